Source: an optimization exercise on an open RTL-to-GDS flow (aim: small area, a short achievable clock period and few clock cycles). Production flows keep margins and buffers that such runs may drop. The RTL was checked by simulation tests, not by an equivalence proof against the original design. Runs are listed by start time; runs that overlapped did not see each other's results, and the first one shown may already differ from the original design. Not every run is shown, and edits may drop behaviour that the tests do not exercise.

==> flow/design.v <==
`default_nettype none
package mold_proto_pkg;
	localparam int unsigned HDR_BYTES = 20;
	localparam int unsigned LEN_BYTES = 2;
	localparam logic [15:0] EOS_MSG_CNT = 16'hFFFF;
	typedef logic [79:0] sid_t;
	typedef logic [63:0] seq_t;
	typedef logic [15:0] msg_len_t;
endpackage
`default_nettype wire
`default_nettype none
package mold_stream_pkg;
	localparam int unsigned BEAT_BYTES = 8;
	typedef logic [3:0] byte_cnt_t;
	typedef struct packed {
		logic [BEAT_BYTES*8-1:0] data;
		logic [BEAT_BYTES-1:0]   keep;
		logic                    last;
	} axis_beat_t;
	typedef struct packed {
		logic [BEAT_BYTES*8-1:0] data;
		logic [BEAT_BYTES-1:0]   mask;
		logic                    start;
		logic                    last;
		logic [79:0]             sid;
		logic [63:0]             seq;
	} msg_beat_t;
endpackage
`default_nettype wire
`default_nettype none
`timescale 1ns/1ps
module mold_skid_buffer #(
	parameter int WIDTH = 1
) (
	input  logic     clk,
	input  logic     nreset,
	input  logic     in_v_i,
	input  logic [WIDTH-1:0] in_data_i,
	output logic     in_ready_o,
	output logic     out_v_o,
	output logic [WIDTH-1:0] out_data_o,
	input  logic     out_ready_i
);
	logic     out_v_q;
	logic     skid_v_q;
	logic [WIDTH-1:0] out_q;
	logic [WIDTH-1:0] skid_q;
	logic     out_free;
	assign out_free = out_ready_i | ~out_v_q;
	assign in_ready_o = ~skid_v_q;
	always_ff @(posedge clk) begin
		if (~nreset) begin
			out_v_q  <= 1'b0;
			skid_v_q <= 1'b0;
		end else if (out_free) begin
			out_v_q  <= skid_v_q | in_v_i;
			skid_v_q <= 1'b0;
		end else if (in_v_i & in_ready_o) begin
			skid_v_q <= 1'b1;
		end
	end
	always_ff @(posedge clk) begin
		if (out_free) begin
			out_q <= skid_v_q ? skid_q : in_data_i;
		end
		if (~out_free & in_v_i & in_ready_o) begin
			skid_q <= in_data_i;
		end
	end
	assign out_v_o    = out_v_q;
	assign out_data_o = out_q;
endmodule
`default_nettype wire
`default_nettype none
`timescale 1ns/1ps
module mold_byte_buffer #(
	parameter int BUF_BYTES = 16
) (
	input  logic                                      clk,
	input  logic                                      nreset,
	input  logic                                      beat_v_i,
	input  mold_stream_pkg::axis_beat_t               beat_i,
	output logic                                      beat_ready_o,
	output logic [mold_stream_pkg::BEAT_BYTES-1:0][7:0] win_data_o,
	output mold_stream_pkg::byte_cnt_t                win_cnt_o,
	output logic                                      win_eop_o,
	input  mold_stream_pkg::byte_cnt_t                pop_i,
	input  logic                                      flush_i
);
	localparam int CW = $clog2(BUF_BYTES + 1);
	localparam int BB = mold_stream_pkg::BEAT_BYTES;
	logic [BUF_BYTES-1:0][7:0] buf_q;
	logic [BUF_BYTES-1:0][7:0] buf_d;
	logic [BUF_BYTES-1:0] eop_q;
	logic [BUF_BYTES-1:0] eop_d;
	logic [CW-1:0]        cnt_q;
	logic [CW-1:0]        kept_cnt;
	mold_stream_pkg::byte_cnt_t beat_cnt;
	mold_stream_pkg::byte_cnt_t drop;
	logic                 accept;
	always_comb begin
		win_eop_o = 1'b0;
		win_cnt_o = (cnt_q >= CW'(BB)) ? mold_stream_pkg::byte_cnt_t'(BB)
			: mold_stream_pkg::byte_cnt_t'(cnt_q);
		for (int i = 0; i < BB; i++) begin
			win_data_o[i] = buf_q[i];
			if (~win_eop_o && CW'(i) < cnt_q && eop_q[i]) begin
				win_eop_o = 1'b1;
				win_cnt_o = mold_stream_pkg::byte_cnt_t'(i + 1);
			end
		end
	end
	always_comb begin
		beat_cnt = '0;
		for (int i = 0; i < BB; i++) begin
			beat_cnt = beat_cnt + mold_stream_pkg::byte_cnt_t'(beat_i.keep[i]);
		end
	end
	assign drop     = flush_i ? win_cnt_o : pop_i;
	assign kept_cnt = cnt_q - CW'(drop);
	assign beat_ready_o = kept_cnt <= CW'(BUF_BYTES - BB);
	assign accept       = beat_v_i & beat_ready_o;
	always_comb begin
		int src;
		int lane;
		for (int j = 0; j < BUF_BYTES; j++) begin
			buf_d[j] = buf_q[j];
			eop_d[j] = eop_q[j];
			src      = j + int'(drop);
			lane     = j - int'(kept_cnt);
			if (src < BUF_BYTES) begin
				buf_d[j] = buf_q[src];
				eop_d[j] = eop_q[src];
			end
			if (accept && lane >= 0 && lane < int'(beat_cnt)) begin
				buf_d[j] = beat_i.data[8*lane +: 8];
				eop_d[j] = beat_i.last && (lane == int'(beat_cnt) - 1);
			end
		end
	end
	always_ff @(posedge clk) begin
		if (~nreset) begin
			cnt_q <= '0;
		end else begin
			cnt_q <= kept_cnt + (accept ? CW'(beat_cnt) : CW'(0));
		end
	end
	always_ff @(posedge clk) begin
		buf_q <= buf_d;
		eop_q <= eop_d;
	end
endmodule
`default_nettype wire
`default_nettype none
`timescale 1ns/1ps
module mold_frame_parser (
	input  logic                                        clk,
	input  logic                                        nreset,
	input  logic [mold_stream_pkg::BEAT_BYTES-1:0][7:0] win_data_i,
	input  mold_stream_pkg::byte_cnt_t                  win_cnt_i,
	input  logic                                        win_eop_i,
	output mold_stream_pkg::byte_cnt_t                  pop_o,
	output logic                                        flush_o,
	output logic                                        msg_v_o,
	output mold_stream_pkg::msg_beat_t                  msg_o,
	input  logic                                        msg_ready_i,
	output logic                                        eos_v_o
);
	localparam int HB      = mold_proto_pkg::HDR_BYTES;
	localparam int BB      = mold_stream_pkg::BEAT_BYTES;
	localparam int HCW     = $clog2(HB + 1);
	localparam int SEQ_OFS = 10;  
	localparam int CNT_OFS = SEQ_OFS + 8;  
	typedef enum logic [1:0] {S_HDR, S_LEN, S_BODY, S_DRAIN} state_t;
	state_t                     state_q, state_d;
	logic [HCW-1:0]             hdr_cnt_q, hdr_left;
	logic [0:HB-1][7:0]         hdr_q, hdr_d;
	mold_proto_pkg::seq_t       seq_q;
	mold_proto_pkg::msg_len_t   cnt_q, hdr_msg_cnt, len_val, rem_q;
	logic                       len_got_q;
	logic [7:0]                 len_hi_q;
	logic                       first_q, eos_q;
	mold_stream_pkg::byte_cnt_t hdr_take, len_take, need;
	logic hdr_done, hdr_eos, len_done, fire, body_last, msg_done, pkt_done, eop_pop;
	assign hdr_left = HCW'(HB) - hdr_cnt_q;
	assign hdr_take = ({1'b0, win_cnt_i} < hdr_left) ? win_cnt_i
		: mold_stream_pkg::byte_cnt_t'(hdr_left);
	always_comb begin
		hdr_d = hdr_q;
		for (int j = 0; j < HB; j++) begin
			for (int i = 0; i < BB; i++) begin
				if (i < int'(hdr_take) && int'(hdr_cnt_q) + i == j) begin
					hdr_d[j] = win_data_i[i];
				end
			end
		end
	end
	assign hdr_done    = (state_q == S_HDR) && (hdr_cnt_q + HCW'(hdr_take) == HCW'(HB));
	assign hdr_msg_cnt = {hdr_d[CNT_OFS], hdr_d[CNT_OFS+1]};
	assign hdr_eos     = hdr_msg_cnt == mold_proto_pkg::EOS_MSG_CNT;
	assign len_take = len_got_q ? ((win_cnt_i != '0) ? 4'd1 : 4'd0)
		: ((win_cnt_i >= 4'd2) ? 4'd2 : win_cnt_i);
	assign len_done = (state_q == S_LEN) && (len_got_q ? (win_cnt_i != '0)
		: (win_cnt_i >= mold_stream_pkg::byte_cnt_t'(mold_proto_pkg::LEN_BYTES)));
	assign len_val  = len_got_q ? {len_hi_q, win_data_i[0]} : {win_data_i[0], win_data_i[1]};
	assign need = (rem_q >= mold_proto_pkg::msg_len_t'(BB))
		? mold_stream_pkg::byte_cnt_t'(BB) : mold_stream_pkg::byte_cnt_t'(rem_q);
	assign body_last = rem_q <= mold_proto_pkg::msg_len_t'(BB);
	assign msg_v_o   = (state_q == S_BODY) && (win_cnt_i >= need);
	assign fire      = msg_v_o & msg_ready_i;
	assign msg_done = (len_done && len_val == '0) || (fire && body_last);
	assign pkt_done = (hdr_done && (hdr_msg_cnt == '0 || hdr_eos)) || (msg_done && cnt_q == 16'd1);
	always_comb begin
		case (state_q)
			S_HDR:   pop_o = hdr_take;
			S_LEN:   pop_o = len_take;
			S_BODY:  pop_o = fire ? need : 4'd0;
			default: pop_o = 4'd0;
		endcase
	end
	assign flush_o = state_q == S_DRAIN;
	assign eop_pop = win_eop_i && (pop_o == win_cnt_i) && (pop_o != '0);
	always_comb begin
		state_d = state_q;
		if (pkt_done) begin
			state_d = eop_pop ? S_HDR : S_DRAIN;
		end else if (hdr_done) begin
			state_d = S_LEN;
		end else if (len_done && len_val != '0) begin
			state_d = S_BODY;
		end else if (fire && body_last) begin
			state_d = S_LEN;
		end else if (state_q == S_DRAIN && win_eop_i) begin
			state_d = S_HDR;
		end
	end
	always_ff @(posedge clk) begin
		if (~nreset) begin
			state_q   <= S_HDR;
			hdr_cnt_q <= '0;
			len_got_q <= 1'b0;
			first_q   <= 1'b0;
			eos_q     <= 1'b0;
		end else begin
			state_q   <= state_d;
			eos_q     <= hdr_done & hdr_eos;
			if (hdr_done) begin
				hdr_cnt_q <= '0;
			end else if (state_q == S_HDR) begin
				hdr_cnt_q <= hdr_cnt_q + HCW'(hdr_take);
			end
			if (len_done) begin
				len_got_q <= 1'b0;
			end else if (state_q == S_LEN && win_cnt_i == 4'd1) begin
				len_got_q <= 1'b1;
			end
			if (len_done) begin
				first_q <= 1'b1;
			end else if (fire) begin
				first_q <= 1'b0;
			end
		end
	end
	always_ff @(posedge clk) begin
		if (state_q == S_HDR) begin
			hdr_q <= hdr_d;
		end
		if (state_q == S_LEN && ~len_got_q) begin
			len_hi_q <= win_data_i[0];
		end
		if (len_done) begin
			rem_q <= len_val;
		end else if (fire) begin
			rem_q <= rem_q - mold_proto_pkg::msg_len_t'(need);
		end
		if (hdr_done) begin
			seq_q <= hdr_d[SEQ_OFS:CNT_OFS-1];
			cnt_q <= hdr_msg_cnt;
		end else if (msg_done) begin
			seq_q <= seq_q + 64'd1;
			cnt_q <= cnt_q - 16'd1;
		end
	end
	always_comb begin
		logic lane_en;
		msg_o.start = first_q;
		msg_o.last  = body_last;
		msg_o.sid   = hdr_q[0:SEQ_OFS-1];
		msg_o.seq   = seq_q;
		for (int i = 0; i < BB; i++) begin
			lane_en              = i < int'(need);
			msg_o.mask[i]        = lane_en;
			msg_o.data[8*i +: 8] = lane_en ? win_data_i[i] : 8'h00;
		end
	end
	assign eos_v_o = eos_q;
endmodule
`default_nettype wire
`default_nettype none
`timescale 1ns/1ps
module mold_parser #(
	parameter int BUF_BYTES = 16
) (
	input  logic                                  clk,
	input  logic                                  nreset,
	input  logic                                  axis_tvalid_i,
	input  logic [mold_stream_pkg::BEAT_BYTES*8-1:0] axis_tdata_i,
	input  logic [mold_stream_pkg::BEAT_BYTES-1:0]   axis_tkeep_i,
	input  logic                                  axis_tlast_i,
	output logic                                  axis_tready_o,
	output logic                                  mold_msg_v_o,
	output mold_stream_pkg::msg_beat_t            mold_msg_o,
	input  logic                                  mold_msg_ready_i,
	output logic                                  eos_v_o
);
	mold_stream_pkg::axis_beat_t in_beat;
	mold_stream_pkg::axis_beat_t ing_beat;
	logic                        ing_v;
	logic                        ing_ready;
	logic [mold_stream_pkg::BEAT_BYTES-1:0][7:0] win_data;
	mold_stream_pkg::byte_cnt_t  win_cnt;
	mold_stream_pkg::byte_cnt_t  pop;
	logic                        win_eop;
	logic                        flush;
	mold_stream_pkg::msg_beat_t  msg;
	logic                        msg_v;
	logic                        msg_ready;
	assign in_beat = {axis_tdata_i, axis_tkeep_i, axis_tlast_i};
	mold_skid_buffer #(.WIDTH($bits(in_beat))) u_ingress (
		.clk        (clk),
		.nreset     (nreset),
		.in_v_i     (axis_tvalid_i),
		.in_data_i  (in_beat),
		.in_ready_o (axis_tready_o),
		.out_v_o    (ing_v),
		.out_data_o (ing_beat),
		.out_ready_i(ing_ready)
	);
	mold_byte_buffer #(.BUF_BYTES(BUF_BYTES)) u_byte_buffer (
		.clk         (clk),
		.nreset      (nreset),
		.beat_v_i    (ing_v),
		.beat_i      (ing_beat),
		.beat_ready_o(ing_ready),
		.win_data_o  (win_data),
		.win_cnt_o   (win_cnt),
		.win_eop_o   (win_eop),
		.pop_i       (pop),
		.flush_i     (flush)
	);
	mold_frame_parser u_frame_parser (
		.clk        (clk),
		.nreset     (nreset),
		.win_data_i (win_data),
		.win_cnt_i  (win_cnt),
		.win_eop_i  (win_eop),
		.pop_o      (pop),
		.flush_o    (flush),
		.msg_v_o    (msg_v),
		.msg_o      (msg),
		.msg_ready_i(msg_ready),
		.eos_v_o    (eos_v_o)
	);
	mold_skid_buffer #(.WIDTH($bits(msg))) u_egress (
		.clk        (clk),
		.nreset     (nreset),
		.in_v_i     (msg_v),
		.in_data_i  (msg),
		.in_ready_o (msg_ready),
		.out_v_o    (mold_msg_v_o),
		.out_data_o (mold_msg_o),
		.out_ready_i(mold_msg_ready_i)
	);
endmodule
`default_nettype wire
==> flow/run.sh <==
#!/bin/bash
# synth_recipe.tcl (not shown) runs the flow's synth.tcl, then flattens the netlist and writes it again
# the make line also repeats each setting of config.mk as NAME=value (left out here)
make -C /OpenROAD-flow-scripts/flow DESIGN_CONFIG=/design/flow/config.mk WORK_HOME=/design/flow/orfs CLKGATE_MAP_FILE= SYNTH_SCRIPT=/design/flow/synth_recipe.tcl finish
==> flow/config.mk <==
export PLATFORM = sky130hd
export DESIGN_NAME = mold_parser
export DESIGN_NICKNAME = mold_parser
export VERILOG_FILES = /design/flow/design.v
export SDC_FILE = /design/flow/constraint.sdc
export NUM_CORES = 4
export LEC_CHECK = 0
export CAP_MARGIN = 20
export CORE_MARGIN = 2
export CORE_UTILIZATION = 40
export SLEW_MARGIN = 20
==> flow/constraint.sdc <==
create_clock -name core_clock -period 8.5 [get_ports {clk}]
set_input_delay 1.7000 -clock core_clock [delete_from_list [all_inputs] [get_ports {clk}]]
set_output_delay 1.7000 -clock core_clock [all_outputs]
set_load 0.01 [all_outputs]
==> results of run 1 <==
==> layout by cell type, fill, tap and decap left out, drive strengths merged, types with 16 or more instances in the layout <==
cell type	Yosys	routed
xor2	52	52
a22oi	26	26
o22a	19	19
edfxtp	990	990
nand2b	30	30
or2	19	19
o22ai	121	121
a21o	70	70
and2	84	84
and3	61	61
o21ai	332	332
a311oi	43	43
a211oi	157	157
clkdlybuf4s50	0	297
a221oi	51	51
nor4	39	39
a22o	16	16
o211ai	99	99
nor2	537	537
mux2i	408	408
mux4	64	64
dfxtp	19	19
nor3	83	83
buf	95	196
inv	102	109
nor2b	16	16
xnor2	93	93
o31ai	38	38
clkbuf	400	127
mux2	345	345
a21oi	414	414
nand4	44	44
a31oi	38	38
ha	83	83
nand3	149	149
clkinv	6	64
a211o	40	40
nand2	585	585
==> through the flow <==
step | instances | hold WS (ps) | area [um2] | worst slack [ps] | utilization
after floorplan | 5992 | 422 | 63100 | -4870 | -
after global placement | 8046 | 435 | 68200 | 674 | 0.437
after detailed placement | 8047 | 439 | 68300 | 563 | 0.437
after CTS | 8256 | 456 | 71900 | 520 | 0.461
after global routing | 8259 | 469 | 72000 | 38.1 | 0.461
final | 8273 | 447 | 72000 | 477 | 0.461
==> sequential cells by signal (all words and copies together), names as in the netlist <==
name / cells
u_frame_parser.state_q: 2
u_frame_parser.cnt_q: 16
u_frame_parser.len_got_q: 1
u_byte_buffer.buf_q: 128
u_frame_parser.hdr_q: 160
u_egress.out_v_q: 1
u_frame_parser.rem_q: 16
u_frame_parser.seq_q: 64
u_egress.out_q: 218
u_ingress.out_q: 73
u_frame_parser.len_hi_q: 8
u_byte_buffer.cnt_q: 5
u_ingress.skid_q: 73
u_frame_parser.hdr_cnt_q: 5
u_frame_parser.eos_q: 1
u_frame_parser.first_q: 1
u_egress.skid_q: 218
u_ingress.skid_v_q: 1
u_egress.skid_v_q: 1
u_byte_buffer.eop_q: 16
u_ingress.out_v_q: 1
==> metal layers <==
layer,part of all wire,GRT usage
met1,0.41,0.409
met2,0.41,0.423
met3,0.12,0.0803
met4,0.062,0.150
met5,0.00032,0.00208
==> synthesized netlist by cell type, drive strengths merged (99+ instances only) <==
library cell	instances	area, um2
a211oi	157	1200
a21oi	414	2090
clkbuf	400	1500
edfxtp	990	29700
inv	102	385
mux2	345	3880
mux2i	408	4080
nand2	585	2200
nand3	149	746
nor2	537	2050
o211ai	99	743
o21ai	332	1680
o22ai	121	757
==> worst paths after layout <==
kind                                                 from                      end  slack (ps)  depth (start not counted)
worst min-delay path            u_frame_parser.hdr_q[129]     u_egress.skid_q[113]         450                          0
worst min register to register  u_frame_parser.hdr_q[129]     u_egress.skid_q[113]         450                          0
worst max-delay path               u_byte_buffer.cnt_q[1]  u_byte_buffer.buf_q[68]         480                         31
worst max register to register     u_byte_buffer.cnt_q[1]  u_byte_buffer.buf_q[68]         480                         31
==> worst register-to-register path: cells and delay by family, from the launching register on <==
kind / cells / cell delay, ps
AO/OA/AOI/OAI: 11 / 2520
XOR/XNOR: 2 / 490
adder cells (fa/ha/maj): 5 / 1290
buffers and inverters: 6 / 790
flip-flops: 1 / 440
AND/OR/NAND/NOR: 7 / 2170
==> cells by family after synthesis <==
kind of cell | after synthesis | synth area share
AO/OA/AOI/OAI | 1609 | 0.168
XOR/XNOR | 145 | 0.0216
flip-flops | 1009 | 0.479
buffers and inverters | 603 | 0.0377
adder cells (fa/ha/maj) | 90 | 0.0186
other | 1 | 0.0000597
AND/OR/NAND/NOR | 1718 | 0.125
multiplexers | 817 | 0.150
==> layout make-up <==
cell class	instances	area, um2
diodes	15	37.5
inverters	108	412
flip-flops and latches	1009	30100
clock buffers	126	2840
fillers	14300	84200
well taps	2058	2570
repair buffers	494	4510
multi-input cells	4380	30700
clock inverters	83	835
==> what timing repair did <==
action,4_1_cts,5_1_grt
setup buffers,0,1
hold buffers,0,0
endpoints found under the setup margin,0,8
==> summary.md, run 1 <==
| Metric | Value |
|---|---|
| Result of the run | no timing/DRC/antenna violations |
| Slew at the pin with the worst max-slew slack | 1080 ps |
| Vias after detailed routing | 52700 |
| Endpoint class of the critical path | flop |
| Initial antenna violation count | 19 |
| Via-to-Cell Ratio | 6.37 |
| RSZ-0062 raised after global routing | false |
| Die Ht | 400 um |
| Final setup violating endpoints | 0 |
| Final hold violation count | 0 |
| Reg clk slew, reported paths | 60 ps |
| Layout Nets | 6270 |
| Wire length per cell | 29.7 um |
| Post-route DRC violation count | 0 |
| Number of top-level design ports | 298 |
| Half-perimeter wire length after detailed placement | 165000 um |
| PortBufs | 297 |
| Post-synthesis to final-layout area growth | 14.6% |
| Data required, critical path | 8960 ps |
| Critical Path Source Type | flop |
| Clock tree from TritonCTS | built |
| Max Slew Vio Count | 0 |
| Headroom to the max-slew limit | 0.257 |
| Initial standard-cell utilization of the core | 0.402 |
| Total Die Area | 0.160 mm2 |
| Core area | 0.156 mm2 |
| Pin count of the biggest net entering global routing | 121 |
| Minimum clock period after layout | 8020 ps |
| Cts bufs inserted | 111 |
| Startpoint-to-endpoint class of the critical path | flop to flop |
| Reported max-cap violation count | 0 |
| Iteration-0 DRC Markers | 7853 |
| Register area share after synthesis | 0.479 |
| Proportion of layout cells with a drive suffix above 1 | 0.145 |
| Setup TNS Final | 0 ps |
| Cell at the slowest stage of the critical path | sky130_fd_sc_hd__or4_4 |
| Delay-heaviest family, CP | compound AO/OA/AOI/OAI gates |
| Maximum clock frequency | 125 MHz |
| Count of nets left with antenna violations after detail routing | 0 |
| Synth async-reset ratio | 0 |
| Dominant cell type by count on the critical path | sky130_fd_sc_hd__ha_1 |
| Max clock buf depth | 3 |
| Maximum fanout along the worst path | 13 |
| Net Count, Synth | 6158 |
| Overall track demand over capacity in global routing | 0.295 |
| Crit path buf inv count | 6 |
| Number of enable-type register cells in the synthesized netlist | 990 |
| First-pass GRT wire length | 350000 um |
| Die width | 400 um |
| Number of global-route vias before repair | 48900 |
| Source-to-sink clock delay at the later pin of the worst-skew pair | 780 ps |
| Pre-antenna DRT Iters | 10 |
| Max stage delay on crit path | 630 ps |
| Floorplan row count | 145 |
| Data arrival, critical path | 8480 ps |
| Gate count of the mapped netlist | 5992 |
| Aggregate global routing overflow | 0 |
| CTS root buffer | sky130_fd_sc_hd__clkbuf_16 |
| Routability congestion estimate from global placement | 1.00 |
| H-tree depth | 3 |
| Fin crit share | 0.944 |
| Cts repair resizes | 0 |
| Number of unique standard cell types used by synthesis | 104 |
| Clock sink count | 1009 |
| Hold Crit Class | flop to flop |
| Final wirelength | 246000 um |
| Post-synthesis area per instance | 10.5 um2 |
| Yosys warning total | 4 |
| Clock Skews | 43.9 ps |
| Most used DFF post-synth | sky130_fd_sc_hd__edfxtp_1 |
| Flip-flop and latch count after synthesis | 1009 |
| Cell Area, Synth | 0.0628 mm2 |
Testbench counts, summed over its fixed seeds: cycles 83,901.
Power of run 1 is left out: the tool's default activity adds up to more than one toggle a clock period on the data nets, which glitch-free logic cannot reach.
==> run 2, diff against run 1 <==
==> flow/design.v (replaced) <==
`default_nettype none
package mold_proto_pkg;
	localparam int unsigned HDR_BYTES = 20;
	localparam int unsigned LEN_BYTES = 2;
	localparam logic [15:0] EOS_MSG_CNT = 16'hFFFF;
	typedef logic [79:0] sid_t;
	typedef logic [63:0] seq_t;
	typedef logic [15:0] msg_len_t;
endpackage
`default_nettype wire
`default_nettype none
package mold_stream_pkg;
	localparam int unsigned BEAT_BYTES = 8;
	typedef logic [3:0] byte_cnt_t;
	typedef struct packed {
		logic [BEAT_BYTES*8-1:0] data;
		logic [BEAT_BYTES-1:0]   keep;
		logic                    last;
	} axis_beat_t;
	typedef struct packed {
		logic [BEAT_BYTES*8-1:0] data;
		logic [BEAT_BYTES-1:0]   mask;
		logic                    start;
		logic                    last;
		logic [79:0]             sid;
		logic [63:0]             seq;
	} msg_beat_t;
endpackage
`default_nettype wire
`default_nettype none
`timescale 1ns/1ps
module mold_parser (
	input  logic                                  clk,
	input  logic                                  nreset,
	input  logic                                  axis_tvalid_i,
	input  logic [mold_stream_pkg::BEAT_BYTES*8-1:0] axis_tdata_i,
	input  logic [mold_stream_pkg::BEAT_BYTES-1:0]   axis_tkeep_i,
	input  logic                                  axis_tlast_i,
	output logic                                  axis_tready_o,
	output logic                                  mold_msg_v_o,
	output mold_stream_pkg::msg_beat_t            mold_msg_o,
	input  logic                                  mold_msg_ready_i,
	output logic                                  eos_v_o
);
	localparam int S_HDR0  = 0;  
	localparam int S_HDR0B = 1;  
	localparam int S_HDR1  = 2;  
	localparam int S_HDR1B = 3;  
	localparam int S_LEN   = 4;  
	localparam int S_BODY  = 5;  
	localparam int S_DRAIN = 6;  
	logic [15:0][7:0] slot_q;
	logic [4:0]       wp_q, rp_q, end_q;
	logic [4:0]       cnt_q;            
	logic             end_v_q;          
	logic [6:0]       st_q, st_d;
	logic [15:0]      rem_q, rem_d;     
	logic             le8_q, le8_d;     
	logic [3:0]       need_q, need_d;   
	logic [15:0]      mcnt_q, mcnt_d;   
	logic             one_q, one_d;     
	logic             first_q, first_d, adv_q, adv_d, eos_q;
	logic             out_v_q;
	logic [63:0]      dat_q;
	logic [7:0]       msk_q;
	logic             start_q, last_q;
	logic [79:0]      sid_q;
	logic [63:0]      seq_q;
	logic             go, fits;
	logic        ir_v_q, ir_last_q;
	logic [63:0] ir_dat_q;
	logic [3:0]  ir_k_q;
	logic [3:0]  in_k, src_k;
	logic [63:0] src_dat;
	logic        src_v, src_last, acc, wr;
	always_comb begin
		in_k = 4'd0;
		for (int i = 0; i < 8; i++) begin
			if (axis_tkeep_i[i]) in_k = 4'(i + 1);
		end
	end
	assign axis_tready_o = ~ir_v_q;
	assign acc           = axis_tvalid_i & ~ir_v_q;
	assign src_v         = ir_v_q | axis_tvalid_i;
	assign src_dat       = ir_v_q ? ir_dat_q : axis_tdata_i;
	assign src_k         = ir_v_q ? ir_k_q : in_k;
	assign src_last      = ir_v_q ? ir_last_q : axis_tlast_i;
	assign wr            = src_v & fits;
	logic [7:0][7:0] ir0, ir1, ir2;
	always_comb begin
		for (int l = 0; l < 8; l++) begin
			ir0[l] = wp_q[0] ? src_dat[8*((l+7)%8) +: 8] : src_dat[8*l +: 8];
		end
		for (int l = 0; l < 8; l++) ir1[l] = wp_q[1] ? ir0[(l+6)%8] : ir0[l];
		for (int l = 0; l < 8; l++) ir2[l] = wp_q[2] ? ir1[(l+4)%8] : ir1[l];
	end
	always_ff @(posedge clk) begin
		for (int s = 0; s < 16; s++) begin
			if (fits && (4'(s - int'(wp_q[3:0])) < 4'd8)) begin
				slot_q[s] <= ir2[s % 8];
			end
		end
	end
	always_ff @(posedge clk) begin
		if (~nreset) begin
			ir_v_q <= 1'b0;
		end else if (acc && !fits) begin
			ir_v_q <= 1'b1;
		end else if (fits) begin
			ir_v_q <= 1'b0;
		end
	end
	always_ff @(posedge clk) begin
		if (acc) begin
			ir_dat_q  <= axis_tdata_i;
			ir_k_q    <= in_k;
			ir_last_q <= axis_tlast_i;
		end
	end
	logic [15:0][7:0] ra;
	logic [14:0][7:0] rb;
	logic [12:0][7:0] rc;
	logic [11:0][7:0] win;
	always_comb begin
		for (int i = 0; i < 16; i++) ra[i] = rp_q[3] ? slot_q[(i+8)%16] : slot_q[i];
		for (int i = 0; i < 15; i++) rb[i] = rp_q[2] ? ra[(i+4)%16] : ra[i];
		for (int i = 0; i < 13; i++) rc[i] = rp_q[1] ? rb[i+2] : rb[i];
		for (int i = 0; i < 12; i++) win[i] = rp_q[0] ? rc[i+1] : rc[i];
	end
	logic [15:0] len;
	always_comb begin
		case (rem_q[3:0])
			4'd0:    len = {win[0], win[1]};
			4'd1:    len = {win[1], win[2]};
			4'd2:    len = {win[2], win[3]};
			4'd3:    len = {win[3], win[4]};
			4'd4:    len = {win[4], win[5]};
			4'd5:    len = {win[5], win[6]};
			4'd6:    len = {win[6], win[7]};
			4'd7:    len = {win[7], win[8]};
			4'd8:    len = {win[8], win[9]};
			default: len = {win[10], win[11]};
		endcase
	end
	logic [4:0] edist, tail, lft_n, lft_n2;
	logic       ge_n, ge_n2;
	logic       a_h0f, a_h0p, a_h0b, a_h1p, a_h1l, a_h1n, a_h1bl, a_h1bn, a_len;
	logic       a_b8, a_bl, a_bll, a_de, a_da;
	logic       c2, c4, c8, c10, c12, cn, cn2;
	assign edist = end_q - rp_q;    
	assign tail  = wp_q - end_q;    
	assign {ge_n, lft_n}   = {1'b1, cnt_q} - {2'b00, need_q};
	assign {ge_n2, lft_n2} = {1'b1, cnt_q} - {2'b00, need_q} - 6'd2;
	assign a_h0f  = st_q[S_HDR0] && cnt_q >= 5'd10;
	assign a_h0p  = st_q[S_HDR0] && cnt_q >= 5'd8 && cnt_q < 5'd10;
	assign a_h0b  = st_q[S_HDR0B] && cnt_q >= 5'd2;
	assign a_h1p  = st_q[S_HDR1] && cnt_q >= 5'd8 && cnt_q < 5'd10;
	assign a_h1l  = st_q[S_HDR1] && cnt_q >= 5'd12 && (!end_v_q || edist >= 5'd12);
	assign a_h1n  = st_q[S_HDR1] && cnt_q >= 5'd10 && !a_h1l;
	assign a_h1bl = st_q[S_HDR1B] && cnt_q >= 5'd4 && (!end_v_q || edist >= 5'd4);
	assign a_h1bn = st_q[S_HDR1B] && cnt_q >= 5'd2 && !a_h1bl;
	assign a_len  = st_q[S_LEN] && cnt_q >= 5'd2;
	assign a_b8   = st_q[S_BODY] && !le8_q && cnt_q >= 5'd8;
	assign a_bl   = st_q[S_BODY] && le8_q && ge_n && (one_q || !ge_n2);
	assign a_bll  = st_q[S_BODY] && le8_q && !one_q && ge_n2;
	assign a_de   = st_q[S_DRAIN] && end_v_q;
	assign a_da   = st_q[S_DRAIN] && !end_v_q;
	assign c2  = a_h0b | a_h1bn | a_len;
	assign c4  = a_h1bl;
	assign c8  = a_h0p | a_h1p | a_b8;
	assign c10 = a_h0f | a_h1n;
	assign c12 = a_h1l;
	assign cn  = a_bl;
	assign cn2 = a_bll;
	logic act;
	assign act = c2 | c4 | c8 | c10 | c12 | cn | cn2 | a_de | a_da;
	logic [4:0] lft_go, rp_go;
	always_comb begin
		lft_go = ({5{c2}}  & (cnt_q - 5'd2))
		       | ({5{c4}}  & (cnt_q - 5'd4))
		       | ({5{c8}}  & (cnt_q - 5'd8))
		       | ({5{c10}} & (cnt_q - 5'd10))
		       | ({5{c12}} & (cnt_q - 5'd12))
		       | ({5{cn}}  & lft_n)
		       | ({5{cn2}} & lft_n2)
		       | ({5{a_de}} & tail)
		       | ({5{!act}} & cnt_q);
		rp_go  = ({5{c2}}  & (rp_q + 5'd2))
		       | ({5{c4}}  & (rp_q + 5'd4))
		       | ({5{c8}}  & (rp_q + 5'd8))
		       | ({5{c10}} & (rp_q + 5'd10))
		       | ({5{c12}} & (rp_q + 5'd12))
		       | ({5{cn}}  & (rp_q + 5'(need_q)))
		       | ({5{cn2}} & (rp_q + 5'(need_q) + 5'd2))
		       | ({5{a_de}} & end_q)
		       | ({5{a_da}} & wp_q)
		       | ({5{!act}} & rp_q);
	end
	logic fits_go, fits_stay;
	assign fits_stay = cnt_q <= 5'd8;
	assign fits_go   = fits_stay | c8 | c10 | c12 | a_da
	                 | (c2 & (cnt_q <= 5'd10)) | (c4 & (cnt_q <= 5'd12))
	                 | (cn & (lft_n <= 5'd8)) | (cn2 & (lft_n2 <= 5'd8))
	                 | (a_de & (tail <= 5'd8));
	assign go        = ~out_v_q | mold_msg_ready_i;
	assign fits      = go ? fits_go : fits_stay;
	logic        beat, sid_hi_en, sid_lo_en, seq_ld, seq_inc, eos_d, end_clr, hdr1, pkt_end, take_len;
	logic [15:0] hcnt, rem_m8;
	logic        hspecial;
	logic [4:0]  c_end;
	logic [7:0]  mask;
	assign hdr1     = a_h1l | a_h1n | a_h1bl | a_h1bn;
	assign hcnt     = st_q[S_HDR1B] ? {win[0], win[1]} : {win[8], win[9]};
	assign hspecial = hcnt == 16'hFFFF || hcnt == 16'd0;
	assign rem_m8   = rem_q - 16'd8;
	assign beat     = a_b8 | ((a_bl | a_bll) & (need_q != 4'd0));
	assign sid_hi_en = a_h0f | a_h0p;
	assign sid_lo_en = a_h0f | a_h0b;
	assign seq_ld   = a_h1p | a_h1l | a_h1n;
	assign seq_inc  = adv_q & (a_b8 | a_bl | a_bll);
	assign eos_d    = hdr1 & (hcnt == 16'hFFFF);
	assign pkt_end  = (hdr1 & hspecial) | (a_bl & one_q);
	assign take_len = ((a_h1l | a_h1bl) & !hspecial) | a_len | a_bll;
	assign c_end    = a_h1l ? 5'd12 : a_h1n ? 5'd10 : a_h1bl ? 5'd4 : a_h1bn ? 5'd2 : 5'(need_q);
	always_comb begin
		for (int j = 0; j < 8; j++) mask[j] = 4'(j) < need_q;
	end
	always_comb begin
		st_d    = st_q;
		rem_d   = rem_q;
		le8_d   = le8_q;
		need_d  = need_q;
		mcnt_d  = mcnt_q;
		one_d   = one_q;
		first_d = first_q;
		adv_d   = adv_q;
		end_clr = 1'b0;
		if (a_h0f | a_h0b) begin
			rem_d = 16'd10;
			st_d  = 7'(1) << S_HDR1;
		end
		if (a_h0p) st_d = 7'(1) << S_HDR0B;
		if (a_h1p) begin
			rem_d = 16'd2;
			st_d  = 7'(1) << S_HDR1B;
		end
		if (hdr1) begin
			adv_d  = 1'b0;
			mcnt_d = hcnt;
			one_d  = hcnt == 16'd1;
			rem_d  = 16'd0;
			le8_d  = 1'b1;
			need_d = 4'd0;
			st_d   = 7'(1) << S_LEN;
		end
		if (a_b8) begin
			rem_d   = rem_m8;
			le8_d   = rem_q <= 16'd16;
			need_d  = (rem_q <= 16'd16) ? rem_m8[3:0] : 4'd8;
			first_d = 1'b0;
			adv_d   = 1'b0;
		end
		if (a_bl | a_bll) begin
			adv_d   = 1'b1;
			first_d = 1'b0;
			mcnt_d  = mcnt_q - 16'd1;
			one_d   = mcnt_q == 16'd2;
			rem_d   = 16'd0;
			le8_d   = 1'b1;
			need_d  = 4'd0;
			st_d    = 7'(1) << S_LEN;
		end
		if (take_len) begin
			rem_d   = len;
			le8_d   = len <= 16'd8;
			need_d  = (len <= 16'd8) ? len[3:0] : 4'd8;
			first_d = 1'b1;
			st_d    = 7'(1) << S_BODY;
		end
		if (pkt_end) begin
			if (end_v_q && edist == c_end) begin
				end_clr = 1'b1;
				st_d    = 7'(1) << S_HDR0;
			end else begin
				st_d    = 7'(1) << S_DRAIN;
			end
		end
		if (a_de) begin
			end_clr = 1'b1;
			st_d    = 7'(1) << S_HDR0;
		end
	end
	logic [4:0] wp_k;
	assign wp_k = wp_q + 5'(src_k);
	always_ff @(posedge clk) begin
		if (~nreset) begin
			st_q    <= 7'(1) << S_HDR0;
			wp_q    <= '0;
			rp_q    <= '0;
			cnt_q   <= '0;
			end_v_q <= 1'b0;
			out_v_q <= 1'b0;
			eos_q   <= 1'b0;
		end else begin
			if (wr) wp_q <= wp_k;
			if (go) begin
				rp_q  <= rp_go;
				cnt_q <= (src_v && fits_go) ? lft_go + 5'(src_k) : lft_go;
			end else begin
				cnt_q <= (src_v && fits_stay) ? cnt_q + 5'(src_k) : cnt_q;
			end
			eos_q <= go & eos_d;
			if (go) begin
				st_q    <= st_d;
				out_v_q <= beat;
			end
			if (wr && src_last) begin
				end_v_q <= 1'b1;
			end else if (go && end_clr) begin
				end_v_q <= 1'b0;
			end
		end
	end
	always_ff @(posedge clk) begin
		if (wr && src_last) end_q <= wp_k;
		if (go) begin
			rem_q   <= rem_d;
			le8_q   <= le8_d;
			need_q  <= need_d;
			mcnt_q  <= mcnt_d;
			one_q   <= one_d;
			first_q <= first_d;
			adv_q   <= adv_d;
			for (int j = 0; j < 8; j++) dat_q[8*j +: 8] <= mask[j] ? win[j] : 8'h00;
			msk_q   <= mask;
			start_q <= first_q;
			last_q  <= le8_q;
			if (sid_hi_en) sid_q[79:16] <= {win[0], win[1], win[2], win[3], win[4], win[5], win[6], win[7]};
			if (sid_lo_en) sid_q[15:0]  <= a_h0f ? {win[8], win[9]} : {win[0], win[1]};
			if (seq_ld) begin
				seq_q <= {win[0], win[1], win[2], win[3], win[4], win[5], win[6], win[7]};
			end else if (seq_inc) begin
				seq_q <= seq_q + 64'd1;
			end
		end
	end
	assign mold_msg_v_o     = out_v_q;
	assign mold_msg_o.data  = dat_q;
	assign mold_msg_o.mask  = msk_q;
	assign mold_msg_o.start = start_q;
	assign mold_msg_o.last  = last_q;
	assign mold_msg_o.sid   = sid_q;
	assign mold_msg_o.seq   = seq_q;
	assign eos_v_o          = eos_q;
endmodule
`default_nettype wire
--- a/flow/config.mk
+++ b/flow/config.mk
@@ -8,4 +8,5 @@
 export CAP_MARGIN = 20
 export CORE_MARGIN = 2
 export CORE_UTILIZATION = 40
+export SETUP_SLACK_MARGIN = 5
 export SLEW_MARGIN = 20
==> summary.md, run 2 <==
| Metric | Value |
|---|---|
| Count of nets left with antenna violations after detail routing | 0 (unchanged) |
| Cell Area, Synth | 0.0320 mm2 (-49%) |
| GRT met1 Usage | 0.412 (+0.00331) |
| Slew at the pin with the worst max-slew slack | 1390 ps (+310 ps) |
| Final wirelength | 132000 um (-47%) |
| Routing usage on met3 | 0.0429 (-0.0374) |
| Data arrival, critical path | 4640 ps (-3840 ps) |
| RSZ-0062 raised after global routing | true |
| Fin crit share | 0.490 (-0.454) |
| Data required, critical path | 8980 ps (+20 ps) |
| Total Die Area | 0.0822 mm2 (-49%) |
| Floorplan row count | 103 (-29%) |
| Maximum fanout along the worst path | 17 (+4) |
| N_diodes | 0 (-15) |
| Core area | 0.0791 mm2 (-49%) |
| Largest registers ranked by flip-flop count | slot_q: 128 flops, sid_q: 80 flops |
| Cts bufs inserted | 56 (-50%) |
| Number of unique standard cell types used by synthesis | 90 (-13%) |
| Initial antenna violation count | 0 (-19) |
| Iteration-0 DRC Markers | 3434 (-56%) |
| Die Ht | 287 um (-28%) |
| Headroom to the max-slew limit | 0.0613 (-0.196) |
| Yosys warning total | 1 (-3) |
| Source-to-sink clock delay at the later pin of the worst-skew pair | 640 ps (-140 ps) |
| Wire length per cell | 30.1 um (+1.1%) |
| Number of top-level design ports | 298 (unchanged) |
| Post-synthesis to final-layout area growth | 35.9% |
| Post-route DRC violation count | 0 (unchanged) |
| Final hold violation count | 0 (unchanged) |
| Reg clk slew, reported paths | 60 ps (about the same) |
| Reported max-cap violation count | 0 (unchanged) |
| Layout filler cell count | 6597 (-54%) |
| Most common cell after layout, fill and taps aside | sky130_fd_sc_hd__edfxtp_1 |
| Post-synth top cells | sky130_fd_sc_hd__edfxtp_1 (460), sky130_fd_sc_hd__nand2_1 (293), sky130_fd_sc_hd__nor2_1 (253) |
| Synth async-reset ratio | 0 (unchanged) |
| Hold Crit Class | flop to flop |
| Overall track demand over capacity in global routing | 0.299 (+0.00346) |
| Area fraction of the dominant cell type after synthesis | 0.432 (-0.0411) |
| Critical Path Source Type | flop |
| Via-to-Cell Ratio | 6.34 (-0.46%) |
| Top post-synthesis cells by area | sky130_fd_sc_hd__edfxtp_1 (43%), sky130_fd_sc_hd__mux4_2 (16%), sky130_fd_sc_hd__nand2_1 (3.4%), sky130_fd_sc_hd__mux2i_1 (3.3%), sky130_fd_sc_hd__nor2_1 (3.0%) |
| Initial standard-cell utilization of the core | 0.404 (+0.00182) |
| Number of enable-type register cells in the synthesized netlist | 460 (-54%) |
| CTS root buffer | sky130_fd_sc_hd__clkbuf_16 |
| Proportion of layout cells with a drive suffix above 1 | 0.318 (+0.173) |
| Clock Skews | 43.1 ps (-0.843 ps) |
| Cell accounting for the most synthesized area | sky130_fd_sc_hd__edfxtp_1 |
| Max Slew Vio Count | 0 (unchanged) |
| Highest-count cells in the layout ignoring fill and taps | sky130_fd_sc_hd__edfxtp_1 (460), sky130_fd_sc_hd__clkdlybuf4s50_1 (292), sky130_fd_sc_hd__nand2_1 (264) |
| Routability congestion estimate from global placement | 1.04 (+4.0%) |
| GRT busiest layer | met2 |
| Final setup violating endpoints | 0 (unchanged) |
| Top reg by flops | slot_q |
| Result of the run | no timing/DRC/antenna violations |
| Clock sink count | 486 (-52%) |
| Flip-flop and latch count after synthesis | 486 (-52%) |
| PortBufs | 297 (unchanged) |
| First-pass GRT wire length | 181000 um (-48%) |
| Half-perimeter wire length after detailed placement | 89400 um (-46%) |
| Post-synthesis area per instance | 11.6 um2 (+11%) |
| Endpoint class of the critical path | flop |
| Register area share after synthesis | 0.448 (-0.0309) |
| Minimum clock period after layout | 4170 ps (-3860 ps) |
| Most used DFF post-synth | sky130_fd_sc_hd__edfxtp_1 |
| Largest register FFs | 128 |
| Gate count of the mapped netlist | 2758 (-54%) |
| Clock tree from TritonCTS | built |
| H-tree depth | 2 (-1) |
| Startpoint-to-endpoint class of the critical path | flop to flop |
| Die width | 287 um (-28%) |
| Count leader, synth | sky130_fd_sc_hd__edfxtp_1 |
| Number of global-route vias before repair | 25900 (-47%) |
| Pre-antenna DRT Iters | 8 (-2) |
| Net Count, Synth | 2891 (-53%) |
| Layout Nets | 3416 (-46%) |
| Max clock buf depth | 3 (unchanged) |
| Maximum clock frequency | 240 MHz (+93%) |
| Aggregate global routing overflow | 0 (unchanged) |
| Pin count of the biggest net entering global routing | 73 (-40%) |
| Global-route met2 utilization | 0.471 (+0.0481) |
| Setup TNS Final | 0 ps (unchanged) |
| Vias after detailed routing | 27700 (-47%) |
run 2: repair_timing:
item | CTS | global route
setup buffers | 168 | 81
endpoints found under the hold margin | 0 | 0
pin swaps | 72 | 103
cloned | 23 | 29
resized for setup | 321 | 260
hold buffers | 0 | 0
setup endpoints to repair | 454 | 459
run 2: worst paths after layout:
| path | from | to | slack, ps | cells after the start |
|---|---|---|---|---|
| setup reg to reg | cnt_q[4] | cnt_q[4] | 4330 | 18 |
| hold reg to reg | first_q | start_q | 450 | 0 |
| hold / removal | first_q | start_q | 450 | 0 |
| setup / recovery | cnt_q[4] | cnt_q[4] | 4330 | 18 |
run 2: cells by family after synthesis:
family          count (synthesis)  synth area share
compound gates                561             0.115
xor+xnor                      122            0.0334
fa+ha+maj                      56            0.0236
buf+inv                       294            0.0401
flops                         486             0.448
mux                           413             0.222
simple gates                  826             0.118
run 2: final cells by class:
cell class | count | area [um2] | area share
inverters | 117 | 490 | 0.0113
well taps | 1050 | 1310 | 0.0302
repair inverters | 2 | 17.5 | 0.000403
clock buffers | 73 | 1510 | 0.0347
multi-input cells | 1986 | 18400 | 0.424
flip-flops and latches | 486 | 14400 | 0.331
clock inverters | 29 | 330 | 0.00760
repair buffers | 634 | 7010 | 0.161
run 2: metal layers:
metal	share of wire	up-vias
met3	0.083	328
met2	0.46	1757
met5	0	-
met1	0.40	13900
li1	-	11800
met4	0.058	0
run 2: through the flow:
step,instances,area (um2),setup WS [ps],util,hold slack [ps]
final,4377,43500,4330,0.549,450
after global routing,4377,43500,4160,0.549,460
after detailed placement,3974,36100,3010,0.456,446
after CTS,4267,41300,4370,0.522,456
after floorplan,2758,32400,3790,-,400
after global placement,3974,36100,3020,0.456,454
run 2: worst max-delay path, stage by stage, from the launching register on:
cell and delay (ps):
sky130_fd_sc_hd__dfxtp_2 600, sky130_fd_sc_hd__inv_1 300, sky130_fd_sc_hd__ha_1 310, sky130_fd_sc_hd__o21a_1 200, sky130_fd_sc_hd__o21a_2 340, sky130_fd_sc_hd__nor2_1 350, sky130_fd_sc_hd__a31o_4 180, sky130_fd_sc_hd__buf_4 130
sky130_fd_sc_hd__nand2_4 60, sky130_fd_sc_hd__o31ai_2 270, sky130_fd_sc_hd__o221ai_2 170, sky130_fd_sc_hd__ha_2 230, sky130_fd_sc_hd__inv_2 60, sky130_fd_sc_hd__fa_2 220, sky130_fd_sc_hd__nor2b_4 50, sky130_fd_sc_hd__o21a_1 180
sky130_fd_sc_hd__o21ai_2 150, sky130_fd_sc_hd__xor2_1 150, sky130_fd_sc_hd__a21oi_1 70
Testbench counts for the RTL of run 2, summed over its fixed seeds: cycles 69,390.
Power of run 2 is not shown: the default activity estimate is doubtful for this run.
==> run 3, diff against run 2 <==
--- a/flow/config.mk
+++ b/flow/config.mk
@@ -5,8 +5,9 @@
 export SDC_FILE = /design/flow/constraint.sdc
 export NUM_CORES = 4
 export LEC_CHECK = 0
+export ABC_AREA = 1
 export CAP_MARGIN = 20
 export CORE_MARGIN = 2
-export CORE_UTILIZATION = 40
+export CORE_UTILIZATION = 65
 export SETUP_SLACK_MARGIN = 5
 export SLEW_MARGIN = 20
==> summary.md, run 3 <==
| Metric | Value |
|---|---|
| Final wirelength | 124000 um (-5.4%) |
| Routability congestion estimate from global placement | 1.10 (+5.5%) |
| Final hold violation count | 0 (unchanged) |
| Reg clk slew, reported paths | 60 ps (about the same) |
| Pre-antenna DRT Iters | 12 (+4) |
| Register area share after synthesis | 0.458 (+0.00982) |
| GRT busiest layer | met2 |
| N_diodes | 0 (unchanged) |
| Net Count, Synth | 4192 (+45%) |
| Number of global-route vias before repair | 30300 (+17%) |
| Pin count of the biggest net entering global routing | 98 (+34%) |
| Number of top-level design ports | 298 (unchanged) |
| Most common cell after layout, fill and taps aside | sky130_fd_sc_hd__nand2_1 |
| Max clock buf depth | 3 (unchanged) |
| Global-route met2 utilization | 0.726 (+0.255) |
| Area fraction of the dominant cell type after synthesis | 0.441 (+0.00946) |
| Wire length per cell | 25.0 um (-17%) |
| Critical Path Source Type | flop |
| Floorplan row count | 80 (-22%) |
| Flip-flop and latch count after synthesis | 486 (unchanged) |
| Top post-synthesis cells by area | sky130_fd_sc_hd__edfxtp_1 (44%), sky130_fd_sc_hd__nand2_1 (14%), sky130_fd_sc_hd__nand3_1 (11%), sky130_fd_sc_hd__o21ai_0 (5.5%), sky130_fd_sc_hd__inv_1 (4.0%) |
| Routing usage on met3 | 0.130 (+0.0872) |
| Number of enable-type register cells in the synthesized netlist | 460 (unchanged) |
| Via-to-Cell Ratio | 6.69 (+5.5%) |
| Reported max-cap violation count | 0 (unchanged) |
| # hold bufs at CTS | 0 (unchanged) |
| Aggregate global routing overflow | 0 (unchanged) |
| Count of nets left with antenna violations after detail routing | 0 (unchanged) |
| Setup TNS Final | 0 ps (unchanged) |
| Layout Nets | 4460 (+31%) |
| Crit path buf inv count | 7 (+4) |
| Post-synth top cells | sky130_fd_sc_hd__nand2_1 (1162), sky130_fd_sc_hd__nand3_1 (691), sky130_fd_sc_hd__edfxtp_1 (460) |
| Die width | 223 um (-22%) |
| Clock tree from TritonCTS | built |
| Total Die Area | 0.0499 mm2 (-39%) |
| Headroom to the max-slew limit | 0.311 (+0.250) |
| Fin crit share | 0.434 (-0.0563) |
| Source-to-sink clock delay at the later pin of the worst-skew pair | 620 ps (-20 ps) |
| Top reg by flops | slot_q |
| Max stage delay on crit path | 420 ps (-180 ps) |
| PortBufs | 297 (unchanged) |
| Most used DFF post-synth | sky130_fd_sc_hd__edfxtp_1 |
| Data arrival, critical path | 4240 ps (-400 ps) |
| Overall track demand over capacity in global routing | 0.476 (+0.177) |
| CTS root buffer | sky130_fd_sc_hd__clkbuf_16 |
| Die Ht | 223 um (-22%) |
| RSZ-0062 raised after global routing | true |
| Largest register FFs | 128 (unchanged) |
| Hold Crit Class | flop to flop |
| Synth async-reset ratio | 0 (unchanged) |
| Yosys warning total | 1 (unchanged) |
| First-pass GRT wire length | 180000 um (-1.1%) |
| Iteration-0 DRC Markers | 6218 (+81%) |
| Proportion of layout cells with a drive suffix above 1 | 0.0926 (-0.225) |
| Cell Area, Synth | 0.0313 mm2 (-2.1%) |
| GRT met1 Usage | 0.582 (+0.170) |
| Initial antenna violation count | 2 (+2) |
| Post-synthesis to final-layout area growth | 21.4% |
| Delay-heaviest family, CP | simple AND/OR/NAND/NOR gates |
| Post-synthesis area per instance | 7.71 um2 (-34%) |
| Highest-count cells in the layout ignoring fill and taps | sky130_fd_sc_hd__nand2_1 (1116), sky130_fd_sc_hd__nand3_1 (678), sky130_fd_sc_hd__edfxtp_1 (460) |
| Slack of the critical path | 4810 ps (+479 ps) |
| Vias after detailed routing | 33300 (+20%) |
| Largest registers ranked by flip-flop count | slot_q: 128 flops, sid_q: 80 flops |
| Clock Skews | 17.9 ps (-25.1 ps) |
| H-tree depth | 2 (unchanged) |
| Gate count of the mapped netlist | 4059 (+47%) |
| Data required, critical path | 9050 ps (+70 ps) |
| Maximum fanout along the worst path | 8 (-9) |
| Core area | 0.0476 mm2 (-40%) |
| Number of unique standard cell types used by synthesis | 58 (-36%) |
| Slew at the pin with the worst max-slew slack | 1030 ps (-360 ps) |
| Pre-CTS setup slack | 3920 ps (+912 ps) |
| Clock sink count | 486 (unchanged) |
| Cell accounting for the most synthesized area | sky130_fd_sc_hd__edfxtp_1 |
| Post-route DRC violation count | 0 (unchanged) |
| Cts bufs inserted | 49 (-13%) |
| Cell at the slowest stage of the critical path | sky130_fd_sc_hd__dfxtp_2 |
| Max Slew Vio Count | 0 (unchanged) |
| Endpoint class of the critical path | flop |
| Initial standard-cell utilization of the core | 0.657 (+0.253) |
| Count leader, synth | sky130_fd_sc_hd__nand2_1 |
| Cell-by-cell listing of the critical path | inv_1 > ha_1 > o21ai_2 > inv_1 > nand2_1 > inv_1 > nor2_4 > clkinvlp_4 > nand2_4 > inv_4 > nand2_4 > nor2_4 > buf_12 > nand2_4 > nand2_2 > nand2_2 > ha_4 > inv_2 > fa_2 > xor2_1 > o21ai_1 > nand2_1 > a21oi_1 |
| Minimum clock period after layout | 3690 ps (-479 ps) |
| Startpoint-to-endpoint class of the critical path | flop to flop |
| Final setup violating endpoints | 0 (unchanged) |
| Maximum clock frequency | 271 MHz (+13%) |
| Result of the run | no timing/DRC/antenna violations |
| Half-perimeter wire length after detailed placement | 83100 um (-7.0%) |
run 3: cell types whose count changed in the layout (fill, tap and decap cells not counted), moves of 35 or more:
cell / previous run / this run
sky130_fd_sc_hd__a21oi_1: 100 / 48
sky130_fd_sc_hd__buf_4: 192 / 82
sky130_fd_sc_hd__buf_6: 61 / 5
sky130_fd_sc_hd__inv_1: 102 / 314
sky130_fd_sc_hd__mux2_2: 54 / 0
sky130_fd_sc_hd__mux2i_1: 68 / 0
sky130_fd_sc_hd__mux4_2: 223 / 0
sky130_fd_sc_hd__nand2_1: 264 / 1116
sky130_fd_sc_hd__nand3_1: 45 / 678
sky130_fd_sc_hd__nor2_1: 216 / 268
sky130_fd_sc_hd__o21ai_0: 84 / 339
sky130_fd_sc_hd__o21ai_1: 52 / 13
sky130_fd_sc_hd__xnor2_1: 74 / 30
sky130_fd_sc_hd__xor2_1: 45 / 80
run 3: cells by family (layout without fill, tap and decap cells):
group / Yosys count / count (layout) / synth area share
simple gates: 2303 / 2304 / 0.316
buf+inv: 565 / 869 / 0.0770
compound gates: 537 / 537 / 0.0938
flops: 486 / 486 / 0.458
xor+xnor: 112 / 112 / 0.0313
fa+ha+maj: 56 / 56 / 0.0241
run 3: layout make-up:
class / instances / area [um2]
Tap cell: 615 / 769
Sequential cell: 486 / 14400
Timing Repair inverter: 4 / 37.5
Clock inverter: 32 / 369
Timing Repair Buffer: 420 / 4510
Clock buffer: 56 / 1270
Inverter: 357 / 1440
Multi-Input combinational cell: 3009 / 15200
Fill cell: 3037 / 9670
run 3: timing repair:
action | in CTS | in global routing
setup buffers | 46 | 31
pin swaps | 27 | 39
endpoints found under the setup margin | 415 | 297
gates resized for setup | 115 | 121
cloned | 10 | 9
run 3: metal layers:
metal,part of all wire,up-vias
li1,-,14300
met1,0.33,14900
met2,0.43,3207
met3,0.15,839
met4,0.096,2
met5,0.000072,-
run 3: final timing paths:
path         startpoint        to  slack [ps]  cells past startpoint
max            cnt_q[2]  cnt_q[2]        4810                     23
min             first_q   start_q         420                      0
max reg2reg    cnt_q[2]  cnt_q[2]        4810                     23
min reg2reg     first_q   start_q         420                      0
run 3: metrics by stage:
step                      std cells  hold WS [ps]  area [um2]  utilization
after floorplan                4059           400       31500            -
after global placement         4794           413       34400        0.721
after detailed placement       4795           418       34400        0.722
after CTS                      4939           429       37100        0.779
after global routing           4979           436       38000        0.797
final                          4979           419       38000        0.797
Power of run 3 is not shown: the default activity estimate is doubtful for this run.
==> run 4, diff against run 3 <==
==> flow/flow/run.sh (new file) <==
#!/bin/bash
# The standard layout, with the port buffers that ORFS adds to every input and output made
# from the smallest buffer cell instead of the one buffer_ports picks on its own.
set -euo pipefail
export BUFFER_PORTS_ARGS="-buffer_cell sky130_fd_sc_hd__buf_1"
bash standard.sh > standard_flow.log 2>&1
==> flow/standard.sh (new file) <==
#!/bin/bash
# synth_recipe.tcl (not shown) runs the flow's synth.tcl, then flattens the netlist and writes it again
# the make line also repeats each setting of config.mk as NAME=value (left out here)
make -C /OpenROAD-flow-scripts/flow DESIGN_CONFIG=/design/flow/config.mk WORK_HOME=/design/flow/orfs CLKGATE_MAP_FILE= SYNTH_SCRIPT=/design/flow/synth_recipe.tcl "${@:-finish}"
--- a/flow/config.mk
+++ b/flow/config.mk
@@ -8,6 +8,7 @@
 export ABC_AREA = 1
 export CAP_MARGIN = 20
 export CORE_MARGIN = 2
-export CORE_UTILIZATION = 65
+export CORE_UTILIZATION = 55
 export SETUP_SLACK_MARGIN = 5
 export SLEW_MARGIN = 20
+export TNS_END_PERCENT = 5
removed: flow/run.sh
==> summary.md, run 4 <==
| Metric | Value |
|---|---|
| H-tree depth | 2 (unchanged) |
| Post-synthesis to final-layout area growth | 13.4% |
| Result of the run | no timing/DRC/antenna violations |
| Number of enable-type register cells in the synthesized netlist | 460 (unchanged) |
| Mux cell area share after synthesis | 0 (unchanged) |
| # hold bufs at CTS | 0 (unchanged) |
| Routability congestion estimate from global placement | 1.07 (-2.1%) |
| Most used DFF post-synth | sky130_fd_sc_hd__edfxtp_1 |
| Beginning of the worst hold path | first_q |
| Top reg by flops | slot_q |
| RSZ-0062 raised after global routing | true |
| Worst-case hold path end point | start_q |
| Headroom to the max-slew limit | 0.110 (-0.200) |
| Iteration-0 DRC Markers | 3894 (-37%) |
| Slew at the pin with the worst max-slew slack | 1320 ps (+286 ps) |
| Number of instances on the worst hold path | 0 (unchanged) |
| Pre-antenna DRT Iters | 8 (-4) |
| RR Endpoint | cnt_q[4] |
| Highest-count cells in the layout ignoring fill and taps | sky130_fd_sc_hd__nand2_1 (1135), sky130_fd_sc_hd__nand3_1 (685), sky130_fd_sc_hd__edfxtp_1 (460) |
| Net Count, Synth | 4192 (unchanged) |
| Endpoint class of the critical path | flop |
| N_diodes | 0 (unchanged) |
| Initial antenna violation count | 1 (-1) |
| Setup TNS Final | 0 ps (unchanged) |
| CTS root buffer | sky130_fd_sc_hd__clkbuf_16 |
| Maximum fanout along the worst path | 17 (+9) |
| Slack of the critical path | 4840 ps (+25.7 ps) |
| Final wirelength | 115000 um (-7.4%) |
| Main combinational cell family by area after synthesis | simple AND/OR/NAND/NOR gates |
| Critical Path Source Type | flop |
| First-pass GRT wire length | 171000 um (-4.9%) |
| Startpoint-to-endpoint class of the critical path | flop to flop |
| Number of unique standard cell types used by synthesis | 58 (unchanged) |
| Cell at the slowest stage of the critical path | sky130_fd_sc_hd__dfxtp_4 |
| Pin count of the biggest net entering global routing | 95 (-3.1%) |
| Post-synth top cells | sky130_fd_sc_hd__nand2_1 (1162), sky130_fd_sc_hd__nand3_1 (691), sky130_fd_sc_hd__edfxtp_1 (460) |
| Clock sink count | 486 (unchanged) |
| Gate count of the mapped netlist | 4059 (unchanged) |
| Register area share after synthesis | 0.458 (unchanged) |
| Largest register FFs | 128 (unchanged) |
| Core area | 0.0563 mm2 (+18%) |
| Largest registers ranked by flip-flop count | slot_q: 128 flops, sid_q: 80 flops |
| Area fraction in and, or, nand and nor cells after synthesis | 0.316 (unchanged) |
| Data required, critical path | 9040 ps (about the same) |
| Synth async-reset ratio | 0 (unchanged) |
| Most common cell after layout, fill and taps aside | sky130_fd_sc_hd__nand2_1 |
| Max stage delay on crit path | 500 ps (+80 ps) |
| Cell Area, Synth | 0.0313 mm2 (unchanged) |
| Xor and xnor fraction of the mapped netlist area | 0.0313 (unchanged) |
| Count leader, synth | sky130_fd_sc_hd__nand2_1 |
| PortBufs | 297 (unchanged) |
| Flip-flop and latch count after synthesis | 486 (unchanged) |
| Count of nets left with antenna violations after detail routing | 0 (unchanged) |
| Via-to-Cell Ratio | 6.00 (-10%) |
| Data arrival, critical path | 4200 ps (-40 ps) |
| Register-to-register setup slack | 4840 ps (+30 ps) |
| Cell accounting for the most synthesized area | sky130_fd_sc_hd__edfxtp_1 |
| Layout Nets | 4423 (-0.83%) |
| Total Die Area | 0.0588 mm2 (+18%) |
| Vias after detailed routing | 30500 (-8.3%) |
| Hold Crit Class | flop to flop |
| Aggregate global routing overflow | 0 (unchanged) |
| Max clock buf depth | 3 (unchanged) |
| Cell-by-cell listing of the critical path | inv_16 > ha_1 > or2_2 > nand2_2 > o21ai_2 > nor2_2 > nand2_2 > nand2_4 > buf_4 > inv_1 > a211oi_2 > nand4_1 > nor2_2 > inv_1 > ha_4 > nand2_1 > o21ai_2 > nand3_1 > nand2_1 > nand3_2 > a21oi_2 |
| Yosys warning total | 1 (unchanged) |
| Adder and majority gate portion of the synthesized area | 0.0241 (unchanged) |
| Minimum clock period after layout | 3660 ps (-25.7 ps) |
| Number of cells in the design after placement | 4931 (+2.8%) |
| Post-route DRC violation count | 0 (unchanged) |
| Wire length per cell | 22.6 um (-9.4%) |
| Final setup violating endpoints | 0 (unchanged) |
| Floorplan row count | 87 (+8.8%) |
| Source-to-sink clock delay at the later pin of the worst-skew pair | 620 ps (about the same) |
| Number of top-level design ports | 298 (unchanged) |
| Reported max-cap violation count | 0 (unchanged) |
| Number of global-route vias before repair | 27700 (-8.4%) |
| Initial standard-cell utilization of the core | 0.556 (-0.101) |
| Half-perimeter wire length after detailed placement | 84100 um (+1.2%) |
| FF-to-FF Start | rp_q[3] |
| Cts bufs inserted | 52 (+6.1%) |
| Area fraction of the dominant cell type after synthesis | 0.441 (unchanged) |
| Die Ht | 243 um (+8.6%) |
| Reg clk slew, reported paths | 60 ps (about the same) |
| Max Slew Vio Count | 0 (unchanged) |
| Final hold violation count | 0 (unchanged) |
| Pre-CTS setup slack | 3700 ps (-221 ps) |
| Top post-synthesis cells by area | sky130_fd_sc_hd__edfxtp_1 (44%), sky130_fd_sc_hd__nand2_1 (14%), sky130_fd_sc_hd__nand3_1 (11%), sky130_fd_sc_hd__o21ai_0 (5.5%), sky130_fd_sc_hd__inv_1 (4.0%) |
| Proportion of layout cells with a drive suffix above 1 | 0.0769 (-0.0157) |
| Post-synthesis area per instance | 7.71 um2 (unchanged) |
| Fin crit share | 0.431 (-0.00303) |
| Length in cells of the worst reg-to-reg path | 21 (-8.7%) |
| Clock Skews | 28.1 ps (+10.2 ps) |
| Worst hold-check slack | 419 ps (-0.545 ps) |
| Die width | 243 um (+8.6%) |
| Maximum clock frequency | 273 MHz (+0.70%) |
| Clock tree from TritonCTS | built |
| Overall track demand over capacity in global routing | 0.384 (-0.0920) |
| Share of the synthesized area in compound gates (AO/OA/AOI/OAI) | 0.0938 (unchanged) |
| Number of cells in the finished layout apart from fillers | 5089 (+2.2%) |
==> run 4: cell counts after synthesis <==
Identical to the previous run, type by type.
==> run 4: what timing repair did <==
action	CTS	global route
gates cloned	5	1
gates resized for setup	127	43
setup buffers	44	10
setup endpoints to repair	412	341
pin swaps	21	22
hold endpoints to repair	0	0
==> run 4: how the worst max path moves through the flow <==
stage	startpoint	to	cells after the start
after CTS	end_q[0]	cnt_q[1]	27
final	rp_q[3]	cnt_q[4]	21
after floorplan	rp_q[2]	cnt_q[4]	31
after global placement	rp_q[1]	cnt_q[4]	23
after global routing	need_q[0]	cnt_q[4]	23
after detailed placement	rp_q[1]	cnt_q[4]	25
==> run 4: critical path: cells and delay by family (launching register included) <==
family	cells	cell delay, ps
buffers and inverters	4	390
flip-flops	1	500
adder cells (fa/ha/maj)	2	630
AO/OA/AOI/OAI	4	550
AND/OR/NAND/NOR	11	1500
==> run 4: logic make-up after synthesis <==
group | after synthesis
AO/OA/AOI/OAI | 537
XOR/XNOR | 112
adder cells (fa/ha/maj) | 56
buffers and inverters | 565
flip-flops | 486
AND/OR/NAND/NOR | 2303
==> run 4: cell type report <==
cell class                 count  area (um2)
clock buffer                  55        1330
fill                        5120       20800
sequential                   486       14400
tap                          756         946
clock inverter                42         379
timing repair inverter         3        22.5
timing repair buffer         381        1990
multi-input combinational   3009       15000
inverter                     357        1420
==> run 4: through the flow <==
step | instance area (um2) | utilization
2_1_floorplan | 31400 | -
3_3_place_gp | 32600 | 0.579
5_1_grt | 35500 | 0.631
3_5_place_dp | 32600 | 0.579
4_1_cts | 35200 | 0.625
6_report | 35500 | 0.631
==> run 4: metal layers <==
metal / track usage / part of all wire / vias to the layer above
li1: - / - / 14200
met1: 0.514 / 0.39 / 14000
met2: 0.589 / 0.43 / 1848
met3: 0.0630 / 0.099 / 382
met4: 0.232 / 0.075 / 2
met5: 0 / 0.00011 / -
Power of run 4 is not shown: the default activity estimate is doubtful for this run.
==> run 5, diff against run 4 <==
--- a/flow/design.v
+++ b/flow/design.v
@@ -57,6 +57,7 @@
 	logic [15:0]      rem_q, rem_d;     
 	logic             le8_q, le8_d;     
 	logic [3:0]       need_q, need_d;   
+	logic [3:0]       need2_q, need2_d;  
 	logic [15:0]      mcnt_q, mcnt_d;   
 	logic             one_q, one_d;     
 	logic             first_q, first_d, adv_q, adv_d, eos_q;
@@ -128,18 +129,24 @@
 		for (int i = 0; i < 12; i++) win[i] = rp_q[0] ? rc[i+1] : rc[i];
 	end
 	logic [15:0] len;
+	logic        len_le8;
+	logic [11:0] wz, w8;
 	always_comb begin
+		for (int x = 0; x < 12; x++) begin
+			wz[x] = win[x] == 8'd0;
+			w8[x] = win[x] <= 8'd8;
+		end
 		case (rem_q[3:0])
-			4'd0:    len = {win[0], win[1]};
-			4'd1:    len = {win[1], win[2]};
-			4'd2:    len = {win[2], win[3]};
-			4'd3:    len = {win[3], win[4]};
-			4'd4:    len = {win[4], win[5]};
-			4'd5:    len = {win[5], win[6]};
-			4'd6:    len = {win[6], win[7]};
-			4'd7:    len = {win[7], win[8]};
-			4'd8:    len = {win[8], win[9]};
-			default: len = {win[10], win[11]};
+			4'd0:    begin len = {win[0], win[1]};   len_le8 = wz[0] & w8[1];   end
+			4'd1:    begin len = {win[1], win[2]};   len_le8 = wz[1] & w8[2];   end
+			4'd2:    begin len = {win[2], win[3]};   len_le8 = wz[2] & w8[3];   end
+			4'd3:    begin len = {win[3], win[4]};   len_le8 = wz[3] & w8[4];   end
+			4'd4:    begin len = {win[4], win[5]};   len_le8 = wz[4] & w8[5];   end
+			4'd5:    begin len = {win[5], win[6]};   len_le8 = wz[5] & w8[6];   end
+			4'd6:    begin len = {win[6], win[7]};   len_le8 = wz[6] & w8[7];   end
+			4'd7:    begin len = {win[7], win[8]};   len_le8 = wz[7] & w8[8];   end
+			4'd8:    begin len = {win[8], win[9]};   len_le8 = wz[8] & w8[9];   end
+			default: begin len = {win[10], win[11]}; len_le8 = wz[10] & w8[11]; end
 		endcase
 	end
 	logic [4:0] edist, tail, lft_n, lft_n2;
@@ -149,15 +156,17 @@
 	logic       c2, c4, c8, c10, c12, cn, cn2;
 	assign edist = end_q - rp_q;    
 	assign tail  = wp_q - end_q;    
-	assign {ge_n, lft_n}   = {1'b1, cnt_q} - {2'b00, need_q};
-	assign {ge_n2, lft_n2} = {1'b1, cnt_q} - {2'b00, need_q} - 6'd2;
+	assign lft_n  = cnt_q - 5'(need_q);
+	assign lft_n2 = cnt_q - 5'(need2_q);
+	assign ge_n   = cnt_q[4] | cnt_q[3] | (!need_q[3] && cnt_q[2:0] >= need_q[2:0]);
+	assign ge_n2  = cnt_q >= 5'(need2_q);
 	assign a_h0f  = st_q[S_HDR0] && cnt_q >= 5'd10;
 	assign a_h0p  = st_q[S_HDR0] && cnt_q >= 5'd8 && cnt_q < 5'd10;
 	assign a_h0b  = st_q[S_HDR0B] && cnt_q >= 5'd2;
 	assign a_h1p  = st_q[S_HDR1] && cnt_q >= 5'd8 && cnt_q < 5'd10;
-	assign a_h1l  = st_q[S_HDR1] && cnt_q >= 5'd12 && (!end_v_q || edist >= 5'd12);
+	assign a_h1l  = st_q[S_HDR1] && cnt_q >= 5'd12 && !end_v_q;
 	assign a_h1n  = st_q[S_HDR1] && cnt_q >= 5'd10 && !a_h1l;
-	assign a_h1bl = st_q[S_HDR1B] && cnt_q >= 5'd4 && (!end_v_q || edist >= 5'd4);
+	assign a_h1bl = st_q[S_HDR1B] && cnt_q >= 5'd4 && !end_v_q;
 	assign a_h1bn = st_q[S_HDR1B] && cnt_q >= 5'd2 && !a_h1bl;
 	assign a_len  = st_q[S_LEN] && cnt_q >= 5'd2;
 	assign a_b8   = st_q[S_BODY] && !le8_q && cnt_q >= 5'd8;
@@ -211,7 +220,8 @@
 	logic [7:0]  mask;
 	assign hdr1     = a_h1l | a_h1n | a_h1bl | a_h1bn;
 	assign hcnt     = st_q[S_HDR1B] ? {win[0], win[1]} : {win[8], win[9]};
-	assign hspecial = hcnt == 16'hFFFF || hcnt == 16'd0;
+	assign hspecial = st_q[S_HDR1B] ? ((wz[0] & wz[1]) | (&{win[0], win[1]}))
+	                                : ((wz[8] & wz[9]) | (&{win[8], win[9]}));
 	assign rem_m8   = rem_q - 16'd8;
 	assign beat     = a_b8 | ((a_bl | a_bll) & (need_q != 4'd0));
 	assign sid_hi_en = a_h0f | a_h0p;
@@ -230,6 +240,7 @@
 		rem_d   = rem_q;
 		le8_d   = le8_q;
 		need_d  = need_q;
+		need2_d = need2_q;
 		mcnt_d  = mcnt_q;
 		one_d   = one_q;
 		first_d = first_q;
@@ -251,12 +262,14 @@
 			rem_d  = 16'd0;
 			le8_d  = 1'b1;
 			need_d = 4'd0;
+			need2_d = 4'd2;
 			st_d   = 7'(1) << S_LEN;
 		end
 		if (a_b8) begin
 			rem_d   = rem_m8;
 			le8_d   = rem_q <= 16'd16;
 			need_d  = (rem_q <= 16'd16) ? rem_m8[3:0] : 4'd8;
+			need2_d = (rem_q <= 16'd16) ? rem_q[3:0] - 4'd6 : 4'd10;
 			first_d = 1'b0;
 			adv_d   = 1'b0;
 		end
@@ -268,12 +281,14 @@
 			rem_d   = 16'd0;
 			le8_d   = 1'b1;
 			need_d  = 4'd0;
+			need2_d = 4'd2;
 			st_d    = 7'(1) << S_LEN;
 		end
 		if (take_len) begin
 			rem_d   = len;
-			le8_d   = len <= 16'd8;
-			need_d  = (len <= 16'd8) ? len[3:0] : 4'd8;
+			le8_d   = len_le8;
+			need_d  = len_le8 ? len[3:0] : 4'd8;
+			need2_d = len_le8 ? len[3:0] + 4'd2 : 4'd10;
 			first_d = 1'b1;
 			st_d    = 7'(1) << S_BODY;
 		end
@@ -327,6 +342,7 @@
 			rem_q   <= rem_d;
 			le8_q   <= le8_d;
 			need_q  <= need_d;
+			need2_q <= need2_d;
 			mcnt_q  <= mcnt_d;
 			one_q   <= one_d;
 			first_q <= first_d;
==> flow/flow/run.sh (replaced) <==
#!/bin/bash
# The standard layout with two changes to how it is optimised: the port buffers that ORFS adds
# to every input and output are made from the smallest buffer cell instead of the one
# buffer_ports picks, and timing repair aims at a setup margin of 5.4 ns.
set -euo pipefail
export BUFFER_PORTS_ARGS="-buffer_cell sky130_fd_sc_hd__buf_1"
export SETUP_SLACK_MARGIN=5.4
bash standard.sh > standard_flow.log 2>&1
--- a/flow/config.mk
+++ b/flow/config.mk
@@ -8,7 +8,6 @@
 export ABC_AREA = 1
 export CAP_MARGIN = 20
 export CORE_MARGIN = 2
-export CORE_UTILIZATION = 55
-export SETUP_SLACK_MARGIN = 5
+export CORE_UTILIZATION = 52
 export SLEW_MARGIN = 20
 export TNS_END_PERCENT = 5
==> summary.md, run 5 <==
| Metric | Value |
|---|---|
| Result of the run | no timing/DRC/antenna violations |
| # hold bufs at CTS | 0 (unchanged) |
| Pre-antenna DRT Iters | 9 (+1) |
| Share of the synthesized area in compound gates (AO/OA/AOI/OAI) | 0.109 (+0.0148) |
| Critical Path Source Type | flop |
| Number of enable-type register cells in the synthesized netlist | 463 (+0.65%) |
| Hold Crit Class | flop to flop |
| Adder and majority gate portion of the synthesized area | 0.0256 (+0.00156) |
| Data required, critical path | 8830 ps (-210 ps) |
| Flip-flop and latch count after synthesis | 489 (+0.62%) |
| Mux cell area share after synthesis | 0 (unchanged) |
| Floorplan row count | 90 (+3.4%) |
| Fin crit share | 0.410 (-0.0207) |
| First-pass GRT wire length | 188000 um (+10%) |
| Most common cell after layout, fill and taps aside | sky130_fd_sc_hd__nand2_1 |
| Count of nets left with antenna violations after detail routing | 0 (unchanged) |
| Main combinational cell family by area after synthesis | simple AND/OR/NAND/NOR gates |
| Number of unique standard cell types used by synthesis | 58 (unchanged) |
| Proportion of layout cells with a drive suffix above 1 | 0.126 (+0.0489) |
| Total Die Area | 0.0628 mm2 (+6.8%) |
| Reported max-cap violation count | 0 (unchanged) |
| Headroom to the max-slew limit | 0.281 (+0.170) |
| N_diodes | 0 (unchanged) |
| Aggregate global routing overflow | 0 (unchanged) |
| Post-route DRC violation count | 0 (unchanged) |
| Register area share after synthesis | 0.456 (-0.00203) |
| Most used DFF post-synth | sky130_fd_sc_hd__edfxtp_1 |
| Layout Nets | 4564 (+3.2%) |
| Number of global-route vias before repair | 29400 (+6.1%) |
| Gate count of the mapped netlist | 4097 (+0.94%) |
| Top post-synthesis cells by area | sky130_fd_sc_hd__edfxtp_1 (44%), sky130_fd_sc_hd__nand2_1 (14%), sky130_fd_sc_hd__nand3_1 (11%), sky130_fd_sc_hd__o21ai_0 (6.5%), sky130_fd_sc_hd__inv_1 (3.9%) |
| Iteration-0 DRC Markers | 4480 (+15%) |
| Half-perimeter wire length after detailed placement | 92300 um (+9.8%) |
| Highest-count cells in the layout ignoring fill and taps | sky130_fd_sc_hd__nand2_1 (1086), sky130_fd_sc_hd__nand3_1 (628), sky130_fd_sc_hd__edfxtp_1 (463) |
| Core area | 0.0602 mm2 (+7.1%) |
| CTS root buffer | sky130_fd_sc_hd__clkbuf_16 |
| Endpoint class of the critical path | flop |
| Die Ht | 251 um (+3.3%) |
| Largest register FFs | 128 (unchanged) |
| Setup TNS Final | 0 ps (unchanged) |
| Post-synthesis area per instance | 7.72 um2 (+0.14%) |
| Max stage delay on crit path | 930 ps (+430 ps) |
| Net Count, Synth | 4234 (+1.0%) |
| Cell Area, Synth | 0.0316 mm2 (+1.1%) |
| Synth async-reset ratio | 0 (unchanged) |
| Yosys warning total | 1 (unchanged) |
| Number of cells in the design after placement | 5023 (+1.9%) |
| Slew at the pin with the worst max-slew slack | 1070 ps (-251 ps) |
| Post-synth top cells | sky130_fd_sc_hd__nand2_1 (1145), sky130_fd_sc_hd__nand3_1 (678), sky130_fd_sc_hd__edfxtp_1 (463) |
| H-tree depth | 2 (unchanged) |
| Routability congestion estimate from global placement | 1.05 (-2.7%) |
| Max Slew Vio Count | 0 (unchanged) |
| Via-to-Cell Ratio | 6.15 (+2.6%) |
| Cell at the slowest stage of the critical path | sky130_fd_sc_hd__nor4_1 |
| Vias after detailed routing | 32300 (+5.9%) |
| Clock sink count | 489 (+0.62%) |
| Area fraction in and, or, nand and nor cells after synthesis | 0.307 (-0.00866) |
| Initial standard-cell utilization of the core | 0.525 (-0.0310) |
| Max clock buf depth | 3 (unchanged) |
| Crit path buf inv count | 3 (-1) |
| Die width | 251 um (+3.3%) |
| RSZ-0062 raised after global routing | true |
| Initial antenna violation count | 0 (-1) |
| Pin count of the biggest net entering global routing | 80 (-16%) |
| Top reg by flops | slot_q |
| Count leader, synth | sky130_fd_sc_hd__nand2_1 |
| Source-to-sink clock delay at the later pin of the worst-skew pair | 620 ps (about the same) |
| Area fraction of the dominant cell type after synthesis | 0.440 (-0.00185) |
| Data arrival, critical path | 3820 ps (-380 ps) |
| Number of top-level design ports | 298 (unchanged) |
| Startpoint-to-endpoint class of the critical path | flop to flop |
| Post-synthesis to final-layout area growth | 20.2% |
| Delay-heaviest family, CP | simple AND/OR/NAND/NOR gates |
| Xor and xnor fraction of the mapped netlist area | 0.0313 (-0.0000567) |
| Cts bufs inserted | 53 (+1.9%) |
| Largest registers ranked by flip-flop count | slot_q: 128 flops, sid_q: 80 flops |
| PortBufs | 297 (unchanged) |
| Final wirelength | 130000 um (+13%) |
| Slack of the critical path | 5010 ps (+176 ps) |
| Final hold violation count | 0 (unchanged) |
| Wire length per cell | 24.8 um (+9.7%) |
| Reg clk slew, reported paths | 60 ps (about the same) |
| Pre-CTS setup slack | 3730 ps (+26.3 ps) |
| Maximum fanout along the worst path | 12 (-5) |
| Clock Skews | 21.9 ps (-6.18 ps) |
| Final setup violating endpoints | 0 (unchanged) |
| Overall track demand over capacity in global routing | 0.402 (+0.0176) |
| Number of cells in the finished layout apart from fillers | 5252 (+3.2%) |
| Clock tree from TritonCTS | built |
| Minimum clock period after layout | 3490 ps (-176 ps) |
| Maximum clock frequency | 287 MHz (+5.0%) |
| Cell-by-cell listing of the critical path | clkinv_16 > buf_16 > nand2_1 > nand3_1 > nand3_1 > nand3_1 > nand2_1 > inv_1 > nand2_1 > o2111ai_1 > nor4_1 > o22ai_2 |
| Fraction of the core area covered by cells at the end of the flow | 0.631 (about the same) |
| Layout filler cell count | 5336 (+4.2%) |
| Cell accounting for the most synthesized area | sky130_fd_sc_hd__edfxtp_1 |
run 5: cell count changes after synthesis, moves of 13 or more:
cell | before | now
sky130_fd_sc_hd__buf_4 | 24 | 6
sky130_fd_sc_hd__o21ai_1 | 13 | 30
sky130_fd_sc_hd__nand2_1 | 1162 | 1145
sky130_fd_sc_hd__nor2_1 | 297 | 283
sky130_fd_sc_hd__nand3_1 | 691 | 678
sky130_fd_sc_hd__o22ai_1 | 54 | 40
sky130_fd_sc_hd__o21ai_0 | 345 | 408
sky130_fd_sc_hd__buf_1 | 26 | 39
sky130_fd_sc_hd__clkbuf_1 | 91 | 104
run 5: cell type report:
type                       instances  area (um2)  share of cell area
clock buffer                      73        1510              0.0396
multi-input combinational       3058       16200               0.427
inverter                         347        1400              0.0368
tap                              782         978              0.0257
clock inverter                    25         308             0.00810
timing repair buffer             476        3130              0.0823
sequential                       489       14500               0.380
timing repair inverter             2        22.5            0.000592
run 5: stage by stage:
step	area, um2	hold WS, ps
final	38000	459
after global routing	38000	466
after CTS	37200	459
after detailed placement	33300	444
after global placement	33200	438
after floorplan	31700	400
run 5: logic make-up (layout without fill, tap and decap cells):
family | Yosys count | count (layout)
adder cells (fa/ha/maj) | 60 | 60
AND/OR/NAND/NOR | 2260 | 2263
XOR/XNOR | 113 | 113
AO/OA/AOI/OAI | 622 | 622
flip-flops | 489 | 489
buffers and inverters | 553 | 923
run 5: timing repair:
item / in CTS / in global routing
cloned: 13 / 9
endpoints found under the hold margin: 0 / 0
setup buffers: 79 / 30
setup endpoints to repair: 454 / 313
resized for setup: 297 / 85
pin swaps: 37 / 36
run 5: final timing paths:
check	endpoint	start	cells past startpoint	slack, ps
min	start_q	first_q	0	460
max	rem_q[14]	rp_q[3]	12	5010
min reg2reg	start_q	first_q	0	460
max reg2reg	rem_q[14]	rp_q[3]	12	5010
run 5: layer usage:
layer | global-route usage | up-vias | share of wire
met5 | 0 | - | 0
met4 | 0.235 | 0 | 0.074
met3 | 0.0699 | 492 | 0.11
met2 | 0.625 | 2144 | 0.44
met1 | 0.530 | 15000 | 0.38
li1 | - | 14700 | -
Testbench counts for the RTL of run 5, summed over its fixed seeds: cycles 69,390.
Power of run 5 is not shown: the default activity estimate is doubtful for this run.
==> run 6, diff against run 5 <==
==> flow/flow/run.sh (replaced) <==
#!/bin/bash
# The standard layout with two changes to how it is optimised: the port buffers that ORFS adds
# to every input and output are made from the smallest buffer cell instead of the one
# buffer_ports picks, and timing repair aims at a setup margin of 5.2 ns.
set -euo pipefail
export BUFFER_PORTS_ARGS="-buffer_cell sky130_fd_sc_hd__buf_1"
export SETUP_SLACK_MARGIN=5.2
bash standard.sh > standard_flow.log 2>&1
--- a/flow/config.mk
+++ b/flow/config.mk
@@ -8,6 +8,6 @@
 export ABC_AREA = 1
 export CAP_MARGIN = 20
 export CORE_MARGIN = 2
-export CORE_UTILIZATION = 52
+export CORE_UTILIZATION = 56
 export SLEW_MARGIN = 20
 export TNS_END_PERCENT = 5
==> summary.md, run 6 <==
| Metric | Value |
|---|---|
| Yosys warning total | 1 (unchanged) |
| Data arrival, critical path | 3900 ps (+80 ps) |
| Share of the synthesized area in compound gates (AO/OA/AOI/OAI) | 0.109 (unchanged) |
| Reg clk slew, reported paths | 60 ps (about the same) |
| Minimum clock period after layout | 3550 ps (+59.6 ps) |
| Count of nets left with antenna violations after detail routing | 0 (unchanged) |
| Number of top-level design ports | 298 (unchanged) |
| Initial antenna violation count | 1 (+1) |
| Post-synthesis area per instance | 7.72 um2 (unchanged) |
| First-pass GRT wire length | 185000 um (-1.8%) |
| Number of enable-type register cells in the synthesized netlist | 463 (unchanged) |
| Cell accounting for the most synthesized area | sky130_fd_sc_hd__edfxtp_1 |
| Slack of the critical path | 4950 ps (-59.6 ps) |
| Slew at the pin with the worst max-slew slack | 917 ps (-152 ps) |
| Maximum clock frequency | 282 MHz (-1.7%) |
| Cts bufs inserted | 51 (-3.8%) |
| Overall track demand over capacity in global routing | 0.416 (+0.0144) |
| Number of cells in the finished layout apart from fillers | 5246 (-0.11%) |
| Proportion of layout cells with a drive suffix above 1 | 0.129 (+0.00323) |
| Final setup violating endpoints | 0 (unchanged) |
| Xor and xnor fraction of the mapped netlist area | 0.0313 (unchanged) |
| Register area share after synthesis | 0.456 (unchanged) |
| Mux cell area share after synthesis | 0 (unchanged) |
| Number of cells in the design after placement | 4995 (-0.56%) |
| Net Count, Synth | 4234 (unchanged) |
| Maximum fanout along the worst path | 24 (+12) |
| Pre-CTS setup slack | 3510 ps (-218 ps) |
| Floorplan row count | 87 (-3.3%) |
| RSZ-0062 raised after global routing | true |
| Most used DFF post-synth | sky130_fd_sc_hd__edfxtp_1 |
| Endpoint class of the critical path | flop |
| Gate count of the mapped netlist | 4097 (unchanged) |
| Layout Nets | 4588 (+0.53%) |
| N_diodes | 0 (unchanged) |
| PortBufs | 297 (unchanged) |
| Initial standard-cell utilization of the core | 0.564 (+0.0392) |
| # hold bufs at CTS | 0 (unchanged) |
| Most common cell after layout, fill and taps aside | sky130_fd_sc_hd__nand2_1 |
| Count leader, synth | sky130_fd_sc_hd__nand2_1 |
| Data required, critical path | 8860 ps (+30 ps) |
| Largest registers ranked by flip-flop count | slot_q: 128 flops, sid_q: 80 flops |
| Number of unique standard cell types used by synthesis | 58 (unchanged) |
| Area fraction of the dominant cell type after synthesis | 0.440 (unchanged) |
| Clock Skews | 33.6 ps (+11.7 ps) |
| Pin count of the biggest net entering global routing | 81 (+1.3%) |
| Post-synth top cells | sky130_fd_sc_hd__nand2_1 (1145), sky130_fd_sc_hd__nand3_1 (678), sky130_fd_sc_hd__edfxtp_1 (463) |
| Vias after detailed routing | 32700 (+1.2%) |
| Half-perimeter wire length after detailed placement | 89800 um (-2.8%) |
| Area fraction in and, or, nand and nor cells after synthesis | 0.307 (unchanged) |
| Main combinational cell family by area after synthesis | simple AND/OR/NAND/NOR gates |
| Clock sink count | 489 (unchanged) |
| Wire length per cell | 24.4 um (-1.9%) |
| Clock tree from TritonCTS | built |
| Hold Crit Class | flop to flop |
| Die width | 242 um (-3.6%) |
| Flip-flop and latch count after synthesis | 489 (unchanged) |
| Cell Area, Synth | 0.0316 mm2 (unchanged) |
| Aggregate global routing overflow | 0 (unchanged) |
| H-tree depth | 2 (unchanged) |
| Largest register FFs | 128 (unchanged) |
| Max clock buf depth | 3 (unchanged) |
| Total Die Area | 0.0584 mm2 (-7.0%) |
| Via-to-Cell Ratio | 6.24 (+1.4%) |
| Setup TNS Final | 0 ps (unchanged) |
| Headroom to the max-slew limit | 0.382 (+0.101) |
| Die Ht | 242 um (-3.6%) |
| Critical Path Source Type | flop |
| Final hold violation count | 0 (unchanged) |
| Top post-synthesis cells by area | sky130_fd_sc_hd__edfxtp_1 (44%), sky130_fd_sc_hd__nand2_1 (14%), sky130_fd_sc_hd__nand3_1 (11%), sky130_fd_sc_hd__o21ai_0 (6.5%), sky130_fd_sc_hd__inv_1 (3.9%) |
| Startpoint-to-endpoint class of the critical path | flop to flop |
| Top reg by flops | slot_q |
| Highest-count cells in the layout ignoring fill and taps | sky130_fd_sc_hd__nand2_1 (1079), sky130_fd_sc_hd__nand3_1 (641), sky130_fd_sc_hd__edfxtp_1 (463) |
| Source-to-sink clock delay at the later pin of the worst-skew pair | 630 ps (about the same) |
| Iteration-0 DRC Markers | 4657 (+4.0%) |
| CTS root buffer | sky130_fd_sc_hd__clkbuf_16 |
| Synth async-reset ratio | 0 (unchanged) |
| Core area | 0.0561 mm2 (-6.9%) |
| Final wirelength | 128000 um (-2.0%) |
| Post-synthesis to final-layout area growth | 20.3% (about the same) |
| Number of global-route vias before repair | 29600 (+0.71%) |
| Max Slew Vio Count | 0 (unchanged) |
| Fin crit share | 0.417 (+0.00702) |
| Routability congestion estimate from global placement | 1.04 (-0.33%) |
| Result of the run | no timing/DRC/antenna violations |
| Pre-antenna DRT Iters | 8 (-1) |
| Reported max-cap violation count | 0 (unchanged) |
| Adder and majority gate portion of the synthesized area | 0.0256 (unchanged) |
| Post-route DRC violation count | 0 (unchanged) |
-- run 6: cell count changes in the layout (fill, tap and decap cells not counted), moves of 5 or more --
cell                        before   now
sky130_fd_sc_hd__nand2_1      1086  1079
sky130_fd_sc_hd__clkbuf_16      62    56
sky130_fd_sc_hd__nand3_2        45    38
sky130_fd_sc_hd__nand2_4        29    24
sky130_fd_sc_hd__nor2_2         25    14
sky130_fd_sc_hd__o21ai_0       386   380
sky130_fd_sc_hd__nor2_4         13    24
sky130_fd_sc_hd__nand2_2        37    49
sky130_fd_sc_hd__nand3_4        13     8
sky130_fd_sc_hd__buf_4         131   154
sky130_fd_sc_hd__nand3_1       628   641
sky130_fd_sc_hd__clkinv_4        9     3
sky130_fd_sc_hd__clkinv_1        5    13
-- run 6: worst paths after layout --
path | startpoint | end | slack (ps) | cells past startpoint
max | rp_q[3] | need2_q[3] | 4950 | 17
max reg2reg | rp_q[3] | need2_q[3] | 4950 | 17
min | first_q | start_q | 430 | 0
min reg2reg | first_q | start_q | 430 | 0
-- run 6: timing repair --
item | 4_1_cts | 5_1_grt
endpoints found under the setup margin | 458 | 312
pin swaps | 15 | 49
gates cloned | 11 | 7
gates resized for setup | 229 | 186
setup buffers | 64 | 77
-- run 6: final cells by class --
type,count,area [um2]
clock buffers,66,1380
clock inverters,26,300
fillers,4573,18000
inverters,347,1420
multi-input cells,3059,16300
flip-flops and latches,489,14500
well taps,756,946
repair buffers,500,3240
repair inverters,3,36.3
-- run 6: kinds of logic after synthesis --
kind of cell / Yosys count
XOR/XNOR: 113
AND/OR/NAND/NOR: 2260
buffers and inverters: 553
AO/OA/AOI/OAI: 622
flip-flops: 489
adder cells (fa/ha/maj): 60
-- run 6: worst max-delay path, cell delays in order (launching register included) --
cell and delay, ps:
sky130_fd_sc_hd__dfxtp_4 360, sky130_fd_sc_hd__buf_12 160, sky130_fd_sc_hd__inv_16 80, sky130_fd_sc_hd__buf_16 180
sky130_fd_sc_hd__nand2_1 90, sky130_fd_sc_hd__nand2_1 50, sky130_fd_sc_hd__o21a_1 230, sky130_fd_sc_hd__nand2_1 100
sky130_fd_sc_hd__nand3_1 80, sky130_fd_sc_hd__nand2_1 320, sky130_fd_sc_hd__o22ai_1 190, sky130_fd_sc_hd__a221oi_4 400
sky130_fd_sc_hd__o2111ai_2 280, sky130_fd_sc_hd__ha_1 290, sky130_fd_sc_hd__xor2_1 150, sky130_fd_sc_hd__nand2_1 60
sky130_fd_sc_hd__nand2_1 70, sky130_fd_sc_hd__nand2_1 120
-- run 6: metal layers --
layer	GRT usage	part of all wire
met5	0	0
met4	0.232	0.074
met3	0.0705	0.11
met2	0.648	0.44
met1	0.555	0.37
-- run 6: through the flow --
stage	instance area, um2	utilization	hold slack (ps)
floorplan	31700	-	400
global placement	33200	0.592	413
detailed placement	33200	0.592	417
CTS	36500	0.652	431
global route	38000	0.679	455
finish	38000	0.679	430
Power of run 6 is not shown: the default activity estimate is doubtful for this run.
==> run 7, diff against run 6 <==
==> flow/flow/run.sh (replaced) <==
#!/bin/bash
# The standard layout, with the port buffers that ORFS adds to every input and output made
# from the smallest buffer cell instead of the one buffer_ports picks on its own.
set -euo pipefail
export BUFFER_PORTS_ARGS="-buffer_cell sky130_fd_sc_hd__buf_1"
bash standard.sh > standard_flow.log 2>&1
--- a/flow/config.mk
+++ b/flow/config.mk
@@ -8,6 +8,7 @@
 export ABC_AREA = 1
 export CAP_MARGIN = 20
 export CORE_MARGIN = 2
-export CORE_UTILIZATION = 56
+export CORE_UTILIZATION = 55
+export SETUP_SLACK_MARGIN = 5
 export SLEW_MARGIN = 20
 export TNS_END_PERCENT = 5
==> summary.md, run 7 <==
| Metric | Value |
|---|---|
| Total Die Area | 0.0594 mm2 (+1.8%) |
| Data arrival, critical path | 4040 ps (+140 ps) |
| Slew at the pin with the worst max-slew slack | 1020 ps (+99.4 ps) |
| Result of the run | no timing/DRC/antenna violations |
| Post-synthesis to final-layout area growth | 14.3% |
| Cell at the slowest stage of the critical path | sky130_fd_sc_hd__o21ai_0 |
| Wire length per cell | 23.3 um (-4.5%) |
| Aggregate global routing overflow | 0 (unchanged) |
| Number of unique standard cell types used by synthesis | 58 (unchanged) |
| Number of top-level design ports | 298 (unchanged) |
| Clock tree from TritonCTS | built |
| Number of enable-type register cells in the synthesized netlist | 463 (unchanged) |
| First-pass GRT wire length | 175000 um (-5.5%) |
| Number of cells in the design after placement | 4988 (-0.14%) |
| Minimum clock period after layout | 3700 ps (+152 ps) |
| Startpoint-to-endpoint class of the critical path | flop to flop |
| Routing usage on met3 | 0.0739 (+0.00344) |
| Final setup violating endpoints | 0 (unchanged) |
| Cts bufs inserted | 50 (-2.0%) |
| Worst-case hold path end point | start_q |
| Dominant cell type by count on the critical path | sky130_fd_sc_hd__o21ai_0 |
| Yosys warning total | 1 (unchanged) |
| Clock Skews | 27.9 ps (-5.70 ps) |
| Hold Crit Class | flop to flop |
| RSZ-0062 raised after global routing | true |
| Final hold violation count | 0 (unchanged) |
| Worst hold-check slack | 438 ps (+7.65 ps) |
| Delay-heaviest family, CP | compound AO/OA/AOI/OAI gates |
| # hold bufs at CTS | 0 (unchanged) |
| Max Slew Vio Count | 0 (unchanged) |
| Register area share after synthesis | 0.456 (unchanged) |
| Gate count of the mapped netlist | 4097 (unchanged) |
| Die Ht | 244 um (+0.89%) |
| Die width | 244 um (+0.89%) |
| Endpoint class of the critical path | flop |
| Initial antenna violation count | 0 (-1) |
| Source-to-sink clock delay at the later pin of the worst-skew pair | 630 ps (about the same) |
| Setup TNS Final | 0 ps (unchanged) |
| FF-to-FF Start | rp_q[2] |
| PortBufs | 297 (unchanged) |
| Iteration-0 DRC Markers | 4514 (-3.1%) |
| Maximum fanout along the worst path | 39 (+63%) |
| Reported max-cap violation count | 0 (unchanged) |
| Routability congestion estimate from global placement | 1.07 (+3.1%) |
| Highest-count cells in the layout ignoring fill and taps | sky130_fd_sc_hd__nand2_1 (1122), sky130_fd_sc_hd__nand3_1 (667), sky130_fd_sc_hd__edfxtp_1 (463) |
| Half-perimeter wire length after detailed placement | 88000 um (-1.9%) |
| Reg clk slew, reported paths | 70 ps (about the same) |
| Number of global-route vias before repair | 28200 (-4.7%) |
| Top post-synthesis cells by area | sky130_fd_sc_hd__edfxtp_1 (44%), sky130_fd_sc_hd__nand2_1 (14%), sky130_fd_sc_hd__nand3_1 (11%), sky130_fd_sc_hd__o21ai_0 (6.5%), sky130_fd_sc_hd__inv_1 (3.9%) |
| Slack of the critical path | 4800 ps (-152 ps) |
| Synth async-reset ratio | 0 (unchanged) |
| Largest register FFs | 128 (unchanged) |
| GRT busiest layer | met2 |
| Proportion of layout cells with a drive suffix above 1 | 0.0834 (-0.0455) |
| Cell Area, Synth | 0.0316 mm2 (unchanged) |
| Headroom to the max-slew limit | 0.317 (-0.0650) |
| Final wirelength | 120000 um (-6.2%) |
| Register-to-register setup slack | 4800 ps (-150 ps) |
| CTS root buffer | sky130_fd_sc_hd__clkbuf_16 |
| Data required, critical path | 8850 ps (about the same) |
| Global-route met2 utilization | 0.592 (-0.0564) |
| Max clock buf depth | 3 (unchanged) |
| Most used DFF post-synth | sky130_fd_sc_hd__edfxtp_1 |
| Overall track demand over capacity in global routing | 0.390 (-0.0263) |
| Pin count of the biggest net entering global routing | 95 (+17%) |
| GRT met1 Usage | 0.523 (-0.0319) |
| Net Count, Synth | 4234 (unchanged) |
| Via-to-Cell Ratio | 6.13 (-1.7%) |
| Flip-flop and latch count after synthesis | 489 (unchanged) |
| Core area | 0.0566 mm2 (+0.97%) |
| Cell-by-cell listing of the critical path | buf_4 > clkbuf_16 > nand3_1 > nand2_1 > o21ai_0 > o21ai_0 > o22ai_1 > nor4_1 > o21ai_0 > o21ai_0 > o21ai_0 |
| Cell accounting for the most synthesized area | sky130_fd_sc_hd__edfxtp_1 |
| Maximum clock frequency | 270 MHz (-4.1%) |
| Critical Path Source Type | flop |
| Max stage delay on crit path | 690 ps (+290 ps) |
| Top reg by flops | slot_q |
| Layout Nets | 4498 (-2.0%) |
| Pre-antenna DRT Iters | 7 (-1) |
| N_diodes | 0 (unchanged) |
| Beginning of the worst hold path | first_q |
| Number of instances on the worst hold path | 0 (unchanged) |
| Fin crit share | 0.435 (+0.0179) |
| Count of nets left with antenna violations after detail routing | 0 (unchanged) |
| Pre-CTS setup slack | 3220 ps (-289 ps) |
| H-tree depth | 2 (unchanged) |
| Floorplan row count | 87 (unchanged) |
| Post-route DRC violation count | 0 (unchanged) |
| Largest registers ranked by flip-flop count | slot_q: 128 flops, sid_q: 80 flops |
| Crit path buf inv count | 2 (-1) |
| Length in cells of the worst reg-to-reg path | 11 (-6) |
| Clock sink count | 489 (unchanged) |
| Post-synth top cells | sky130_fd_sc_hd__nand2_1 (1145), sky130_fd_sc_hd__nand3_1 (678), sky130_fd_sc_hd__edfxtp_1 (463) |
| Initial standard-cell utilization of the core | 0.559 (-0.00543) |
| RR Endpoint | rem_q[15] |
| Count leader, synth | sky130_fd_sc_hd__nand2_1 |
| Vias after detailed routing | 31600 (-3.4%) |
| Area fraction of the dominant cell type after synthesis | 0.440 (unchanged) |
| Number of cells in the finished layout apart from fillers | 5156 (-1.7%) |
| Most common cell after layout, fill and taps aside | sky130_fd_sc_hd__nand2_1 |
| Post-synthesis area per instance | 7.72 um2 (unchanged) |
run 7: cell counts after synthesis:
No cell type changed its count.
run 7: how the worst max path moves through the flow:
stage                     start         to  slack (ps)  cells after the start
2_1_floorplan  mold_msg_ready_i  mcnt_q[0]        4630                      5
3_3_place_gp           cnt_q[2]   cnt_q[4]        3450                     22
3_5_place_dp           cnt_q[2]   cnt_q[4]        3220                     21
4_1_cts                 rp_q[2]   rem_q[4]        4700                     19
5_1_grt                cnt_q[1]   cnt_q[4]        4720                     22
6_report                rp_q[2]  rem_q[15]        4800                     11
run 7: layout make-up:
type / instances / area, um2
sequential: 489 / 14500
timing repair inverter: 1 / 8.76
clock inverter: 34 / 357
multi-input combinational: 3058 / 15400
fill: 5035 / 20400
clock buffer: 57 / 1290
inverter: 347 / 1370
tap: 756 / 946
timing repair buffer: 414 / 2310
run 7: what timing repair did:
| item | CTS | global route |
|---|---|---|
| setup endpoints to repair | 410 | 312 |
| gates cloned | 3 | 6 |
| resized for setup | 100 | 82 |
| setup buffers | 25 | 43 |
| endpoints found under the hold margin | 0 | 0 |
| pin swaps | 7 | 12 |
run 7: logic make-up (layout without fill, tap and decap cells):
| logic type | after synthesis | after routing | synth area share |
|---|---|---|---|
| xor+xnor | 113 | 113 | 0.0313 |
| flops | 489 | 489 | 0.456 |
| simple gates | 2260 | 2263 | 0.307 |
| buf+inv | 553 | 853 | 0.0714 |
| fa+ha+maj | 60 | 60 | 0.0256 |
| compound gates | 622 | 622 | 0.109 |
run 7: stage by stage:
step                      instance area [um2]  utilization
final                                   36200        0.639
after global routing                    36200        0.639
after floorplan                         31700            -
after CTS                               35400        0.625
after detailed placement                33100        0.585
after global placement                  33100        0.585
run 7: metal layers:
layer  wire length (um)  part of all wire  vias to the layer above
li1                   -                 -                    14600
met2              51900              0.43                     2146
met1              45600              0.38                    14400
met4               8490             0.071                        0
met5                  0                 0                        -
met3              14000              0.12                      453
Power of run 7 is not shown: the default activity estimate is doubtful for this run.
==> run 8, diff against run 7 <==
==> flow/design.v: back to that of run 2 <==
--- a/flow/config.mk
+++ b/flow/config.mk
@@ -8,7 +8,7 @@
 export ABC_AREA = 1
 export CAP_MARGIN = 20
 export CORE_MARGIN = 2
-export CORE_UTILIZATION = 55
+export CORE_UTILIZATION = 60
 export SETUP_SLACK_MARGIN = 5
 export SLEW_MARGIN = 20
 export TNS_END_PERCENT = 5
==> summary.md, run 8 <==
| Metric | Value |
|---|---|
| Largest registers ranked by flip-flop count | slot_q: 128 flops, sid_q: 80 flops |
| Die Ht | 232 um (-4.7%) |
| Clock tree from TritonCTS | built |
| Number of top-level design ports | 298 (unchanged) |
| Floorplan row count | 83 (-4.6%) |
| Post-route DRC violation count | 0 (unchanged) |
| Post-synthesis to final-layout area growth | 14.4% (about the same) |
| Clock sink count | 486 (-0.61%) |
| Worst-case hold path end point | start_q |
| Number of cells in the finished layout apart from fillers | 5044 (-2.2%) |
| Startpoint-to-endpoint class of the critical path | flop to flop |
| Final wirelength | 115000 um (-4.1%) |
| Cts bufs inserted | 49 (-2.0%) |
| Layout filler cell count | 4261 (-15%) |
| Count leader, synth | sky130_fd_sc_hd__nand2_1 |
| Die width | 232 um (-4.7%) |
| Highest-count cells in the layout ignoring fill and taps | sky130_fd_sc_hd__nand2_1 (1135), sky130_fd_sc_hd__nand3_1 (685), sky130_fd_sc_hd__edfxtp_1 (460) |
| Post-synth top cells | sky130_fd_sc_hd__nand2_1 (1162), sky130_fd_sc_hd__nand3_1 (691), sky130_fd_sc_hd__edfxtp_1 (460) |
| Worst hold-check slack | 435 ps (-2.26 ps) |
| Number of instances on the worst hold path | 0 (unchanged) |
| H-tree depth | 2 (unchanged) |
| Half-perimeter wire length after detailed placement | 82300 um (-6.5%) |
| Initial antenna violation count | 1 (+1) |
| Top reg by flops | slot_q |
| Final hold violation count | 0 (unchanged) |
| Layout Nets | 4457 (-0.91%) |
| Post-synthesis area per instance | 7.71 um2 (-0.14%) |
| Pin count of the biggest net entering global routing | 97 (+2.1%) |
| Register area share after synthesis | 0.458 (+0.00203) |
| Net Count, Synth | 4192 (-0.99%) |
| Aggregate global routing overflow | 0 (unchanged) |
| Number of enable-type register cells in the synthesized netlist | 460 (-0.65%) |
| Top post-synthesis cells by area | sky130_fd_sc_hd__edfxtp_1 (44%), sky130_fd_sc_hd__nand2_1 (14%), sky130_fd_sc_hd__nand3_1 (11%), sky130_fd_sc_hd__o21ai_0 (5.5%), sky130_fd_sc_hd__inv_1 (4.0%) |
| PortBufs | 297 (unchanged) |
| Number of global-route vias before repair | 27700 (-2.0%) |
| Total Die Area | 0.0540 mm2 (-9.2%) |
| Proportion of layout cells with a drive suffix above 1 | 0.0839 (+0.000478) |
| Routability congestion estimate from global placement | 1.09 (+1.2%) |
| Cell Area, Synth | 0.0313 mm2 (-1.1%) |
| Max stage delay on crit path | 490 ps (-200 ps) |
| Initial standard-cell utilization of the core | 0.609 (+0.0500) |
| Max clock buf depth | 3 (unchanged) |
| FF-to-FF Start | rp_q[3] |
| Yosys warning total | 1 (unchanged) |
| Most used DFF post-synth | sky130_fd_sc_hd__edfxtp_1 |
| Data arrival, critical path | 4120 ps (+80 ps) |
| First-pass GRT wire length | 167000 um (-4.2%) |
| RSZ-0062 raised after global routing | true |
| Pre-antenna DRT Iters | 12 (+5) |
| Area fraction of the dominant cell type after synthesis | 0.441 (+0.00185) |
| Result of the run | no timing/DRC/antenna violations |
| Maximum clock frequency | 279 MHz (+3.1%) |
| Endpoint class of the critical path | flop |
| Register-to-register setup slack | 4910 ps (+110 ps) |
| CTS root buffer | sky130_fd_sc_hd__clkbuf_16 |
| Cell at the slowest stage of the critical path | sky130_fd_sc_hd__dfxtp_4 |
| Synth async-reset ratio | 0 (unchanged) |
| Iteration-0 DRC Markers | 4611 (+2.1%) |
| Number of unique standard cell types used by synthesis | 58 (unchanged) |
| Fin crit share | 0.422 (-0.0131) |
| Reported max-cap violation count | 0 (unchanged) |
| Vias after detailed routing | 31200 (-1.4%) |
| Source-to-sink clock delay at the later pin of the worst-skew pair | 610 ps (-20 ps) |
| Beginning of the worst hold path | first_q |
| Slew at the pin with the worst max-slew slack | 1050 ps (+32.6 ps) |
| Wire length per cell | 22.8 um (-2.0%) |
| Gate count of the mapped netlist | 4059 (-0.93%) |
| Core area | 0.0514 mm2 (-9.2%) |
| Critical Path Source Type | flop |
| Count of nets left with antenna violations after detail routing | 0 (unchanged) |
| Setup TNS Final | 0 ps (unchanged) |
| Area of all placed cells without fillers | 0.0358 mm2 (-0.99%) |
| RR Endpoint | cnt_q[4] |
| Maximum fanout along the worst path | 35 (-10%) |
| Flip-flop and latch count after synthesis | 486 (-0.61%) |
| Via-to-Cell Ratio | 6.18 (+0.77%) |
| Headroom to the max-slew limit | 0.294 (-0.0230) |
| Data required, critical path | 9030 ps (+180 ps) |
| Most common cell after layout, fill and taps aside | sky130_fd_sc_hd__nand2_1 |
| Overall track demand over capacity in global routing | 0.414 (+0.0243) |
| Cell-by-cell listing of the critical path | inv_16 > ha_4 > or2_2 > nand2_2 > and2_4 > nor2_4 > nand2_2 > nand2_4 > a21oi_4 > buf_4 > buf_4 > or2_2 > nand4_1 > nor2_2 > inv_1 > ha_4 > nand2_1 > o21ai_2 > nand3_1 > nand2_1 > nand3_2 > a21oi_2 |
| Length in cells of the worst reg-to-reg path | 22 (+11) |
| Number of cells in the design after placement | 4859 (-2.6%) |
| Timing startpoint of the critical path | rp_q[3] |
| Placed Area | 0.0325 mm2 (-1.9%) |
| Max Slew Vio Count | 0 (unchanged) |
| Final setup violating endpoints | 0 (unchanged) |
| Cell accounting for the most synthesized area | sky130_fd_sc_hd__edfxtp_1 |
| Hold Crit Class | flop to flop |
| Reg clk slew, reported paths | 70 ps (about the same) |
| Clock Skews | 16.5 ps (-11.4 ps) |
| Minimum clock period after layout | 3590 ps (-112 ps) |
| Largest register FFs | 128 (unchanged) |
## run 8: cell count changes in the layout (fill, tap and decap cells not counted), moves of 10 or more
| cell | previous run | this run |
|---|---|---|
| sky130_fd_sc_hd__ha_1 | 49 | 39 |
| sky130_fd_sc_hd__nand2_1 | 1122 | 1135 |
| sky130_fd_sc_hd__nand3_1 | 667 | 685 |
| sky130_fd_sc_hd__nor2_1 | 256 | 270 |
| sky130_fd_sc_hd__nor2_2 | 23 | 11 |
| sky130_fd_sc_hd__nor2_4 | 9 | 25 |
| sky130_fd_sc_hd__nor4_1 | 26 | 16 |
| sky130_fd_sc_hd__o2111ai_1 | 15 | 3 |
| sky130_fd_sc_hd__o21ai_0 | 397 | 340 |
| sky130_fd_sc_hd__o21ai_1 | 35 | 13 |
| sky130_fd_sc_hd__o22ai_1 | 40 | 54 |
## run 8: worst max path at each step
| stage | end | slack, ps | cells past startpoint |
|---|---|---|---|
| CTS | slot_q[123] | 4950 | 16 |
| detailed placement | seq_q[15] | 3610 | 13 |
| global route | cnt_q[4] | 4720 | 25 |
| floorplan | cnt_q[4] | 4540 | 31 |
| global placement | cnt_q[4] | 3750 | 23 |
| finish | cnt_q[4] | 4910 | 22 |
## run 8: layout make-up
| class | count | area [um2] | area share |
|---|---|---|---|
| Antenna cell | 1 | 2.50 | 0.0000699 |
| Multi-Input combinational cell | 3010 | 15100 | 0.421 |
| Clock buffer | 62 | 1390 | 0.0388 |
| Timing Repair Buffer | 414 | 2380 | 0.0665 |
| Inverter | 357 | 1440 | 0.0403 |
| Tap cell | 680 | 851 | 0.0238 |
| Clock inverter | 28 | 224 | 0.00626 |
| Sequential cell | 486 | 14400 | 0.401 |
| Timing Repair inverter | 6 | 55.1 | 0.00154 |
## run 8: repair_timing
action | CTS | global route
hold buffers | 0 | 0
gates cloned | 9 | 4
endpoints found under the setup margin | 413 | 221
pin swaps | 21 | 28
gates resized for setup | 137 | 65
setup buffers | 53 | 28
## run 8: logic make-up after synthesis
logic type	count (synthesis)	synth area share
flops	486	0.458
simple gates	2303	0.316
xor+xnor	112	0.0313
buf+inv	565	0.0770
compound gates	537	0.0938
fa+ha+maj	56	0.0241
## run 8: per-layer routing
metal / up-vias / wire (um) / global-route usage
met5: - / 0 / 0
met4: 0 / 8760 / 0.270
met3: 410 / 13800 / 0.0738
met2: 2237 / 50200 / 0.631
met1: 14200 / 42200 / 0.545
li1: 14300 / - / -
## run 8: metrics by stage
stage	util	setup WS, ps
floorplan	-	4540
global placement	0.632	3750
detailed placement	0.632	3610
CTS	0.686	4950
global route	0.696	4720
finish	0.696	4910
## run 8: worst max-delay path: cells and delay by family (launching register included)
family / cells / cell delay (ps)
adders and majority gates: 2 / 550
AOI/OAI and AO/OA: 3 / 490
buffers and inverters: 4 / 460
and+or+nand+nor: 13 / 1520
DFF: 1 / 490
Testbench counts for the RTL of run 8, summed over its fixed seeds: cycles 69,390.
Power of run 8 is not shown: the default activity estimate is doubtful for this run.
==> run 9, diff against run 8 <==
--- a/flow/config.mk
+++ b/flow/config.mk
@@ -8,7 +8,9 @@
 export ABC_AREA = 1
 export CAP_MARGIN = 20
 export CORE_MARGIN = 2
-export CORE_UTILIZATION = 60
+export CORE_UTILIZATION = 55
+export CTS_CLUSTER_DIAMETER = 80
+export CTS_CLUSTER_SIZE = 30
 export SETUP_SLACK_MARGIN = 5
 export SLEW_MARGIN = 20
 export TNS_END_PERCENT = 5
==> summary.md, run 9 <==
| Metric | Value |
|---|---|
| Count leader, synth | sky130_fd_sc_hd__nand2_1 |
| Placed Area | 0.0326 mm2 (+0.21%) |
| Startpoint-to-endpoint class of the critical path | flop to flop |
| Iteration-0 DRC Markers | 4212 (-8.7%) |
| Top post-synthesis cells by area | sky130_fd_sc_hd__edfxtp_1 (44%), sky130_fd_sc_hd__nand2_1 (14%), sky130_fd_sc_hd__nand3_1 (11%), sky130_fd_sc_hd__o21ai_0 (5.5%), sky130_fd_sc_hd__inv_1 (4.0%) |
| Clock tree from TritonCTS | built |
| RSZ-0062 raised after global routing | true |
| Cell-by-cell listing of the critical path | inv_1 > ha_1 > nand3_1 > nand2_1 > nand3_1 > nand2_1 > nor2_4 > nand3_4 > nor2_4 > nand2_4 > nand2_4 > nand2_2 > nand2_2 > ha_4 > inv_2 > fa_2 > o21ai_2 > nand3_1 > nand2_1 > nand3_2 > a21oi_2 |
| # hold bufs at CTS | 0 (unchanged) |
| Slew at the pin with the worst max-slew slack | 1120 ps (+72.7 ps) |
| Area fraction of the dominant cell type after synthesis | 0.441 (unchanged) |
| Max Slew Vio Count | 0 (unchanged) |
| Final hold violation count | 0 (unchanged) |
| Sum of met3 wire segment lengths after detailed routing | 11900 um (-14%) |
| Register-to-register setup slack | 4840 ps (-70 ps) |
| Source-to-sink clock delay at the later pin of the worst-skew pair | 650 ps (+40 ps) |
| PortBufs | 297 (unchanged) |
| Register area share after synthesis | 0.458 (unchanged) |
| Die width | 243 um (+4.4%) |
| Pre-antenna DRT Iters | 7 (-5) |
| Cell at the slowest stage of the critical path | sky130_fd_sc_hd__dfxtp_2 |
| Gate count of the mapped netlist | 4059 (unchanged) |
| Core area | 0.0563 mm2 (+9.5%) |
| Pin count of the biggest net entering global routing | 97 (unchanged) |
| Post-route DRC violation count | 0 (unchanged) |
| Synth async-reset ratio | 0 (unchanged) |
| Post-synthesis to final-layout area growth | 12.3% |
| Proportion of layout cells with a drive suffix above 1 | 0.0739 (-0.00994) |
| Cell accounting for the most synthesized area | sky130_fd_sc_hd__edfxtp_1 |
| Wire length on met1 | 45000 um (+6.6%) |
| Setup TNS Final | 0 ps (unchanged) |
| Routability congestion estimate from global placement | 1.07 (-1.1%) |
| N_diodes | 0 (-1) |
| Largest registers ranked by flip-flop count | slot_q: 128 flops, sid_q: 80 flops |
| Cts bufs inserted | 30 (-39%) |
| Max clock buf depth | 3 (unchanged) |
| Initial standard-cell utilization of the core | 0.556 (-0.0527) |
| Post-synthesis area per instance | 7.71 um2 (unchanged) |
| DR WL met2 | 50300 um (+0.13%) |
| Minimum clock period after layout | 3660 ps (+70.4 ps) |
| Data required, critical path | 9060 ps (+30 ps) |
| Most common cell after layout, fill and taps aside | sky130_fd_sc_hd__nand2_1 |
| Result of the run | no timing/DRC/antenna violations |
| Clock Skews | 38.8 ps (+22.3 ps) |
| Half-perimeter wire length after detailed placement | 84100 um (+2.1%) |
| Fin crit share | 0.430 (+0.00828) |
| Top reg by flops | slot_q |
| Flip-flop and latch count after synthesis | 486 (unchanged) |
| Maximum clock frequency | 274 MHz (-1.9%) |
| Net Count, Synth | 4192 (unchanged) |
| Via-to-Cell Ratio | 6.04 (-2.2%) |
| Final wirelength | 116000 um (+0.69%) |
| Number of enable-type register cells in the synthesized netlist | 460 (unchanged) |
| Count of nets left with antenna violations after detail routing | 0 (unchanged) |
| Largest register FFs | 128 (unchanged) |
| Overall track demand over capacity in global routing | 0.379 (-0.0356) |
| Top routing layer used | met4 |
| Number of top-level design ports | 298 (unchanged) |
| Aggregate global routing overflow | 0 (unchanged) |
| Clock sink count | 486 (unchanged) |
| Maximum fanout along the worst path | 8 (-77%) |
| Vias after detailed routing | 30500 (-2.2%) |
| Critical Path Source Type | flop |
| Yosys warning total | 1 (unchanged) |
| Die Ht | 243 um (+4.4%) |
| Reg clk slew, reported paths | 100 ps (+30 ps) |
| Initial antenna violation count | 1 (unchanged) |
| Final setup violating endpoints | 0 (unchanged) |
| Data arrival, critical path | 4220 ps (+100 ps) |
| Hold Crit Class | flop to flop |
| Area of all placed cells without fillers | 0.0351 mm2 (-1.8%) |
| Floorplan row count | 87 (+4.8%) |
| Max stage delay on crit path | 460 ps (-30 ps) |
| Layout Nets | 4398 (-1.3%) |
| Total Die Area | 0.0588 mm2 (+8.9%) |
| Reported max-cap violation count | 0 (unchanged) |
| Number of unique standard cell types used by synthesis | 58 (unchanged) |
| Highest-count cells in the layout ignoring fill and taps | sky130_fd_sc_hd__nand2_1 (1127), sky130_fd_sc_hd__nand3_1 (679), sky130_fd_sc_hd__edfxtp_1 (460) |
| Cell Area, Synth | 0.0313 mm2 (unchanged) |
| Number of global-route vias before repair | 27500 (-0.55%) |
| Most used DFF post-synth | sky130_fd_sc_hd__edfxtp_1 |
| First-pass GRT wire length | 169000 um (+0.96%) |
| CTS root buffer | sky130_fd_sc_hd__clkbuf_16 |
| Post-synth top cells | sky130_fd_sc_hd__nand2_1 (1162), sky130_fd_sc_hd__nand3_1 (691), sky130_fd_sc_hd__edfxtp_1 (460) |
| Wire length per cell | 23.0 um (+0.71%) |
| Endpoint class of the critical path | flop |
| H-tree depth | 1 (-1) |
| Headroom to the max-slew limit | 0.244 (-0.0500) |
-- run 9: cell counts after synthesis --
Identical to the previous run, type by type.
-- run 9: layout make-up --
| type | count | area [um2] |
|---|---|---|
| Inverter | 357 | 1440 |
| Sequential cell | 486 | 14400 |
| Tap cell | 756 | 946 |
| Clock buffer | 31 | 776 |
| Timing Repair inverter | 2 | 16.3 |
| Fill cell | 5139 | 21100 |
| Multi-Input combinational cell | 3009 | 15200 |
| Clock inverter | 23 | 407 |
| Timing Repair Buffer | 379 | 2020 |
-- run 9: what timing repair did --
action | CTS | global route
cloned | 2 | 5
resized for setup | 124 | 82
setup endpoints to repair | 412 | 367
setup buffers | 42 | 9
hold endpoints to repair | 0 | 0
pin swaps | 30 | 23
-- run 9: worst paths after layout --
path                               start  endpoint  cells past startpoint
worst max-delay path            cnt_q[2]  cnt_q[4]                     21
worst min-delay path             first_q   start_q                      0
worst max register to register  cnt_q[2]  cnt_q[4]                     21
worst min register to register   first_q   start_q                      0
-- run 9: kinds of logic (layout without fill, tap and decap cells) --
logic type,after synthesis,after routing,synth area share
adders and majority gates,56,56,0.0241
DFF,486,486,0.458
xor gates and xnor gates,112,112,0.0313
and+or+nand+nor,2303,2304,0.316
AOI/OAI and AO/OA,537,537,0.0938
buffers and inverters,565,792,0.0770
-- run 9: layer usage --
metal | vias to the layer above | global-route usage
met5 | - | 0
met4 | 0 | 0.232
met3 | 380 | 0.0574
met2 | 1901 | 0.581
met1 | 14000 | 0.508
li1 | 14200 | -
-- run 9: worst max-delay path: cells and delay by family (launching register included) --
kind | cells | cell delay, ps
AND/OR/NAND/NOR | 14 | 1850
adder cells (fa/ha/maj) | 3 | 760
flip-flops | 1 | 460
AO/OA/AOI/OAI | 2 | 310
buffers and inverters | 2 | 210
-- run 9: through the flow --
step | setup WS [ps] | cells | hold WS [ps] | util
final | 4840 | 5043 | 434 | 0.624
after global routing | 4690 | 5043 | 447 | 0.624
after CTS | 4850 | 5029 | 433 | 0.614
after detailed placement | 3700 | 4931 | 407 | 0.579
after floorplan | 4540 | 4059 | 400 | -
after global placement | 3780 | 4931 | 417 | 0.579
Power of run 9 is not shown: the default activity estimate is doubtful for this run.

==> port drivers added, routing unchanged <==
No port has a modelled driver above. Below, the same layouts with a new extraction and two added sets of constraints.
Step 1 sets driving cells, clkbuf_16 on the clock port and buf_2 on the other inputs (assumed; they add their load-dependent delay and slew).
Step 2, shift: input delay + t, output delay - t, t = (earliest + latest rising clock arrival at the registers) / 2. This alone moves slack from input paths to output paths.
Three values: no drivers, after step 1, after step 2; two values: the first two.
run	t, ns	slack for setup (ns)	hold WS [ns]	worst setup path at the end
run 1	0.842	0.477 / 0.477 / 0.477	0.447 / 0.447 / 0.447	register to register
run 2	0.688	4.334 / 4.334 / 4.194	0.450 / 0.450 / 0.450	input to register
run 3	0.677	4.813 / 4.813 / 4.357	0.419 / 0.419 / 0.419	input to register
run 4	0.671	4.838 / 4.838 / 4.423	0.419 / 0.419 / 0.419	input to register
run 5	0.679	5.014 / 5.014 / 4.694	0.459 / 0.459 / 0.459	input to register
run 6	0.682	4.955 / 4.955 / 4.633	0.430 / 0.430 / 0.430	input to register
run 7	0.676	4.803 / 4.803 / 4.442	0.438 / 0.438 / 0.438	input to register
run 8	0.664	4.914 / 4.914 / 4.510	0.435 / 0.435 / 0.435	input to register
run 9	0.695	4.844 / 4.838 / 4.426	0.434 / 0.434 / 0.434	input to register
After both steps setup and hold are still met in every run listed. The setup slack of run 3, which loses most, moves by 0.000 ns with the drivers and by -0.456 ns with both steps.
